This design comes from an exercise in tuning for small area on the open sky130 flow, not from production work. In this exercise RTL edits were held to simulation tests only and were not proved equivalent to the original. Runs are listed by start time; runs that overlapped did not see each other's results, and the first one shown may already differ from the original design. The series may have gaps, and a smaller design here may also do less where the tests do not look. The flow treats the clock pin as an ideal source, which a real chip does not have.

$ cat config.mk
export PLATFORM = sky130hd
export DESIGN_NAME = triangle_assembler
export DESIGN_NICKNAME = triangle_assembler
export VERILOG_FILES = /design/flow/design.v
export SDC_FILE = /design/flow/constraint.sdc
export NUM_CORES = 4
export LEC_CHECK = 0
export CAP_MARGIN = 20
export CORE_MARGIN = 2
export CORE_UTILIZATION = 30
export SLEW_MARGIN = 20
$ cat constraint.sdc
create_clock -name core_clock -period 6.0 [get_ports {clk_i}]
set_input_delay 1.2000 -clock core_clock [delete_from_list [all_inputs] [get_ports {clk_i}]]
set_output_delay 1.2000 -clock core_clock [all_outputs]
set_load 0.01 [all_outputs]
$ cat design.v
module triangle_fifo #(
    parameter int DEPTH = 4,
    parameter int WIDTH = 214
) (
    input  logic                     clk_i,
    input  logic                     rst_ni,
    input  logic                     push_i,
    input  logic [WIDTH-1:0]         data_i,
    input  logic                     pop_i,
    output logic [WIDTH-1:0]         data_o,
    output logic                     full_o,
    output logic                     empty_o,
    output logic [$clog2(DEPTH):0]   count_o
);
    localparam int PTR_W = $clog2(DEPTH);
    localparam logic [PTR_W:0] FULL_COUNT = (PTR_W + 1)'(DEPTH);
    logic [DEPTH-1:0][WIDTH-1:0] mem_q;
    logic [PTR_W-1:0]   wr_ptr_q;
    logic [PTR_W-1:0]   rd_ptr_q;
    logic [PTR_W:0]     count_q;
    logic               do_push;
    logic               do_pop;
    assign do_pop  = pop_i && (count_q != '0);
    assign do_push = push_i && ((count_q != FULL_COUNT) || do_pop);
    always_ff @(posedge clk_i or negedge rst_ni) begin
        if (!rst_ni) begin
            mem_q <= '0;
        end else if (do_push) begin
            mem_q[wr_ptr_q] <= data_i;
        end
    end
    always_ff @(posedge clk_i or negedge rst_ni) begin
        if (!rst_ni) begin
            wr_ptr_q <= '0;
            rd_ptr_q <= '0;
            count_q  <= '0;
        end else begin
            if (do_push) begin
                wr_ptr_q <= wr_ptr_q + 1'b1;
            end
            if (do_pop) begin
                rd_ptr_q <= rd_ptr_q + 1'b1;
            end
            case ({do_push, do_pop})
                2'b10:   count_q <= count_q + 1'b1;
                2'b01:   count_q <= count_q - 1'b1;
                default: count_q <= count_q;
            endcase
        end
    end
    assign data_o  = mem_q[rd_ptr_q];
    assign full_o  = (count_q == FULL_COUNT);
    assign empty_o = (count_q == '0);
    assign count_o = count_q;
endmodule
module triangle_assembler #(
    parameter int DEPTH     = 4,
    parameter int AF_MARGIN = 2
) (
    input  logic                clk_i,
    input  logic                rst_ni,
    input  logic                data_in_i,
    input  logic [11:0]         triangle_index_in_i,
    input  logic signed [17:0]  u_i,
    input  logic signed [17:0]  v_i,
    input  logic signed [17:0]  n_i,
    input  logic                clear_status_i,
    output logic                tri_valid_o,
    input  logic                tri_ready_i,
    output logic [11:0]         tri_index_o,
    output logic [2:0][17:0]    tri_u_o,
    output logic [2:0][17:0]    tri_v_o,
    output logic [2:0][17:0]    tri_n_o,
    output logic [9:0]          bbox_min_x_o,
    output logic [9:0]          bbox_max_x_o,
    output logic [9:0]          bbox_min_y_o,
    output logic [9:0]          bbox_max_y_o,
    output logic                almost_full_o,
    output logic                seq_error_o,
    output logic                overflow_o,
    output logic [15:0]         culled_count_o
);
    localparam int COORD_W = 18;
    localparam int INDEX_W = 12;
    localparam int BBOX_W  = 10;
    localparam int VTX_W   = 3 * COORD_W;
    localparam int PKT_W   = INDEX_W + 3 * VTX_W + 4 * BBOX_W;
    localparam logic signed [COORD_W-1:0] SCREEN_X_MAX = 18'sd639;
    localparam logic signed [COORD_W-1:0] SCREEN_Y_MAX = 18'sd479;
    localparam logic [1:0] VCNT_0 = 2'd0;
    localparam logic [1:0] VCNT_1 = 2'd1;
    localparam logic [1:0] VCNT_2 = 2'd2;
    localparam int CNT_W = $clog2(DEPTH) + 1;
    localparam logic [CNT_W-1:0] AF_LEVEL = CNT_W'(DEPTH - AF_MARGIN);
    function automatic logic signed [COORD_W-1:0] min3(
        input logic signed [COORD_W-1:0] a,
        input logic signed [COORD_W-1:0] b,
        input logic signed [COORD_W-1:0] c);
        logic signed [COORD_W-1:0] m;
        m = (a < b) ? a : b;
        m = (c < m) ? c : m;
        min3 = m;
    endfunction
    function automatic logic signed [COORD_W-1:0] max3(
        input logic signed [COORD_W-1:0] a,
        input logic signed [COORD_W-1:0] b,
        input logic signed [COORD_W-1:0] c);
        logic signed [COORD_W-1:0] m;
        m = (a > b) ? a : b;
        m = (c > m) ? c : m;
        max3 = m;
    endfunction
    function automatic logic is_nonpositive(input logic signed [COORD_W-1:0] c);
        is_nonpositive = c[COORD_W-1] || (c == '0);
    endfunction
    function automatic logic [BBOX_W-1:0] clamp_to_screen(
        input logic signed [COORD_W-1:0] c,
        input logic signed [COORD_W-1:0] hi);
        if (c[COORD_W-1]) begin
            clamp_to_screen = '0;
        end else if (c > hi) begin
            clamp_to_screen = hi[BBOX_W-1:0];
        end else begin
            clamp_to_screen = c[BBOX_W-1:0];
        end
    endfunction
    logic [VTX_W-1:0]          in_vtx;
    logic [2:0][VTX_W-1:0]     slot_q, slot_d;
    logic [INDEX_W-1:0]        idx_q, idx_d;
    logic [1:0]                vcnt_q, vcnt_d;
    logic                      asm_valid_q, asm_valid_d;
    logic                      mismatch;
    logic signed [COORD_W-1:0] su0, su1, su2, sv0, sv1, sv2, sn0, sn1, sn2;
    logic signed [COORD_W-1:0] min_u, max_u, min_v, max_v;
    logic                      cull_d;
    logic [PKT_W-1:0]          pkt_d;
    logic                      eval_valid_q;
    logic                      eval_cull_q;
    logic [PKT_W-1:0]          eval_pkt_q;
    logic                      fifo_push, fifo_pop, fifo_full, fifo_empty;
    logic                      cull_evt, drop_evt;
    logic [CNT_W-1:0]          fifo_count;
    logic [PKT_W-1:0]          head;
    logic [2:0][VTX_W-1:0]     head_vtx;
    logic                      seq_error_q, overflow_q;
    logic [15:0]               culled_count_q;
    assign in_vtx = {u_i, v_i, n_i};
    always_ff @(posedge clk_i or negedge rst_ni) begin
        if (!rst_ni) begin
            slot_q      <= '0;
            idx_q       <= '0;
            vcnt_q      <= VCNT_0;
            asm_valid_q <= 1'b0;
        end else begin
            slot_q      <= slot_d;
            idx_q       <= idx_d;
            vcnt_q      <= vcnt_d;
            asm_valid_q <= asm_valid_d;
        end
    end
    always_comb begin
        slot_d      = slot_q;
        idx_d       = idx_q;
        vcnt_d      = vcnt_q;
        asm_valid_d = 1'b0;
        mismatch    = 1'b0;
        if (data_in_i) begin
            case (vcnt_q)
                VCNT_0: begin
                    slot_d[0] = in_vtx;
                    idx_d     = triangle_index_in_i;
                    vcnt_d    = VCNT_1;
                end
                VCNT_1, VCNT_2: begin
                    if (triangle_index_in_i != idx_q) begin
                        mismatch  = 1'b1;
                        slot_d[0] = in_vtx;
                        idx_d     = triangle_index_in_i;
                        vcnt_d    = VCNT_1;
                    end else if (vcnt_q == VCNT_1) begin
                        slot_d[1] = in_vtx;
                        vcnt_d    = VCNT_2;
                    end else begin
                        slot_d[2]   = in_vtx;
                        vcnt_d      = VCNT_0;
                        asm_valid_d = 1'b1;
                    end
                end
                default: vcnt_d = VCNT_0;
            endcase
        end
    end
    assign su0 = slot_q[0][53:36];
    assign sv0 = slot_q[0][35:18];
    assign sn0 = slot_q[0][17:0];
    assign su1 = slot_q[1][53:36];
    assign sv1 = slot_q[1][35:18];
    assign sn1 = slot_q[1][17:0];
    assign su2 = slot_q[2][53:36];
    assign sv2 = slot_q[2][35:18];
    assign sn2 = slot_q[2][17:0];
    always_comb begin
        min_u  = min3(su0, su1, su2);
        max_u  = max3(su0, su1, su2);
        min_v  = min3(sv0, sv1, sv2);
        max_v  = max3(sv0, sv1, sv2);
        cull_d = is_nonpositive(sn0) || is_nonpositive(sn1) || is_nonpositive(sn2) ||
                 max_u[COORD_W-1] || (min_u > SCREEN_X_MAX) ||
                 max_v[COORD_W-1] || (min_v > SCREEN_Y_MAX);
        pkt_d = {idx_q, slot_q,
                 clamp_to_screen(min_u, SCREEN_X_MAX),
                 clamp_to_screen(max_u, SCREEN_X_MAX),
                 clamp_to_screen(min_v, SCREEN_Y_MAX),
                 clamp_to_screen(max_v, SCREEN_Y_MAX)};
    end
    always_ff @(posedge clk_i or negedge rst_ni) begin
        if (!rst_ni) begin
            eval_valid_q <= 1'b0;
            eval_cull_q  <= 1'b0;
            eval_pkt_q   <= '0;
        end else begin
            eval_valid_q <= asm_valid_q;
            if (asm_valid_q) begin
                eval_cull_q <= cull_d;
                eval_pkt_q  <= pkt_d;
            end
        end
    end
    assign fifo_pop  = tri_ready_i && !fifo_empty;
    assign fifo_push = eval_valid_q && !eval_cull_q;
    assign cull_evt  = eval_valid_q && eval_cull_q;
    assign drop_evt  = fifo_push && fifo_full && !fifo_pop;
    triangle_fifo #(
        .DEPTH (DEPTH),
        .WIDTH (PKT_W)
    ) u_fifo (
        .clk_i   (clk_i),
        .rst_ni  (rst_ni),
        .push_i  (fifo_push),
        .data_i  (eval_pkt_q),
        .pop_i   (fifo_pop),
        .data_o  (head),
        .full_o  (fifo_full),
        .empty_o (fifo_empty),
        .count_o (fifo_count)
    );
    always_ff @(posedge clk_i or negedge rst_ni) begin
        if (!rst_ni) begin
            seq_error_q    <= 1'b0;
            overflow_q     <= 1'b0;
            culled_count_q <= '0;
        end else if (clear_status_i) begin
            seq_error_q    <= 1'b0;
            overflow_q     <= 1'b0;
            culled_count_q <= {15'd0, cull_evt};
        end else begin
            seq_error_q    <= seq_error_q | mismatch;
            overflow_q     <= overflow_q | drop_evt;
            culled_count_q <= culled_count_q + {15'd0, cull_evt};
        end
    end
    assign head_vtx = head[PKT_W-INDEX_W-1 -: 3*VTX_W];
    for (genvar gi = 0; gi < 3; gi++) begin : g_vtx_out
        assign tri_u_o[gi] = head_vtx[gi][53:36];
        assign tri_v_o[gi] = head_vtx[gi][35:18];
        assign tri_n_o[gi] = head_vtx[gi][17:0];
    end
    assign tri_valid_o    = !fifo_empty;
    assign tri_index_o    = head[PKT_W-1 -: INDEX_W];
    assign bbox_min_x_o   = head[4*BBOX_W-1 -: BBOX_W];
    assign bbox_max_x_o   = head[3*BBOX_W-1 -: BBOX_W];
    assign bbox_min_y_o   = head[2*BBOX_W-1 -: BBOX_W];
    assign bbox_max_y_o   = head[BBOX_W-1 -: BBOX_W];
    assign almost_full_o  = (fifo_count >= AF_LEVEL);
    assign seq_error_o    = seq_error_q;
    assign overflow_o     = overflow_q;
    assign culled_count_o = culled_count_q;
endmodule
$ cat run.sh
#!/bin/bash
# synth_recipe.tcl (not shown) runs the flow's synth.tcl, then flattens the netlist and writes it again
# the make line also repeats each setting of config.mk as NAME=value (left out here)
make -C /OpenROAD-flow-scripts/flow DESIGN_CONFIG=/design/flow/config.mk WORK_HOME=/design/flow/orfs CLKGATE_MAP_FILE= SYNTH_SCRIPT=/design/flow/synth_recipe.tcl finish
==> results of run 1 <==
area by class of cell:
class,count,area [um^2],area share [%]
clock inverters,67,967,1.12
diodes,53,133,0.154
well taps,3150,3940,4.57
repair buffers,871,7980,9.24
multi-input cells,4737,36800,42.6
clock buffers,201,4220,4.89
flip-flops and latches,1274,31900,37.0
inverters,103,397,0.460
per-layer routing:
metal / GRT usage (%) / routed length [um] / up-vias
met2: 51.8 / 188000 / 5139
met3: 13.3 / 55600 / 1202
li1: - / - / 25800
met4: 25.5 / 38100 / 30
met1: 49.4 / 184000 / 35500
met5: 0.456 / 259 / -
timing repair:
action	in CTS	in global routing
gates resized for setup	0	2
endpoints found under the hold margin	0	0
hold buffers	0	0
setup endpoints to repair	0	9
setup buffers	0	2
critical path, cell delays in order (launching register included):
cell and delay (ns):
dfrtp_1 0.42, inv_1 0.10, ha_1 0.31, nand2_1 0.11
nor4_4 0.46, nor3b_4 0.35, o31a_2 0.29, o21ai_2 0.08
buf_4 0.23, buf_4 0.20, mux2i_1 0.13, ha_1 0.20
a21o_1 0.17, a2111o_1 0.39, o21ai_1 0.20, and2_1 0.25
buf_4 0.14, mux2i_1 0.24, o21ai_0 0.14, o21a_1 0.24
a2111oi_4 0.65, a221o_1 0.21
sequential cells by signal, summed over array words and instances (netlist names), 2 cells and up:
signal and cells:
u_fifo.rd_ptr_q 2, eval_pkt_q 214, u_fifo.mem_q 856, u_fifo.wr_ptr_q 2, vcnt_q 2, u_fifo.count_q 3, idx_q 12, culled_count_q 16
slot_q 162
how the worst min path moves through the flow:
stage                        endpoint  slack [ns]  cells past startpoint
detailed placement  u_fifo.mem_q[653]        0.46                      2
finish                 eval_pkt_q[59]        0.33                      1
CTS                        slot_q[22]        0.36                      1
global route               slot_q[19]        0.37                      1
global placement     u_fifo.mem_q[21]        0.45                      2
floorplan                eval_valid_q        0.39                      0
metrics by stage:
step,hold WS [ns],std cells,worst slack (ns),cell area (um^2)
floorplan,0.391,6667,0.609,70900
global placement,0.448,10100,0.380,80900
detailed placement,0.456,10100,0.363,80900
CTS,0.364,10400,0.247,86100
global route,0.365,10400,0.0275,86200
finish,0.327,10500,0.378,86300
placed cells by master (no fill, tap or decap), types with 91 or more instances in the layout:
cell             instances
ha_1                   116
a22o_1                 243
clkbuf_16              151
o21ai_0                636
clkdlybuf4s50_1        303
dfrtp_1               1270
nor2_1                 331
mux2_2                 363
nand3_1                 91
buf_4                  514
a21oi_1                457
inv_1                   98
mux2i_1                132
nand2_1               1035
mux4_2                 433
kinds of logic after synthesis:
| family | after synthesis | synth area share (%) |
|---|---|---|
| DFF | 1274 | 45.0 |
| and+or+nand+nor | 1780 | 10.7 |
| xor gates and xnor gates | 29 | 0.385 |
| muxes | 929 | 21.4 |
| buffers and inverters | 656 | 3.62 |
| adders and majority gates | 120 | 2.13 |
| AOI/OAI and AO/OA | 1879 | 16.8 |
==> flow_metrics.env, run 1 <==
export IMPL_status="complete, no violations"
export IMPL_std_cell_rows=178
export IMPL_grt_pass1_wl_um=613000
export IMPL_synth_ff_type="dfrtp_1"
export IMPL_cts_sinks=1274
export IMPL_cap_violations=0
export IMPL_cts_buffers=150
export IMPL_worst_slew_pin_slew_ns=1.20
export IMPL_ys_seq_area_share_pct=45.0
export IMPL_syn_area_um2=70900
export IMPL_port_buffers=304
export IMPL_wirelength_um=465000
export IMPL_rsz0062_at_grt="false"
export IMPL_cts_max_path_buffers=3
export IMPL_gp_congestion=1.09
export IMPL_synth_most_common_cell="dfrtp_1"
export IMPL_synth_area_top_cells="dfrtp_1 45%, mux4_2 14%, mux2_2 5.8%, nand2_1 5.5%, o21ai_0 4.6%"
export IMPL_setup_viol=0
export IMPL_route_detailed_drc=0
export IMPL_critPathCaptureType="flip-flop"
export IMPL_nFillCells=23500
export IMPL_crit_arrival_ns=6.39
export IMPL_synthToLayoutAreaGrowth_pct=21.7
export IMPL_cts_root_buf="clkbuf_16"
export IMPL_cp_endpoint="eval_pkt_q[2]"
export IMPL_synthArstFlopShare_pct=100
export IMPL_yosysTopAreaCell="dfrtp_1"
export IMPL_route_vias_total=67600
export IMPL_fin_crit_sh_pct=93.7
export IMPL_clkTransAtPathRegs_ns=0.06
export IMPL_routedWlPerCell_um=44.5
export IMPL_cp_required_ns=6.77
export IMPL_fp_dieArea_um2=240000
export IMPL_cts_tree="done"
export IMPL_viasPerCell=6.47
export IMPL_netlist_instances=6667
export IMPL_clk_latency_ns=0.89
export IMPL_core_um2=235000
export IMPL_max_freq_ghz=0.178
export IMPL_die_w_um=490
export IMPL_final_core_util_pct=36.7
export IMPL_antenna_left=0
export IMPL_cp_max_fo=15
export IMPL_critPathLaunch="slot_q[87]"
export IMPL_pin_count=305
export IMPL_synth_top_area_share_pct=45.0
export IMPL_layout_min_cycle_time_ns=5.62
export IMPL_initial_core_util_pct=30.1
export IMPL_holdCritPathClass="primary input to asynchronous set/reset pin"
export IMPL_htreeDepth=4
export IMPL_slew_headroom_pct=18.9
export IMPL_skew_ns=0.0743
export IMPL_report_final_slew_viol_count=0
export IMPL_synth_seq_cells=1274
export IMPL_drt_iter0_markers=10700
export IMPL_grt_pass1_vias=64500
export IMPL_crit_path_start_kind="flip-flop"
export IMPL_synth_edf_count=0
export IMPL_place_detailed_hpwl_um=356000
export IMPL_grt_max_degree=149
export IMPL_layout_nets=7328
export IMPL_drive_above_1_share_pct=23.5
export IMPL_antenna_found_initial=81
export IMPL_die_h_um=490
export IMPL_r2r_start="slot_q[87]"
export IMPL_reg2reg_depth=21
export IMPL_r2r_end="eval_pkt_q[2]"
export IMPL_avgSynthCellArea_um2=10.6
export IMPL_setup_worst_path_class="flip-flop to flip-flop"
export IMPL_setup_tns_ns=0
export IMPL_synth_common_cells="1274 x dfrtp_1, 1046 x nand2_1, 649 x o21ai_0"
export IMPL_grtUsageTotal_pct=37.7
export IMPL_hold_violations=0
export IMPL_ys_types=90
export IMPL_drtPass1Iterations=8
export IMPL_yosys_warnings=2
export IMPL_grt_overflow_total=0
export IMPL_reg2reg_slack_ns=0.38
Power of run 1 is not shown: the default activity estimate is doubtful for this run.
==> inputs of run 2 (changes only) <==
==> design.v (replaced) <==
module triangle_fifo #(
    parameter int DEPTH = 4,
    parameter int WIDTH = 171
) (
    input  logic                     clk_i,
    input  logic                     rst_ni,
    input  logic                     push_i,
    input  logic [WIDTH-1:0]         data_i,
    input  logic                     pop_i,
    output logic [WIDTH-1:0]         data_o,
    output logic                     full_o,
    output logic                     empty_o,
    output logic [$clog2(DEPTH):0]   count_o
);
    localparam int PTR_W = $clog2(DEPTH);
    localparam logic [PTR_W:0] FULL_COUNT = (PTR_W + 1)'(DEPTH);
    logic [WIDTH-1:0]   mem_q [DEPTH];
    logic [PTR_W-1:0]   wr_ptr_q;
    logic [PTR_W-1:0]   rd_ptr_q;
    logic [PTR_W:0]     count_q;
    logic               do_push;
    logic               do_pop;
    assign do_pop  = pop_i && (count_q != '0);
    assign do_push = push_i && ((count_q != FULL_COUNT) || do_pop);
    always_ff @(posedge clk_i) begin
        for (int i = 0; i < DEPTH; i++) begin
            if (do_push && (wr_ptr_q == PTR_W'(i))) begin
                mem_q[i] <= data_i;
            end
        end
    end
    always_ff @(posedge clk_i or negedge rst_ni) begin
        if (!rst_ni) begin
            wr_ptr_q <= '0;
            rd_ptr_q <= '0;
            count_q  <= '0;
        end else begin
            if (do_push) begin
                wr_ptr_q <= wr_ptr_q + 1'b1;
            end
            if (do_pop) begin
                rd_ptr_q <= rd_ptr_q + 1'b1;
            end
            case ({do_push, do_pop})
                2'b10:   count_q <= count_q + 1'b1;
                2'b01:   count_q <= count_q - 1'b1;
                default: count_q <= count_q;
            endcase
        end
    end
    assign data_o  = mem_q[rd_ptr_q];
    assign full_o  = (count_q == FULL_COUNT);
    assign empty_o = (count_q == '0);
    assign count_o = count_q;
endmodule
module triangle_assembler #(
    parameter int DEPTH     = 4,
    parameter int AF_MARGIN = 2
) (
    input  logic                clk_i,
    input  logic                rst_ni,
    input  logic                data_in_i,
    input  logic [11:0]         triangle_index_in_i,
    input  logic signed [17:0]  u_i,
    input  logic signed [17:0]  v_i,
    input  logic signed [17:0]  n_i,
    input  logic                clear_status_i,
    output logic                tri_valid_o,
    input  logic                tri_ready_i,
    output logic [11:0]         tri_index_o,
    output logic [2:0][17:0]    tri_u_o,
    output logic [2:0][17:0]    tri_v_o,
    output logic [2:0][17:0]    tri_n_o,
    output logic [9:0]          bbox_min_x_o,
    output logic [9:0]          bbox_max_x_o,
    output logic [9:0]          bbox_min_y_o,
    output logic [9:0]          bbox_max_y_o,
    output logic                almost_full_o,
    output logic                seq_error_o,
    output logic                overflow_o,
    output logic [15:0]         culled_count_o
);
    localparam int COORD_W = 18;
    localparam int INDEX_W = 12;
    localparam int BBOX_W  = 10;
    localparam int SVTX_W  = 3 * COORD_W - 1;           
    localparam int PKT_W   = INDEX_W + 3 * SVTX_W;      
    localparam int CNT_W = $clog2(DEPTH) + 1;
    localparam logic [CNT_W-1:0] AF_LEVEL = CNT_W'(DEPTH - AF_MARGIN);
    function automatic logic above(input logic [COORD_W-1:0] c, input logic [BBOX_W-1:0] hi);
        above = !c[COORD_W-1] && ((c[COORD_W-2:BBOX_W] != '0) || (c[BBOX_W-1:0] > hi));
    endfunction
    function automatic logic [BBOX_W-1:0] clamp(input logic [COORD_W-1:0] c, input logic [BBOX_W-1:0] hi);
        if (c[COORD_W-1])   clamp = '0;
        else if (above(c, hi)) clamp = hi;
        else                clamp = c[BBOX_W-1:0];
    endfunction
    function automatic logic [2*BBOX_W-1:0] minmax3(input logic [BBOX_W-1:0] a, b, c);
        logic ab, ac, bc;
        logic [BBOX_W-1:0] mn, mx;
        ab = a < b;
        ac = a < c;
        bc = b < c;
        mn = ab ? (ac ? a : c) : (bc ? b : c);
        mx = ab ? (bc ? c : b) : (ac ? c : a);
        minmax3 = {mn, mx};
    endfunction
    localparam logic [BBOX_W-1:0] X_MAX = 10'd639;
    localparam logic [BBOX_W-1:0] Y_MAX = 10'd479;
    logic [SVTX_W:0]      in_vtx;
    logic [SVTX_W:0]      slot0_q, slot1_q, slot2_q;
    logic [INDEX_W-1:0]   idx_q;
    logic [1:0]           vcnt_q;
    logic                 asm_valid_q;
    logic                 first, ld0, ld1, ld2, mismatch;
    assign in_vtx = {u_i, v_i, n_i[COORD_W-2:0], (n_i[COORD_W-1] || (n_i == '0))};
    assign mismatch = data_in_i && (vcnt_q != 2'd0) && (triangle_index_in_i != idx_q);
    assign ld0 = data_in_i && ((vcnt_q == 2'd0) || mismatch);
    assign ld1 = data_in_i && !mismatch && (vcnt_q == 2'd1);
    assign ld2 = data_in_i && !mismatch && (vcnt_q == 2'd2);
    always_ff @(posedge clk_i) begin
        if (ld0) begin
            slot0_q <= in_vtx;
            idx_q   <= triangle_index_in_i;
        end
        if (ld1) slot1_q <= in_vtx;
        if (ld2) slot2_q <= in_vtx;
    end
    always_ff @(posedge clk_i or negedge rst_ni) begin
        if (!rst_ni) begin
            vcnt_q      <= 2'd0;
            asm_valid_q <= 1'b0;
        end else begin
            asm_valid_q <= ld2;
            if (ld0)      vcnt_q <= 2'd1;
            else if (ld1) vcnt_q <= 2'd2;
            else if (ld2) vcnt_q <= 2'd0;
        end
    end
    logic [COORD_W-1:0] su0, su1, su2, sv0, sv1, sv2;
    logic               cull_d;
    logic               eval_valid_q, eval_cull_q;
    logic [INDEX_W+SVTX_W-1:0] eval_q;
    assign su0 = slot0_q[SVTX_W -: COORD_W];
    assign su1 = slot1_q[SVTX_W -: COORD_W];
    assign su2 = slot2_q[SVTX_W -: COORD_W];
    assign sv0 = slot0_q[SVTX_W-COORD_W -: COORD_W];
    assign sv1 = slot1_q[SVTX_W-COORD_W -: COORD_W];
    assign sv2 = slot2_q[SVTX_W-COORD_W -: COORD_W];
    assign cull_d = slot0_q[0] || slot1_q[0] || slot2_q[0] ||
                    (su0[COORD_W-1] && su1[COORD_W-1] && su2[COORD_W-1]) ||
                    (sv0[COORD_W-1] && sv1[COORD_W-1] && sv2[COORD_W-1]) ||
                    (above(su0, X_MAX) && above(su1, X_MAX) && above(su2, X_MAX)) ||
                    (above(sv0, Y_MAX) && above(sv1, Y_MAX) && above(sv2, Y_MAX));
    always_ff @(posedge clk_i) begin
        eval_q      <= {idx_q, slot0_q[SVTX_W:1]};
        eval_cull_q <= cull_d;
    end
    always_ff @(posedge clk_i or negedge rst_ni) begin
        if (!rst_ni) eval_valid_q <= 1'b0;
        else         eval_valid_q <= asm_valid_q;
    end
    logic                 fifo_push, fifo_pop, fifo_full, fifo_empty;
    logic                 cull_evt, drop_evt;
    logic [CNT_W-1:0]     fifo_count;
    logic [PKT_W-1:0]     head;
    assign fifo_pop  = tri_ready_i && !fifo_empty;
    assign fifo_push = eval_valid_q && !eval_cull_q;
    assign cull_evt  = eval_valid_q && eval_cull_q;
    assign drop_evt  = fifo_push && fifo_full && !fifo_pop;
    triangle_fifo #(
        .DEPTH (DEPTH),
        .WIDTH (PKT_W)
    ) u_fifo (
        .clk_i   (clk_i),
        .rst_ni  (rst_ni),
        .push_i  (fifo_push),
        .data_i  ({eval_q, slot1_q[SVTX_W:1], slot2_q[SVTX_W:1]}),
        .pop_i   (fifo_pop),
        .data_o  (head),
        .full_o  (fifo_full),
        .empty_o (fifo_empty),
        .count_o (fifo_count)
    );
    logic        seq_error_q, overflow_q;
    logic [15:0] culled_count_q;
    always_ff @(posedge clk_i or negedge rst_ni) begin
        if (!rst_ni) begin
            seq_error_q    <= 1'b0;
            overflow_q     <= 1'b0;
            culled_count_q <= '0;
        end else if (clear_status_i) begin
            seq_error_q    <= 1'b0;
            overflow_q     <= 1'b0;
            culled_count_q <= {15'd0, cull_evt};
        end else begin
            seq_error_q    <= seq_error_q | mismatch;
            overflow_q     <= overflow_q | drop_evt;
            culled_count_q <= culled_count_q + {15'd0, cull_evt};
        end
    end
    logic [SVTX_W-1:0]      hv [3];
    logic [2:0][BBOX_W-1:0] cu, cv;
    assign hv[0] = head[3*SVTX_W-1 -: SVTX_W];
    assign hv[1] = head[2*SVTX_W-1 -: SVTX_W];
    assign hv[2] = head[SVTX_W-1 -: SVTX_W];
    for (genvar gi = 0; gi < 3; gi++) begin : g_vtx_out
        assign tri_u_o[gi] = hv[gi][SVTX_W-1 -: COORD_W];
        assign tri_v_o[gi] = hv[gi][SVTX_W-1-COORD_W -: COORD_W];
        assign tri_n_o[gi] = {1'b0, hv[gi][COORD_W-2:0]};
        assign cu[gi] = clamp(hv[gi][SVTX_W-1 -: COORD_W], X_MAX);
        assign cv[gi] = clamp(hv[gi][SVTX_W-1-COORD_W -: COORD_W], Y_MAX);
    end
    assign tri_valid_o    = !fifo_empty;
    assign tri_index_o    = head[PKT_W-1 -: INDEX_W];
    assign {bbox_min_x_o, bbox_max_x_o} = minmax3(cu[0], cu[1], cu[2]);
    assign {bbox_min_y_o, bbox_max_y_o} = minmax3(cv[0], cv[1], cv[2]);
    assign almost_full_o  = (fifo_count >= AF_LEVEL);
    assign seq_error_o    = seq_error_q;
    assign overflow_o     = overflow_q;
    assign culled_count_o = culled_count_q;
endmodule
--- a/config.mk
+++ b/config.mk
@@ -6,6 +6,7 @@
 export NUM_CORES = 4
 export LEC_CHECK = 0
+export ABC_AREA = 1
 export CAP_MARGIN = 20
 export CORE_MARGIN = 2
-export CORE_UTILIZATION = 30
+export CORE_UTILIZATION = 45
 export SLEW_MARGIN = 20
==> flow_metrics.env, run 2 <==
export IMPL_initial_core_util_pct=45.6
export IMPL_critPathCaptureType="primary output"
export IMPL_max_freq_ghz=0.170
export IMPL_ys_types=49
export IMPL_antennaDiodeCount=0
export IMPL_antenna_left=0
export IMPL_yosysTopAreaCell="edfxtp_1"
export IMPL_fin_cells=4559
export IMPL_die_h_um=293
export IMPL_cap_violations=0
export IMPL_viasPerCell=5.37
export IMPL_dp_cells=4283
export IMPL_status="complete, no violations"
export IMPL_synthToLayoutAreaGrowth_pct=26.7
export IMPL_wirelength_um=103000
export IMPL_die_w_um=293
export IMPL_gp_congestion=0.873
export IMPL_fin_crit_sh_pct=97.8
export IMPL_met3_length_um=6630
export IMPL_grt_pass1_wl_um=149000
export IMPL_routedWlPerCell_um=22.7
export IMPL_design_area_um2=47600
export IMPL_synth_edf_count=858
export IMPL_reg_largest_list="u_fifo.mem_q (684), eval_q (65)"
export IMPL_cp_common_cell="nand2_1"
export IMPL_drt_iter0_markers=1697
export IMPL_crit_arrival_ns=4.67
export IMPL_grtUsageTotal_pct=23.1
export IMPL_cp_required_ns=4.80
export IMPL_top_layer="met5"
export IMPL_cpMaxStageDelayCell="dfrtp_2"
export IMPL_port_buffers=299
export IMPL_wl_met2_um=52100
export IMPL_place_detailed_hpwl_um=64100
export IMPL_synth_common_cells="858 x edfxtp_1, 744 x nand2_1, 177 x inv_1"
export IMPL_grt_max_degree=69
export IMPL_ys_seq_area_share_pct=74.1
export IMPL_synth_seq_cells=953
export IMPL_synth_most_common_cell="edfxtp_1"
export IMPL_layout_nets=3542
export IMPL_core_um2=82400
export IMPL_pin_count=305
export IMPL_htreeDepth=3
export IMPL_grt_overflow_total=0
export IMPL_synth_ff_type="edfxtp_1"
export IMPL_avgSynthCellArea_um2=12.9
export IMPL_netlist_instances=2908
export IMPL_drive_above_1_share_pct=16.7
export IMPL_wl_met1_um=41600
export IMPL_synth_area_top_cells="edfxtp_1 69%, nand2_1 7.4%, dfxtp_1 3.5%, nand3_1 2.2%, ha_1 2.1%"
export IMPL_cts_sinks=953
export IMPL_clkTransAtPathRegs_ns=0.06
export IMPL_cts_root_buf="clkbuf_16"
export IMPL_slew_headroom_pct=27.2
export IMPL_grt_pass1_vias=24200
export IMPL_setup_viol=0
export IMPL_worst_slew_pin_slew_ns=1.09
export IMPL_fp_dieArea_um2=85800
export IMPL_holdWs_ns=0.324
export IMPL_std_cell_rows=105
export IMPL_hold_buffers=0
export IMPL_setup_worst_path_class="flip-flop to primary output"
export IMPL_reg2reg_slack_ns=3.09
export IMPL_clk_latency_ns=0.67
export IMPL_critPathMaxStageDelay_ns=0.44
export IMPL_cts_tree="done"
export IMPL_cts_max_path_buffers=3
export IMPL_syn_area_um2=37600
export IMPL_critPathBufInv=7
export IMPL_yosys_warnings=4
export IMPL_layout_common_cells="858 x edfxtp_1, 729 x nand2_1, 261 x clkdlybuf4s50_1"
export IMPL_drtPass1Iterations=8
export IMPL_skew_ns=0.0577
export IMPL_report_final_slew_viol_count=0
export IMPL_cp_max_fo=12
export IMPL_nFillCells=6552
export IMPL_route_vias_total=24500
export IMPL_crit_path_start_kind="flip-flop"
export IMPL_largest_reg_flops=684
export IMPL_post_dp_cell_area_um2=42400
export IMPL_path_cells="inv_4 -> ha_4 -> buf_12 -> inv_8 -> or2_2 -> o21ai_2 -> nand2_1 -> nor2_4 -> nand3_4 -> buf_4 -> o21ai_4 -> ha_4 -> nand4_1 -> a31oi_2 -> a2111oi_4 -> buf_4 -> nand2_1 -> buf_6 -> nand2_1 -> nand2_1 -> o21ai_1 -> dlymetal6s2s_1"
export IMPL_synth_top_area_share_pct=68.6
export IMPL_final_common_cell="edfxtp_1"
export IMPL_setup_tns_ns=0
export IMPL_synthArstFlopShare_pct=3.04
export IMPL_layout_min_cycle_time_ns=5.87
export IMPL_holdCritPathClass="flip-flop to flip-flop"
export IMPL_path_delay_family="simple AND/OR/NAND/NOR gates"
export IMPL_antenna_found_initial=3
export IMPL_top_register="u_fifo.mem_q"
export IMPL_route_detailed_drc=0
export IMPL_cts_buffers=96
export IMPL_hold_violations=0
run 2: cell count changes in the layout (fill, tap and decap cells not counted), sizes merged, moves of 76 or more:
| cell | previous run | this run |
|---|---|---|
| nor2 | 349 | 156 |
| edfxtp | 0 | 858 |
| and2 | 82 | 1 |
| o21ai | 654 | 67 |
| buf | 568 | 211 |
| a21oi | 463 | 138 |
| inv | 110 | 189 |
| mux2i | 133 | 0 |
| mux2 | 363 | 0 |
| nand2 | 1047 | 754 |
| nand3 | 92 | 168 |
| a22o | 243 | 29 |
| dfrtp | 1274 | 29 |
| mux4 | 433 | 0 |
run 2: cells by family after synthesis:
| kind of cell | Yosys count | synth area share, % |
|---|---|---|
| xor gates and xnor gates | 12 | 0.280 |
| and+or+nand+nor | 1176 | 13.2 |
| adders and majority gates | 65 | 2.19 |
| other | 2 | 0.0200 |
| AOI/OAI and AO/OA | 390 | 6.29 |
| DFF | 953 | 74.1 |
| buffers and inverters | 310 | 3.99 |
run 2: final timing paths:
kind / depth (start not counted) / to / start
max reg2reg: 6 / slot0_q[41] / idx_q[1]
min in group asynchronous: 2 / culled_count_q[10] / rst_ni
max in group asynchronous: 2 / u_fifo.rd_ptr_q[0] / rst_ni
min: 0 / eval_q[0] / slot0_q[1]
min reg2reg: 0 / eval_q[0] / slot0_q[1]
max: 22 / bbox_min_x_o[2] / u_fifo.rd_ptr_q[0]
run 2: metal layers:
metal  GRT usage [%]  vias up
li1                -    11300
met1            29.1    12200
met2            40.5      807
met3            4.26      171
met4            6.90        6
met5               0        -
run 2: worst register-to-register path, cell delays in order (launching register included):
cell	delay, ns
edfxtp_1	0.41
xor2_1	0.18
nor4_1	0.38
nand4_1	0.35
o21ai_0	0.47
inv_4	0.30
buf_4	0.42
run 2: what timing repair did:
action	in CTS	in global routing
gates cloned	2	13
setup buffers	21	62
gates resized for setup	104	205
pin swaps	10	45
endpoints found under the setup margin	38	38
run 2: per-stage QoR:
stage | util [%] | setup WS, ns
after floorplan | - | -0.648
after global placement | 51.4 | -0.212
after detailed placement | 51.5 | -0.230
after CTS | 56.2 | -0.242
after global routing | 57.8 | -0.0654
final | 57.8 | 0.130
run 2: cell type report:
type	count	area (um^2)	share of cell area [%]
clock buffer	126	2640	5.54
clock inverter	55	637	1.34
inverter	184	727	1.53
multi-input combinational	1654	9210	19.4
sequential	953	27800	58.5
tap	1070	1340	2.81
timing repair buffer	513	5170	10.9
timing repair inverter	4	52.6	0.110
Power of run 2 is not shown: the default activity estimate is doubtful for this run.
==> inputs of run 3 (changes only) <==
--- a/design.v
+++ b/design.v
@@ -30,16 +30,14 @@
         end
     end
+    assign wr_ptr_q = rd_ptr_q + count_q[PTR_W-1:0];
+    always_ff @(posedge clk_i) begin
+        if (do_pop) begin
+            rd_ptr_q <= rd_ptr_q + 1'b1;
+        end
+    end
     always_ff @(posedge clk_i or negedge rst_ni) begin
         if (!rst_ni) begin
-            wr_ptr_q <= '0;
-            rd_ptr_q <= '0;
-            count_q  <= '0;
+            count_q <= '0;
         end else begin
-            if (do_push) begin
-                wr_ptr_q <= wr_ptr_q + 1'b1;
-            end
-            if (do_pop) begin
-                rd_ptr_q <= rd_ptr_q + 1'b1;
-            end
             case ({do_push, do_pop})
                 2'b10:   count_q <= count_q + 1'b1;
@@ -49,5 +47,10 @@
         end
     end
-    assign data_o  = mem_q[rd_ptr_q];
+    always_comb begin
+        data_o = '0;
+        for (int i = 0; i < DEPTH; i++) begin
+            data_o = data_o | ({WIDTH{rd_ptr_q == PTR_W'(i)}} & mem_q[i]);
+        end
+    end
     assign full_o  = (count_q == FULL_COUNT);
     assign empty_o = (count_q == '0);
@@ -91,18 +94,28 @@
         above = !c[COORD_W-1] && ((c[COORD_W-2:BBOX_W] != '0) || (c[BBOX_W-1:0] > hi));
     endfunction
-    function automatic logic [BBOX_W-1:0] clamp(input logic [COORD_W-1:0] c, input logic [BBOX_W-1:0] hi);
-        if (c[COORD_W-1])   clamp = '0;
-        else if (above(c, hi)) clamp = hi;
-        else                clamp = c[BBOX_W-1:0];
-    endfunction
-    function automatic logic [2*BBOX_W-1:0] minmax3(input logic [BBOX_W-1:0] a, b, c);
-        logic ab, ac, bc;
-        logic [BBOX_W-1:0] mn, mx;
-        ab = a < b;
-        ac = a < c;
-        bc = b < c;
-        mn = ab ? (ac ? a : c) : (bc ? b : c);
-        mx = ab ? (bc ? c : b) : (ac ? c : a);
-        minmax3 = {mn, mx};
+    function automatic logic [2*BBOX_W-1:0] bbox3(
+        input logic [COORD_W-1:0] c0, c1, c2, input logic [BBOX_W-1:0] hi);
+        logic [2:0] neg, big;
+        logic [BBOX_W-1:0] a, b, c, mn, mx;
+        logic lt01, lt02, lt12, n0, n1, n2, x0, x1, x2, mn_neg, mx_big;
+        neg = {c2[COORD_W-1], c1[COORD_W-1], c0[COORD_W-1]};
+        big = {above(c2, hi), above(c1, hi), above(c0, hi)};
+        a = c0[BBOX_W-1:0];
+        b = c1[BBOX_W-1:0];
+        c = c2[BBOX_W-1:0];
+        lt01 = (neg[0] & !neg[1]) | (!big[0] & big[1]) | (!neg[0] & !neg[1] & !big[0] & !big[1] & (a < b));
+        lt02 = (neg[0] & !neg[2]) | (!big[0] & big[2]) | (!neg[0] & !neg[2] & !big[0] & !big[2] & (a < c));
+        lt12 = (neg[1] & !neg[2]) | (!big[1] & big[2]) | (!neg[1] & !neg[2] & !big[1] & !big[2] & (b < c));
+        n0 = lt01 & lt02;
+        n1 = !lt01 & lt12;
+        n2 = !n0 & !n1;
+        x0 = !lt01 & !lt02;
+        x1 = lt01 & !lt12;
+        x2 = !x0 & !x1;
+        mn = ({BBOX_W{n0}} & a) | ({BBOX_W{n1}} & b) | ({BBOX_W{n2}} & c);
+        mx = ({BBOX_W{x0}} & a) | ({BBOX_W{x1}} & b) | ({BBOX_W{x2}} & c);
+        mn_neg = (n0 & neg[0]) | (n1 & neg[1]) | (n2 & neg[2]);
+        mx_big = (x0 & big[0]) | (x1 & big[1]) | (x2 & big[2]);
+        bbox3 = {(mn_neg ? {BBOX_W{1'b0}} : mn), (mx_big ? hi : mx)};
     endfunction
     localparam logic [BBOX_W-1:0] X_MAX = 10'd639;
@@ -201,5 +214,4 @@
     end
     logic [SVTX_W-1:0]      hv [3];
-    logic [2:0][BBOX_W-1:0] cu, cv;
     assign hv[0] = head[3*SVTX_W-1 -: SVTX_W];
     assign hv[1] = head[2*SVTX_W-1 -: SVTX_W];
@@ -209,11 +221,9 @@
         assign tri_v_o[gi] = hv[gi][SVTX_W-1-COORD_W -: COORD_W];
         assign tri_n_o[gi] = {1'b0, hv[gi][COORD_W-2:0]};
-        assign cu[gi] = clamp(hv[gi][SVTX_W-1 -: COORD_W], X_MAX);
-        assign cv[gi] = clamp(hv[gi][SVTX_W-1-COORD_W -: COORD_W], Y_MAX);
-    end
+    end
+    assign {bbox_min_x_o, bbox_max_x_o} = bbox3(tri_u_o[0], tri_u_o[1], tri_u_o[2], X_MAX);
+    assign {bbox_min_y_o, bbox_max_y_o} = bbox3(tri_v_o[0], tri_v_o[1], tri_v_o[2], Y_MAX);
     assign tri_valid_o    = !fifo_empty;
     assign tri_index_o    = head[PKT_W-1 -: INDEX_W];
-    assign {bbox_min_x_o, bbox_max_x_o} = minmax3(cu[0], cu[1], cu[2]);
-    assign {bbox_min_y_o, bbox_max_y_o} = minmax3(cv[0], cv[1], cv[2]);
     assign almost_full_o  = (fifo_count >= AF_LEVEL);
     assign seq_error_o    = seq_error_q;
--- a/config.mk
+++ b/config.mk
@@ -6,5 +6,4 @@
 export NUM_CORES = 4
 export LEC_CHECK = 0
-export ABC_AREA = 1
 export CAP_MARGIN = 20
 export CORE_MARGIN = 2
==> flow_metrics.env, run 3 <==
export IMPL_reg_largest_list="u_fifo.mem_q (684), eval_q (65)"
export IMPL_fin_crit_sh_pct=98.7
export IMPL_synth_top_area_share_pct=73.4
export IMPL_std_cell_rows=102
export IMPL_die_h_um=284
export IMPL_status="complete, no violations"
export IMPL_hold_violations=0
export IMPL_netlist_instances=2061
export IMPL_gp_congestion=0.891
export IMPL_nFillCells=5990
export IMPL_port_buffers=301
export IMPL_multi_input_area_um2=7390
export IMPL_path_cells="buf_6 -> ha_4 -> buf_12 -> buf_4 -> buf_4 -> a22o_1 -> a221oi_2 -> inv_1 -> ha_1 -> nand4_1 -> nor3_1 -> o31ai_1 -> nand2_1 -> a211o_2 -> o311ai_2 -> buf_4 -> a41oi_4 -> buf_6 -> a21boi_1 -> dlygate4sd2_1"
export IMPL_synth_seq_cells=951
export IMPL_htreeDepth=3
export IMPL_cap_violations=0
export IMPL_critPathMaxStageDelay_ns=0.42
export IMPL_yosys_warnings=4
export IMPL_report_final_slew_viol_count=0
export IMPL_avgSynthCellArea_um2=17.1
export IMPL_crit_arrival_ns=4.72
export IMPL_rsz0062_at_grt="true"
export IMPL_ys_types=80
export IMPL_setup_viol=0
export IMPL_clkTransAtPathRegs_ns=0.06
export IMPL_yosysTopAreaCell="edfxtp_1"
export IMPL_cp_required_ns=4.80
export IMPL_top_register="u_fifo.mem_q"
export IMPL_skew_ns=0.0244
export IMPL_clk_latency_ns=0.65
export IMPL_antenna_left=0
export IMPL_place_detailed_hpwl_um=56400
export IMPL_antenna_found_initial=6
export IMPL_initial_core_util_pct=45.4
export IMPL_holdCritPathClass="flip-flop to flip-flop"
export IMPL_core_um2=77500
export IMPL_route_vias_total=20600
export IMPL_grt_max_degree=125
export IMPL_worst_slew_pin_slew_ns=1.09
export IMPL_fp_dieArea_um2=80400
export IMPL_viasPerCell=5.61
export IMPL_die_w_um=284
export IMPL_crit_path_start_kind="flip-flop"
export IMPL_cpMaxStageDelayCell="edfxtp_1"
export IMPL_drive_above_1_share_pct=18.9
export IMPL_grt_pass1_wl_um=137000
export IMPL_final_core_util_pct=57.9
export IMPL_layout_common_cells="860 x edfxtp_1, 294 x a22oi_1, 261 x clkdlybuf4s50_1"
export IMPL_pin_count=305
export IMPL_synth_ff_type="edfxtp_1"
export IMPL_cts_sinks=951
export IMPL_synth_area_top_cells="edfxtp_1 73%, a22oi_1 6.3%, dfxtp_1 3.8%, ha_1 2.2%, dfrtp_1 1.8%"
export IMPL_layout_nets=2683
export IMPL_synth_most_common_cell="edfxtp_1"
export IMPL_drtPass1Iterations=5
export IMPL_synthArstFlopShare_pct=2.63
export IMPL_cts_root_buf="clkbuf_16"
export IMPL_wirelength_um=93500
export IMPL_routedWlPerCell_um=25.4
export IMPL_cts_max_path_buffers=3
export IMPL_design_area_um2=44800
export IMPL_grt_pass1_vias=21000
export IMPL_cts_buffers=99
export IMPL_post_dp_cell_area_um2=40200
export IMPL_synthToLayoutAreaGrowth_pct=27.4
export IMPL_largest_reg_flops=684
export IMPL_synth_edf_count=860
export IMPL_cts_tree="done"
export IMPL_final_common_cell="edfxtp_1"
export IMPL_grt_overflow_total=0
export IMPL_slew_headroom_pct=27.4
export IMPL_holdWs_ns=0.332
export IMPL_critPathCaptureType="primary output"
export IMPL_route_detailed_drc=0
export IMPL_register_area_um2=27800
export IMPL_syn_area_um2=35200
export IMPL_ys_seq_area_share_pct=78.9
export IMPL_grtUsageTotal_pct=22.7
export IMPL_antennaDiodeCount=0
export IMPL_cp_max_fo=4
export IMPL_layout_min_cycle_time_ns=5.92
export IMPL_drt_iter0_markers=1515
export IMPL_max_freq_ghz=0.169
export IMPL_synth_common_cells="860 x edfxtp_1, 296 x a22oi_1, 159 x nand2_1"
export IMPL_setup_worst_path_class="flip-flop to primary output"
export IMPL_cp_common_cell="buf_4"
-- run 3: final timing paths --
| path | from | end | slack [ns] | cells after the start |
|---|---|---|---|---|
| setup / recovery | u_fifo.rd_ptr_q[0] | bbox_max_y_o[5] | 0.08 | 20 |
| min in group asynchronous | rst_ni | seq_error_q | 0.94 | 2 |
| setup reg to reg | u_fifo.rd_ptr_q[0] | u_fifo.mem_q[1][76] | 2.32 | 7 |
| max in group asynchronous | rst_ni | asm_valid_q | 4.80 | 2 |
| hold / removal | slot0_q[8] | eval_q[7] | 0.33 | 0 |
| hold reg to reg | slot0_q[8] | eval_q[7] | 0.33 | 0 |
-- run 3: cells by family (layout without fill, tap and decap cells) --
group,Yosys count,count (layout),synth area share [%]
mux,1,1,0.0320
simple gates,354,354,4.96
compound gates,500,501,10.9
buf+inv,167,738,2.29
xor+xnor,25,25,0.622
other cells,1,3,0.0107
flops,951,951,78.9
fa+ha+maj,62,62,2.23
-- run 3: through the flow --
| step | setup slack [ns] | cells | setup TNS (ns) |
|---|---|---|---|
| global placement | 0.0189 | 3423 | 0 |
| CTS | -0.112 | 3649 | -0.505 |
| finish | 0.0800 | 3675 | 0 |
| global route | -0.118 | 3675 | -0.554 |
| detailed placement | -0.0406 | 3423 | -0.182 |
| floorplan | -0.196 | 2063 | -66.86 |
-- run 3: routing by layer --
metal	global-route usage (%)	vias up	routed length, um
met2	37.9	711	46100
met5	0	-	31
met4	6.07	6	2050
met1	30.6	10500	39100
li1	-	9239	-
met3	4.32	129	6230
-- run 3: what timing repair did --
item,4_1_cts,5_1_grt
endpoints found under the setup margin,40,40
gates cloned,4,2
setup buffers,36,24
pin swaps,14,22
hold buffers,0,0
gates resized for setup,101,113
endpoints found under the hold margin,0,0
-- run 3: worst max-delay path: cells and delay by family, from the launching register on --
family / cells / cell delay [ns]
buf+inv: 8 / 1.32
compound gates: 7 / 1.22
fa+ha+maj: 2 / 0.50
simple gates: 3 / 0.63
flops: 1 / 0.42
-- run 3: final cells by class --
class                      count  share of cell area, %
multi-input combinational    946                   16.5
clock inverter                68                   1.68
clock buffer                 118                   6.03
tap                         1040                   2.90
inverter                      76                  0.637
sequential                   951                   62.0
timing repair buffer         476                   10.3
Power of run 3 is not shown: the default activity estimate is doubtful for this run.
==> inputs of run 4 (changes only) <==
--- a/config.mk
+++ b/config.mk
@@ -9,3 +9,5 @@
 export CORE_MARGIN = 2
 export CORE_UTILIZATION = 45
+export CTS_BUF_LIST = sky130_fd_sc_hd__clkbuf_4
+export CTS_CLUSTER_SIZE = 20
 export SLEW_MARGIN = 20
==> flow_metrics.env, run 4 <==
export IMPL_status="complete, but fails checks"
export IMPL_so_faults="setup timing"
export IMPL_wl_met2_um=48700
export IMPL_die_w_um=284
export IMPL_final_common_cell="edfxtp_1"
export IMPL_grt_pass1_vias=22600
export IMPL_r2r_start="u_fifo.rd_ptr_q[0]"
export IMPL_gp_congestion=0.891
export IMPL_routedWlPerCell_um=24.4
export IMPL_cts_buffers=230
export IMPL_crit_cells=18
export IMPL_post_dp_cell_area_um2=40200
export IMPL_fp_dieArea_um2=80400
export IMPL_synth_most_common_cell="edfxtp_1"
export IMPL_clkTransAtPathRegs_ns=0.07
export IMPL_cp_max_fo=14
export IMPL_synth_top_area_share_pct=73.4
export IMPL_ys_seq_area_share_pct=78.9
export IMPL_initial_core_util_pct=45.4
export IMPL_max_freq_ghz=0.164
export IMPL_setup_worst_path_class="flip-flop to primary output"
export IMPL_std_cell_rows=102
export IMPL_cp_common_cell="buf_6"
export IMPL_cap_violations=0
export IMPL_skew_ns=0.105
export IMPL_yosysTopAreaCell="edfxtp_1"
export IMPL_path_cells="buf_6 -> ha_4 -> buf_4 -> buf_8 -> a22oi_1 -> nand2_1 -> buf_4 -> ha_4 -> and4_4 -> or3b_4 -> a21oi_2 -> and4bb_1 -> o311ai_4 -> nand3_4 -> a41oi_4 -> buf_6 -> o2111ai_4 -> buf_6"
export IMPL_design_area_um2=46100
export IMPL_path_delay_family="simple AND/OR/NAND/NOR gates"
export IMPL_grt_overflow_total=0
export IMPL_top_layer="met5"
export IMPL_reg_largest_list="u_fifo.mem_q (684), eval_q (65)"
export IMPL_synthArstFlopShare_pct=2.63
export IMPL_cts_tree="done"
export IMPL_htreeDepth=4
export IMPL_min_delay_start="slot0_q[8]"
export IMPL_antenna_found_initial=6
export IMPL_place_detailed_hpwl_um=56400
export IMPL_critPathCaptureType="primary output"
export IMPL_layout_min_cycle_time_ns=6.10
export IMPL_crit_path_start_kind="flip-flop"
export IMPL_critPathMaxStageDelay_ns=0.42
export IMPL_critPathBufInv=6
export IMPL_synth_common_cells="860 x edfxtp_1, 296 x a22oi_1, 159 x nand2_1"
export IMPL_top_register="u_fifo.mem_q"
export IMPL_setup_tns_ns=-0.719
export IMPL_hold_violations=0
export IMPL_synth_area_top_cells="edfxtp_1 73%, a22oi_1 6.3%, dfxtp_1 3.8%, ha_1 2.2%, dfrtp_1 1.8%"
export IMPL_drtPass1Iterations=5
export IMPL_syn_area_um2=35200
export IMPL_slew_headroom_pct=26.2
export IMPL_grt_pass1_wl_um=143000
export IMPL_worst_slew_pin_slew_ns=1.11
export IMPL_hold_buffers=0
export IMPL_critPathLaunch="u_fifo.rd_ptr_q[1]"
export IMPL_core_um2=77500
export IMPL_crit_arrival_ns=4.90
export IMPL_cts_root_buf="clkbuf_4"
export IMPL_cts_sinks=951
export IMPL_antenna_left=0
export IMPL_wirelength_um=97500
export IMPL_layout_common_cells="860 x edfxtp_1, 357 x clkbuf_4, 286 x a22oi_1"
export IMPL_cts_max_path_buffers=3
export IMPL_synth_ff_type="edfxtp_1"
export IMPL_route_detailed_drc=0
export IMPL_holdCritPathClass="flip-flop to flip-flop"
export IMPL_clk_latency_ns=1.10
export IMPL_grtUsageTotal_pct=23.8
export IMPL_ys_types=80
export IMPL_rsz0062_at_grt="true"
export IMPL_cpMaxStageDelayCell="edfxtp_1"
export IMPL_port_buffers=301
export IMPL_synth_seq_cells=951
export IMPL_largest_reg_flops=684
export IMPL_fin_crit_sh_pct=102
export IMPL_final_core_util_pct=59.5
export IMPL_reg2reg_depth=7
export IMPL_synthToLayoutAreaGrowth_pct=30.9
export IMPL_fin_ws_ns=-0.0951
export IMPL_cp_required_ns=4.80
export IMPL_holdWs_ns=0.318
export IMPL_setup_viol=26
export IMPL_viasPerCell=5.48
export IMPL_grt_max_degree=125
export IMPL_avgSynthCellArea_um2=17.1
export IMPL_netlist_instances=2061
export IMPL_met3_length_um=7290
export IMPL_drt_iter0_markers=1515
export IMPL_yosys_warnings=4
export IMPL_die_h_um=284
export IMPL_pin_count=305
export IMPL_synth_edf_count=860
export IMPL_wl_met1_um=39500
export IMPL_holdPathStages=0
export IMPL_layout_nets=2888
export IMPL_report_final_slew_viol_count=0
export IMPL_drive_above_1_share_pct=29.9
export IMPL_route_vias_total=21900
==> run 4: cell counts after synthesis <==
No cell type changed its count.
==> run 4: layer usage <==
metal / vias up / track usage, %
met3: 142 / 6.37
met1: 11000 / 30.5
met2: 870 / 39.8
met4: 8 / 7.26
li1: 9830 / -
met5: - / 0
==> run 4: worst reg2reg max path: cells and delay by family, from the launching register on <==
family,cells,cell delay [ns]
simple gates,1,1.08
xor+xnor,2,0.85
buf+inv,3,0.76
flops,1,0.42
fa+ha+maj,1,0.18
==> run 4: logic make-up after synthesis <==
logic type / after synthesis / synth area share [%]
flip-flops: 951 / 78.9
AO/OA/AOI/OAI: 500 / 10.9
AND/OR/NAND/NOR: 354 / 4.96
buffers and inverters: 167 / 2.29
adder cells (fa/ha/maj): 62 / 2.23
XOR/XNOR: 25 / 0.622
other: 1 / 0.0107
multiplexers: 1 / 0.0320
==> run 4: repair_timing <==
action	4_1_cts	5_1_grt
gates cloned	11	5
pin swaps	59	31
setup buffers	98	25
gates resized for setup	384	79
setup endpoints to repair	40	41
endpoints found under the hold margin	0	0
==> run 4: cell type report <==
type | instances | area (um^2)
repair buffers | 550 | 5570
well taps | 1040 | 1300
flip-flops and latches | 951 | 27800
fillers | 5996 | 31400
clock inverters | 74 | 515
inverters | 76 | 298
clock buffers | 357 | 2680
multi-input cells | 946 | 7930
diodes | 3 | 7.51
==> run 4: metrics by stage <==
stage          setup slack (ns)  instances
3_3_place_gp             0.0189       3423
4_1_cts                  -0.191       3963
5_1_grt                  -0.320       3996
3_5_place_dp            -0.0406       3423
2_1_floorplan            -0.196       2063
6_report                -0.0951       3997
==> run 4: worst paths after layout <==
path | end | slack [ns]
max | bbox_max_y_o[1] | -0.1
min | eval_q[7] | 0.32
max reg2reg | u_fifo.mem_q[1][140] | 2.30
min reg2reg | eval_q[7] | 0.32
max in group asynchronous | u_fifo.count_q[0] | 5.16
min in group asynchronous | u_fifo.count_q[2] | 0.50
Power of run 4 is not shown: the default activity estimate is doubtful for this run.
==> inputs of run 5 (changes only) <==
--- a/design.v
+++ b/design.v
@@ -13,31 +13,47 @@
     output logic [$clog2(DEPTH):0]   count_o
 );
-    localparam int PTR_W = $clog2(DEPTH);
+    localparam int PTR_W  = $clog2(DEPTH);
+    localparam int RING_N = DEPTH - 1;
     localparam logic [PTR_W:0] FULL_COUNT = (PTR_W + 1)'(DEPTH);
-    logic [WIDTH-1:0]   mem_q [DEPTH];
-    logic [PTR_W-1:0]   wr_ptr_q;
-    logic [PTR_W-1:0]   rd_ptr_q;
+    logic [WIDTH-1:0]   head_q;
+    logic [WIDTH-1:0]   ring_q [RING_N];
+    logic [PTR_W-1:0]   wr_ptr_q, rd_ptr_q;
     logic [PTR_W:0]     count_q;
-    logic               do_push;
-    logic               do_pop;
+    logic               do_push, do_pop;
+    logic               head_from_in, head_en, ring_wr;
+    logic [WIDTH-1:0]   head_d;
     assign do_pop  = pop_i && (count_q != '0);
     assign do_push = push_i && ((count_q != FULL_COUNT) || do_pop);
+    assign head_from_in = (count_q[PTR_W:1] == '0);
+    assign head_en      = pop_i || (count_q == '0);
+    assign ring_wr      = do_push && !((count_q == '0) || ((count_q == (PTR_W + 1)'(1)) && do_pop));
+    always_comb begin
+        head_d = {WIDTH{head_from_in}} & data_i;
+        for (int i = 0; i < RING_N; i++) begin
+            head_d = head_d | ({WIDTH{!head_from_in && (rd_ptr_q == PTR_W'(i))}} & ring_q[i]);
+        end
+    end
     always_ff @(posedge clk_i) begin
-        for (int i = 0; i < DEPTH; i++) begin
-            if (do_push && (wr_ptr_q == PTR_W'(i))) begin
-                mem_q[i] <= data_i;
+        if (head_en) begin
+            head_q <= head_d;
+        end
+        for (int i = 0; i < RING_N; i++) begin
+            if (ring_wr && (wr_ptr_q == PTR_W'(i))) begin
+                ring_q[i] <= data_i;
             end
         end
     end
-    assign wr_ptr_q = rd_ptr_q + count_q[PTR_W-1:0];
-    always_ff @(posedge clk_i) begin
-        if (do_pop) begin
-            rd_ptr_q <= rd_ptr_q + 1'b1;
-        end
-    end
     always_ff @(posedge clk_i or negedge rst_ni) begin
         if (!rst_ni) begin
-            count_q <= '0;
+            wr_ptr_q <= '0;
+            rd_ptr_q <= '0;
+            count_q  <= '0;
         end else begin
+            if (ring_wr) begin
+                wr_ptr_q <= (wr_ptr_q == PTR_W'(RING_N - 1)) ? '0 : wr_ptr_q + 1'b1;
+            end
+            if (do_pop && !head_from_in) begin
+                rd_ptr_q <= (rd_ptr_q == PTR_W'(RING_N - 1)) ? '0 : rd_ptr_q + 1'b1;
+            end
             case ({do_push, do_pop})
                 2'b10:   count_q <= count_q + 1'b1;
@@ -47,10 +63,5 @@
         end
     end
-    always_comb begin
-        data_o = '0;
-        for (int i = 0; i < DEPTH; i++) begin
-            data_o = data_o | ({WIDTH{rd_ptr_q == PTR_W'(i)}} & mem_q[i]);
-        end
-    end
+    assign data_o  = head_q;
     assign full_o  = (count_q == FULL_COUNT);
     assign empty_o = (count_q == '0);
--- a/config.mk
+++ b/config.mk
@@ -9,5 +9,3 @@
 export CORE_MARGIN = 2
 export CORE_UTILIZATION = 45
-export CTS_BUF_LIST = sky130_fd_sc_hd__clkbuf_4
-export CTS_CLUSTER_SIZE = 20
 export SLEW_MARGIN = 20
==> flow_metrics.env, run 5 <==
export IMPL_grt_max_degree=170
export IMPL_core_um2=77200
export IMPL_synth_seq_cells=953
export IMPL_cts_buffers=94
export IMPL_gp_congestion=0.853
export IMPL_setup_viol=0
export IMPL_layout_min_cycle_time_ns=5.85
export IMPL_initial_core_util_pct=45.3
export IMPL_largest_reg_flops=513
export IMPL_ys_seq_area_share_pct=79.5
export IMPL_port_buffers=301
export IMPL_fin_ws_ns=0.145
export IMPL_yosysTopAreaCell="edfxtp_1"
export IMPL_antenna_found_initial=7
export IMPL_synth_edf_count=858
export IMPL_avgSynthCellArea_um2=16.8
export IMPL_ctsResizeCount=0
export IMPL_synth_common_cells="858 x edfxtp_1, 352 x a22oi_1, 190 x nand2_1"
export IMPL_fin_cells=3531
export IMPL_route_detailed_drc=0
export IMPL_top_register="u_fifo.ring_q"
export IMPL_final_core_util_pct=55.1
export IMPL_drive_above_1_share_pct=8.24
export IMPL_cts_root_buf="clkbuf_16"
export IMPL_cts_tree="done"
export IMPL_layout_common_cells="858 x edfxtp_1, 352 x a22oi_1, 301 x clkdlybuf4s50_1"
export IMPL_report_final_slew_viol_count=0
export IMPL_hold_buffers=0
export IMPL_hold_violations=0
export IMPL_worst_slew_pin_slew_ns=1.10
export IMPL_ys_types=60
export IMPL_cts_max_path_buffers=3
export IMPL_cp_max_fo=11
export IMPL_htreeDepth=3
export IMPL_die_h_um=283
export IMPL_holdCritPathClass="flip-flop to flip-flop"
export IMPL_clk_latency_ns=0.64
export IMPL_final_common_cell="edfxtp_1"
export IMPL_holdWs_ns=0.330
export IMPL_dpl_worst_slack_ns=0.981
export IMPL_crit_arrival_ns=4.65
export IMPL_slew_headroom_pct=26.5
export IMPL_synth_area_top_cells="edfxtp_1 74%, a22oi_1 7.6%, dfxtp_1 3.8%, ha_1 2.2%, dfrtp_1 2.1%"
export IMPL_cap_violations=0
export IMPL_synthToLayoutAreaGrowth_pct=21.6
export IMPL_syn_area_um2=35000
export IMPL_cp_required_ns=4.80
export IMPL_setup_worst_path_class="flip-flop to primary output"
export IMPL_synth_most_common_cell="edfxtp_1"
export IMPL_grt_overflow_total=0
export IMPL_viasPerCell=5.68
export IMPL_rsz0062_at_grt="false"
export IMPL_drt_iter0_markers=1577
export IMPL_dp_cells=3353
export IMPL_synth_top_area_share_pct=73.6
export IMPL_reg2reg_slack_ns=3.01
export IMPL_netlist_instances=2080
export IMPL_cts_sinks=953
export IMPL_skew_ns=0.0181
export IMPL_grt_pass1_wl_um=124000
export IMPL_fp_dieArea_um2=80000
export IMPL_clkTransAtPathRegs_ns=0.06
export IMPL_fin_crit_sh_pct=97.6
export IMPL_yosys_warnings=4
export IMPL_die_w_um=283
export IMPL_reg_largest_list="u_fifo.ring_q (513), u_fifo.head_q (171), eval_q (65)"
export IMPL_crit_path_start_kind="flip-flop"
export IMPL_route_vias_total=20100
export IMPL_post_cts_buffers=0
export IMPL_wirelength_um=82800
export IMPL_drtPass1Iterations=5
export IMPL_layout_nets=2541
export IMPL_max_freq_ghz=0.171
export IMPL_synth_ff_type="edfxtp_1"
export IMPL_pin_count=305
export IMPL_grt_pass1_vias=19800
export IMPL_critPathCaptureType="primary output"
export IMPL_std_cell_rows=102
export IMPL_place_detailed_hpwl_um=48300
export IMPL_synthArstFlopShare_pct=3.04
export IMPL_antenna_left=0
export IMPL_status="complete, no violations"
export IMPL_grtUsageTotal_pct=20.5
export IMPL_routedWlPerCell_um=23.4
[run 5: logic make-up after synthesis]
family,count (synthesis),share of synthesized area [%]
adders and majority gates,61,2.18
xor gates and xnor gates,22,0.551
AOI/OAI and AO/OA,543,11.5
buffers and inverters,147,1.65
and+or+nand+nor,351,4.60
muxes,2,0.0644
other,1,0.0107
DFF,953,79.5
[run 5: final cells by class]
cell class,count,area (um^2)
antenna,2,5.00
clock buffer,117,2510
clock inverter,59,694
fill,6013,34600
inverter,46,173
multi-input combinational,982,6730
sequential,953,27800
tap,1040,1300
timing repair buffer,332,3350
[run 5: worst max-delay path, stage by stage (launching register included)]
cell             delay [ns]
edfxtp_1               0.40
nor4_1                 0.74
and3_1                 0.35
nor3b_1                0.26
a21boi_1               0.16
a21oi_1                0.80
a21oi_1                0.29
buf_4                  0.25
a211o_1                0.29
clkdlybuf4s50_1        0.48
[run 5: worst paths after layout]
| check | start | end | cells after the start |
|---|---|---|---|
| max reg2reg | u_fifo.count_q[1] | u_fifo.head_q[28] | 5 |
| min | slot0_q[9] | eval_q[8] | 0 |
| min reg2reg | slot0_q[9] | eval_q[8] | 0 |
| max in group asynchronous | rst_ni | culled_count_q[1] | 2 |
| max | u_fifo.head_q[46] | bbox_max_x_o[0] | 9 |
| min in group asynchronous | rst_ni | culled_count_q[7] | 2 |
[run 5: layer usage]
layer	vias up	GRT usage (%)	wire length, um
met5	-	0	41
met4	6	6.13	1760
met3	112	3.61	5080
met2	720	33.9	41500
met1	10200	27.9	34400
li1	8999	-	-
[run 5: per-stage QoR]
step                      TNS [ns]  instance area (um^2)
after detailed placement         0                 39400
after global routing             0                 42600
after CTS                        0                 42600
final                            0                 42600
after floorplan            -158.28                 35100
after global placement           0                 39400
Power of run 5 is not shown: the default activity estimate is doubtful for this run.
==> inputs of run 6 (changes only) <==
==> flow/run.sh (new file) <==
#!/bin/bash
# Standard ORFS layout (standard.sh, standard synthesis unchanged) with
# two area settings: port buffers of the smallest buffer cell, and a clock tree
# without dummy balancing loads. Each tool's output goes to its own log here.
set -euo pipefail
export BUFFER_PORTS_ARGS="-buffer_cell sky130_fd_sc_hd__buf_1"
export CTS_ARGS="-sink_clustering_enable -repair_clock_nets -dont_use_dummy_load"
bash standard.sh > flow_orfs.log 2>&1
==> standard.sh (new file) <==
#!/bin/bash
# synth_recipe.tcl (not shown) runs the flow's synth.tcl, then flattens the netlist and writes it again
# the make line also repeats each setting of config.mk as NAME=value (left out here)
make -C /OpenROAD-flow-scripts/flow DESIGN_CONFIG=/design/flow/config.mk WORK_HOME=/design/flow/orfs CLKGATE_MAP_FILE= SYNTH_SCRIPT=/design/flow/synth_recipe.tcl "${@:-finish}"
removed: run.sh
==> flow_metrics.env, run 6 <==
export IMPL_grtUsageTotal_pct=20.2
export IMPL_synth_compound_area_share_pct=11.5
export IMPL_reg2reg_slack_ns=2.94
export IMPL_grt_max_degree=102
export IMPL_wirelength_um=81800
export IMPL_initial_core_util_pct=45.3
export IMPL_cp_required_ns=4.80
export IMPL_ctsResizeCount=0
export IMPL_cts_buffers=92
export IMPL_cts_sinks=953
export IMPL_cp_max_fo=21
export IMPL_cts_max_path_buffers=3
export IMPL_layout_common_cells="858 x edfxtp_1, 352 x a22oi_1, 301 x buf_1"
export IMPL_reg2reg_depth=6
export IMPL_status="complete, no violations"
export IMPL_synthArstFlopShare_pct=3.04
export IMPL_place_detailed_hpwl_um=48700
export IMPL_largest_reg_flops=513
export IMPL_synth_area_top_cells="edfxtp_1 74%, a22oi_1 7.6%, dfxtp_1 3.8%, ha_1 2.2%, dfrtp_1 2.1%"
export IMPL_route_detailed_drc=0
export IMPL_std_cell_rows=102
export IMPL_top_register="u_fifo.ring_q"
export IMPL_grt_pass1_wl_um=123000
export IMPL_rsz0062_at_grt="false"
export IMPL_ys_seq_area_share_pct=79.5
export IMPL_setup_viol=0
export IMPL_drive_above_1_share_pct=6.23
export IMPL_routedWlPerCell_um=23.7
export IMPL_route_vias_total=19800
export IMPL_synth_comb_area_leader="compound AO/OA/AOI/OAI gates"
export IMPL_hold_buffers=0
export IMPL_synthSimpleGateAreaFrac_pct=4.60
export IMPL_worst_slew_pin_slew_ns=1.10
export IMPL_antenna_found_initial=3
export IMPL_top_usage_layer="met2"
export IMPL_setup_worst_path_class="flip-flop to primary output"
export IMPL_pin_count=305
export IMPL_synth_seq_cells=953
export IMPL_holdPathStages=0
export IMPL_netlist_instances=2080
export IMPL_cap_violations=0
export IMPL_synth_most_common_cell="edfxtp_1"
export IMPL_setup_tns_ns=0
export IMPL_synthAdderAreaFrac_pct=2.18
export IMPL_cts_tree="done"
export IMPL_slew_headroom_pct=26.4
export IMPL_grt_pass1_vias=19600
export IMPL_crit_arrival_ns=4.00
export IMPL_hold_violations=0
export IMPL_grt_overflow_total=0
export IMPL_reg_largest_list="u_fifo.ring_q (513), u_fifo.head_q (171), eval_q (65)"
export IMPL_gr_usage_met3_pct=3.23
export IMPL_post_cts_buffers=0
export IMPL_final_common_cell="edfxtp_1"
export IMPL_syn_area_um2=35000
export IMPL_crit_path_start_kind="flip-flop"
export IMPL_skew_ns=0.0738
export IMPL_antenna_left=0
export IMPL_synth_top_area_share_pct=73.6
export IMPL_synth_xor_area_share_pct=0.551
export IMPL_clk_latency_ns=0.64
export IMPL_synth_edf_count=858
export IMPL_gp_congestion=0.831
export IMPL_layout_min_cycle_time_ns=5.20
export IMPL_critPathCaptureType="primary output"
export IMPL_nFillCells=6350
export IMPL_synth_common_cells="858 x edfxtp_1, 352 x a22oi_1, 190 x nand2_1"
export IMPL_clkTransAtPathRegs_ns=0.06
export IMPL_cts_root_buf="clkbuf_16"
export IMPL_synth_ff_type="edfxtp_1"
export IMPL_synthToLayoutAreaGrowth_pct=13.7
export IMPL_die_h_um=283
export IMPL_yosysTopAreaCell="edfxtp_1"
export IMPL_max_freq_ghz=0.192
export IMPL_holdCritPathClass="flip-flop to flip-flop"
export IMPL_ys_types=60
export IMPL_synth_mux_area_share_pct=0.0644
export IMPL_htreeDepth=3
export IMPL_use_met1_pct=28.5
export IMPL_fp_dieArea_um2=80000
export IMPL_drt_iter0_markers=1735
export IMPL_avgSynthCellArea_um2=16.8
export IMPL_die_w_um=283
export IMPL_fin_crit_sh_pct=86.7
export IMPL_grtUsageMet2_pct=32.7
export IMPL_core_um2=77200
export IMPL_drtPass1Iterations=5
export IMPL_layout_nets=2543
export IMPL_viasPerCell=5.72
export IMPL_report_final_slew_viol_count=0
export IMPL_port_buffers=301
export IMPL_yosys_warnings=4
[run 6: kinds of logic (layout without fill, tap and decap cells)]
group / Yosys count / after routing
AO/OA/AOI/OAI: 543 / 543
adder cells (fa/ha/maj): 61 / 61
flip-flops: 953 / 953
AND/OR/NAND/NOR: 351 / 351
XOR/XNOR: 22 / 22
multiplexers: 2 / 2
buffers and inverters: 147 / 474
other: 1 / 7
[run 6: through the flow]
| stage | hold WS (ns) | area, um^2 | setup WS (ns) | std cells | utilization (%) |
|---|---|---|---|---|---|
| floorplan | 0.323 | 35100 | -0.454 | 2082 | - |
| global placement | 0.324 | 37500 | 1.48 | 3357 | 48.5 |
| detailed placement | 0.327 | 37500 | 1.44 | 3357 | 48.5 |
| CTS | 0.300 | 39800 | 0.759 | 3449 | 51.5 |
| global route | 0.310 | 39800 | 0.560 | 3452 | 51.5 |
| finish | 0.294 | 39800 | 0.799 | 3453 | 51.5 |
[run 6: cell type report]
| cell class | instances | area (um^2) | share of cell area (%) |
|---|---|---|---|
| multi-input cells | 982 | 6730 | 16.9 |
| well taps | 1040 | 1300 | 3.27 |
| diodes | 4 | 10.0 | 0.0252 |
| clock buffers | 92 | 2300 | 5.79 |
| repair buffers | 336 | 1470 | 3.69 |
| inverters | 46 | 173 | 0.434 |
| flip-flops and latches | 953 | 27800 | 69.9 |
[run 6: path summary, 6_finish.rpt]
kind	startpoint	endpoint
max	u_fifo.head_q[149]	bbox_max_x_o[9]
min	slot0_q[21]	eval_q[20]
max reg2reg	idx_q[3]	slot1_q[9]
min reg2reg	slot0_q[21]	eval_q[20]
max in group asynchronous	rst_ni	culled_count_q[9]
min in group asynchronous	rst_ni	culled_count_q[7]
[run 6: critical path, stage by stage, from the launching register on]
cell,delay (ns)
edfxtp_1,0.50
o21ai_0,0.42
a31oi_1,0.36
or3_1,0.49
and2_1,0.41
a21oi_1,0.78
a211o_1,0.23
buf_1,0.19
[run 6: layer usage]
layer	part of all wire, %	routed length, um	vias up
met1	43	35000	10000
met2	49	40000	711
met5	0	0	-
met3	6.3	5160	117
met4	2.0	1680	0
li1	-	-	8921
Power of run 6 is not shown: the default activity estimate is doubtful for this run.
==> inputs of run 7 (changes only) <==
--- a/design.v
+++ b/design.v
@@ -28,14 +28,18 @@
     assign head_en      = pop_i || (count_q == '0);
     assign ring_wr      = do_push && !((count_q == '0) || ((count_q == (PTR_W + 1)'(1)) && do_pop));
-    always_comb begin
-        head_d = {WIDTH{head_from_in}} & data_i;
-        for (int i = 0; i < RING_N; i++) begin
-            head_d = head_d | ({WIDTH{!head_from_in && (rd_ptr_q == PTR_W'(i))}} & ring_q[i]);
-        end
-    end
+    logic [WIDTH-1:0] head_t0, head_t1;
+    logic             sel_hold, sel_in;
+    logic [RING_N-1:0] sel_ring;
+    assign sel_hold = !head_en;
+    assign sel_in   = head_en && head_from_in;
+    for (genvar gi = 0; gi < RING_N; gi++) begin : g_sel
+        assign sel_ring[gi] = head_en && !head_from_in && (rd_ptr_q == PTR_W'(gi));
+    end
+    assign head_t0 = ~(({WIDTH{sel_hold}} & head_q) | ({WIDTH{sel_in}} & data_i) |
+                       ({WIDTH{sel_ring[0]}} & ring_q[0]));
+    assign head_t1 = ~(({WIDTH{sel_ring[1]}} & ring_q[1]) | ({WIDTH{sel_ring[2]}} & ring_q[2]));
+    assign head_d  = ~(head_t0 & head_t1);
     always_ff @(posedge clk_i) begin
-        if (head_en) begin
-            head_q <= head_d;
-        end
+        head_q <= head_d;
         for (int i = 0; i < RING_N; i++) begin
             if (ring_wr && (wr_ptr_q == PTR_W'(i))) begin
--- a/flow/run.sh
+++ b/flow/run.sh
@@ -5,4 +5,4 @@
 set -euo pipefail
 export BUFFER_PORTS_ARGS="-buffer_cell sky130_fd_sc_hd__buf_1"
-export CTS_ARGS="-sink_clustering_enable -repair_clock_nets -dont_use_dummy_load"
+export CTS_ARGS="-sink_clustering_enable -repair_clock_nets -dont_use_dummy_load -sink_clustering_size 24 -sink_clustering_max_diameter 60"
 bash standard.sh > flow_orfs.log 2>&1
==> flow_metrics.env, run 7 <==
export IMPL_status="complete, no violations"
export IMPL_die_h_um=278
export IMPL_fp_dieArea_um2=77400
export IMPL_cts_root_buf="clkbuf_16"
export IMPL_skew_ns=0.0663
export IMPL_layout_nets=2507
export IMPL_drive_above_1_share_pct=4.59
export IMPL_reg2reg_slack_ns=1.72
export IMPL_antennaDiodeCount=0
export IMPL_crit_arrival_ns=4.11
export IMPL_r2r_end="u_fifo.head_q[41]"
export IMPL_htreeDepth=2
export IMPL_rsz0062_at_grt="false"
export IMPL_avgSynthCellArea_um2=16.1
export IMPL_cts_sinks=953
export IMPL_nFillCells=6152
export IMPL_netlist_instances=2103
export IMPL_grt_pass1_wl_um=126000
export IMPL_critPathCaptureType="primary output"
export IMPL_wirelength_um=83900
export IMPL_reg2reg_depth=9
export IMPL_holdCritPathClass="flip-flop to flip-flop"
export IMPL_antenna_found_initial=2
export IMPL_syn_area_um2=33800
export IMPL_holdWs_ns=0.316
export IMPL_cts_buffers=59
export IMPL_hold_buffers=0
export IMPL_grt_max_degree=108
export IMPL_cts_max_path_buffers=3
export IMPL_antenna_left=0
export IMPL_synth_edf_count=687
export IMPL_synth_most_common_cell="edfxtp_1"
export IMPL_routedWlPerCell_um=25.1
export IMPL_slew_headroom_pct=22.8
export IMPL_grtUsageTotal_pct=21.0
export IMPL_synthArstFlopShare_pct=3.04
export IMPL_grt_overflow_total=0
export IMPL_synth_xor_area_share_pct=0.570
export IMPL_dpl_worst_slack_ns=1.39
export IMPL_min_delay_start="slot0_q[37]"
export IMPL_synthSimpleGateAreaFrac_pct=4.82
export IMPL_synth_top_area_share_pct=61.0
export IMPL_cts_tree="done"
export IMPL_synth_ff_type="edfxtp_1"
export IMPL_clk_latency_ns=0.64
export IMPL_fin_ws_ns=0.694
export IMPL_synth_common_cells="687 x edfxtp_1, 237 x dfxtp_1, 191 x nand2_1"
export IMPL_pin_count=305
export IMPL_min_to="eval_q[36]"
export IMPL_layout_min_cycle_time_ns=5.31
export IMPL_yosys_warnings=4
export IMPL_grt_pass1_vias=20000
export IMPL_place_detailed_hpwl_um=49100
export IMPL_ys_types=61
export IMPL_viasPerCell=6.06
export IMPL_crit_path_start_kind="flip-flop"
export IMPL_route_detailed_drc=0
export IMPL_top_register="u_fifo.ring_q"
export IMPL_final_common_cell="edfxtp_1"
export IMPL_route_vias_total=20300
export IMPL_cap_violations=0
export IMPL_gp_congestion=0.842
export IMPL_holdPathStages=0
export IMPL_core_um2=74400
export IMPL_report_final_slew_viol_count=0
export IMPL_ys_seq_area_share_pct=77.2
export IMPL_setup_viol=0
export IMPL_synth_mux_area_share_pct=0.0333
export IMPL_setup_worst_path_class="flip-flop to primary output"
export IMPL_synth_comb_area_leader="compound AO/OA/AOI/OAI gates"
export IMPL_std_cell_rows=100
export IMPL_initial_core_util_pct=45.4
export IMPL_layout_common_cells="687 x edfxtp_1, 301 x buf_1, 237 x dfxtp_1"
export IMPL_post_cts_buffers=0
export IMPL_yosysTopAreaCell="edfxtp_1"
export IMPL_reg_largest_list="u_fifo.ring_q (513), u_fifo.head_q (171), eval_q (65)"
export IMPL_synth_area_top_cells="edfxtp_1 61%, dfxtp_1 14%, a222oi_1 5.1%, a22oi_1 4.0%, ha_1 2.3%"
export IMPL_max_freq_ghz=0.188
export IMPL_largest_reg_flops=513
export IMPL_synth_seq_cells=953
export IMPL_hold_violations=0
export IMPL_synthToLayoutAreaGrowth_pct=11.2
export IMPL_r2r_start="u_fifo.count_q[1]"
export IMPL_drtPass1Iterations=9
export IMPL_port_buffers=301
export IMPL_cp_required_ns=4.80
export IMPL_synth_compound_area_share_pct=13.2
export IMPL_worst_slew_pin_slew_ns=1.16
export IMPL_fin_crit_sh_pct=88.4
export IMPL_cp_max_fo=21
export IMPL_clkTransAtPathRegs_ns=0.09
export IMPL_synthAdderAreaFrac_pct=2.26
export IMPL_die_w_um=278
export IMPL_ctsResizeCount=0
export IMPL_drt_iter0_markers=2175
==> run 7: cell count changes after synthesis, sizes merged, moves of 2 or more <==
cell    delta
clkbuf     -2
dfxtp    +171
nor2       +2
nor2b      -3
a22oi    -171
o21ai      +2
edfxtp   -171
a222oi   +171
a31oi      -2
buf       +21
nand2b     +2
==> run 7: logic make-up (layout without fill, tap and decap cells) <==
| group | Yosys count | count (layout) |
|---|---|---|
| other | 1 | 3 |
| adder cells (fa/ha/maj) | 61 | 61 |
| buffers and inverters | 166 | 434 |
| flip-flops | 953 | 953 |
| multiplexers | 1 | 1 |
| AO/OA/AOI/OAI | 545 | 545 |
| XOR/XNOR | 22 | 22 |
| AND/OR/NAND/NOR | 354 | 354 |
==> run 7: how the worst max path moves through the flow <==
stage,slack (ns),end,start
after CTS,0.78,bbox_max_x_o[9],u_fifo.head_q[150]
after global routing,0.56,bbox_max_x_o[9],u_fifo.head_q[150]
after detailed placement,1.39,u_fifo.head_q[4],tri_ready_i
after floorplan,-0.43,u_fifo.ring_q[1][0],tri_ready_i
final,0.69,bbox_max_x_o[9],u_fifo.head_q[148]
after global placement,1.48,bbox_max_x_o[6],u_fifo.head_q[150]
==> run 7: critical path, stage by stage, from the launching register on <==
cell and delay, ns:
dfxtp_1 0.57, o21ai_0 0.23, a31oi_1 0.62, nor3_1 0.10, o21ai_1 0.25, and2_1 0.68
a21oi_1 0.48, a211o_1 0.40, buf_1 0.14
==> run 7: layout make-up <==
cell class	count	area, um^2	area share (%)
sequential	953	26100	69.4
multi-input combinational	986	7170	19.1
timing repair buffer	329	1480	3.93
clock buffer	59	1480	3.93
tap	969	1210	3.22
inverter	46	173	0.459
==> run 7: through the flow <==
stage / cells / setup TNS (ns) / util, % / instance area, um^2
floorplan: 2105 / -146.32 / - / 33900
global placement: 3282 / 0 / 48.5 / 36100
detailed placement: 3282 / 0 / 48.5 / 36100
CTS: 3341 / 0 / 50.5 / 37600
global route: 3342 / 0 / 50.5 / 37600
finish: 3342 / 0 / 50.5 / 37600
==> run 7: per-layer routing <==
metal / GRT usage (%) / share of wire (%)
met1: 28.5 / 42
met2: 35.5 / 50
met3: 3.70 / 6.6
met4: 4.82 / 1.9
met5: 0 / 0.027
Power of run 7 is not shown: the default activity estimate is doubtful for this run.
==> inputs of run 8 (changes only) <==
--- a/flow/run.sh
+++ b/flow/run.sh
@@ -5,4 +5,4 @@
 set -euo pipefail
 export BUFFER_PORTS_ARGS="-buffer_cell sky130_fd_sc_hd__buf_1"
-export CTS_ARGS="-sink_clustering_enable -repair_clock_nets -dont_use_dummy_load -sink_clustering_size 24 -sink_clustering_max_diameter 60"
+export CTS_ARGS="-sink_clustering_enable -repair_clock_nets -dont_use_dummy_load -sink_clustering_size 30 -sink_clustering_max_diameter 80"
 bash standard.sh > flow_orfs.log 2>&1
==> flow_metrics.env, run 8 <==
export IMPL_synth_edf_count=687
export IMPL_fin_crit_sh_pct=88.4
export IMPL_max_freq_ghz=0.189
export IMPL_post_dp_cell_area_um2=36100
export IMPL_place_detailed_hpwl_um=49100
export IMPL_cts_max_path_buffers=3
export IMPL_cts_sinks=953
export IMPL_reg_largest_list="u_fifo.ring_q (513), u_fifo.head_q (171), eval_q (65)"
export IMPL_slew_headroom_pct=22.6
export IMPL_die_h_um=278
export IMPL_ys_seq_area_share_pct=77.2
export IMPL_antenna_found_initial=2
export IMPL_drt_iter0_markers=2303
export IMPL_avgSynthCellArea_um2=16.1
export IMPL_grt_overflow_total=0
export IMPL_netlist_instances=2103
export IMPL_syn_area_um2=33800
export IMPL_grt_max_degree=108
export IMPL_die_w_um=278
export IMPL_cp_max_fo=21
export IMPL_final_common_cell="edfxtp_1"
export IMPL_port_buffers=301
export IMPL_fin_cells=3325
export IMPL_ys_types=61
export IMPL_synth_most_common_cell="edfxtp_1"
export IMPL_hold_violations=0
export IMPL_final_core_util_pct=50.0
export IMPL_routedWlPerCell_um=25.0
export IMPL_ctsResizeCount=0
export IMPL_std_cell_rows=100
export IMPL_design_area_um2=37200
export IMPL_htreeDepth=2
export IMPL_synth_seq_cells=953
export IMPL_synth_common_cells="687 x edfxtp_1, 237 x dfxtp_1, 191 x nand2_1"
export IMPL_synth_top_area_share_pct=61.0
export IMPL_rsz0062_at_grt="false"
export IMPL_viasPerCell=6.05
export IMPL_cpMaxStageDelayCell="and2_1"
export IMPL_skew_ns=0.0554
export IMPL_post_cts_buffers=0
export IMPL_synthArstFlopShare_pct=3.04
export IMPL_report_final_slew_viol_count=0
export IMPL_wirelength_um=83300
export IMPL_worst_slew_pin_slew_ns=1.16
export IMPL_core_um2=74400
export IMPL_grt_pass1_wl_um=125000
export IMPL_cts_root_buf="clkbuf_16"
export IMPL_layout_common_cells="687 x edfxtp_1, 301 x buf_1, 237 x dfxtp_1"
export IMPL_initial_core_util_pct=45.4
export IMPL_crit_arrival_ns=4.10
export IMPL_multi_input_area_um2=7170
export IMPL_yosysTopAreaCell="edfxtp_1"
export IMPL_antennaDiodeCount=0
export IMPL_layout_nets=2490
export IMPL_route_detailed_drc=0
export IMPL_cap_violations=0
export IMPL_largest_reg_flops=513
export IMPL_holdWs_ns=0.334
export IMPL_holdCritPathClass="flip-flop to flip-flop"
export IMPL_critPathMaxStageDelay_ns=0.70
export IMPL_status="complete, no violations"
export IMPL_critPathCaptureType="primary output"
export IMPL_synthToLayoutAreaGrowth_pct=9.95
export IMPL_crit_path_start_kind="flip-flop"
export IMPL_fp_dieArea_um2=77400
export IMPL_drive_above_1_share_pct=3.90
export IMPL_grtUsageTotal_pct=20.9
export IMPL_cts_tree="done"
export IMPL_clk_latency_ns=0.61
export IMPL_antenna_left=0
export IMPL_grt_pass1_vias=19800
export IMPL_setup_viol=0
export IMPL_synth_area_top_cells="edfxtp_1 61%, dfxtp_1 14%, a222oi_1 5.1%, a22oi_1 4.0%, ha_1 2.3%"
export IMPL_yosys_warnings=4
export IMPL_hold_buffers=0
export IMPL_clkTransAtPathRegs_ns=0.11
export IMPL_dp_cells=3282
export IMPL_cts_buffers=42
export IMPL_register_area_um2=26100
export IMPL_pin_count=305
export IMPL_layout_min_cycle_time_ns=5.30
export IMPL_nFillCells=6188
export IMPL_cp_required_ns=4.80
export IMPL_top_register="u_fifo.ring_q"
export IMPL_synth_ff_type="edfxtp_1"
export IMPL_route_vias_total=20100
export IMPL_path_cells="o21ai_0 -> a31oi_1 -> nor3_1 -> o21ai_1 -> and2_1 -> a21oi_1 -> a211o_1 -> buf_1"
export IMPL_setup_worst_path_class="flip-flop to primary output"
export IMPL_drtPass1Iterations=7
export IMPL_gp_congestion=0.842
[run 8: cell counts after synthesis]
No cell type changed its count.
[run 8: path summary, 6_finish.rpt]
path | depth (start not counted) | slack (ns) | to | startpoint
worst max-delay path | 8 | 0.70 | bbox_max_x_o[9] | u_fifo.head_q[148]
worst min-delay path | 0 | 0.33 | eval_q[7] | slot0_q[8]
worst max register to register | 9 | 1.77 | u_fifo.head_q[40] | u_fifo.count_q[1]
worst min register to register | 0 | 0.33 | eval_q[7] | slot0_q[8]
max in group asynchronous | 2 | 5.10 | eval_valid_q | rst_ni
min in group asynchronous | 2 | 0.61 | vcnt_q[1] | rst_ni
[run 8: critical path: cells and delay by family (launching register included)]
family          cells  cell delay [ns]
flops               1             0.56
compound gates      5             2.01
simple gates        2             0.79
buf+inv             1             0.14
[run 8: area by class of cell]
cell class,instances,area share [%]
clock buffers,42,2.83
flip-flops and latches,953,70.2
inverters,46,0.464
multi-input cells,986,19.3
well taps,969,3.26
repair buffers,329,3.97
[run 8: kinds of logic (layout without fill, tap and decap cells)]
family / after synthesis / count (layout) / synth area share (%)
simple gates: 354 / 354 / 4.82
fa+ha+maj: 61 / 61 / 2.26
compound gates: 545 / 545 / 13.2
flops: 953 / 953 / 77.2
buf+inv: 166 / 417 / 1.97
mux: 1 / 1 / 0.0333
other cells: 1 / 3 / 0.0111
xor+xnor: 22 / 22 / 0.570
[run 8: stage by stage]
step | setup WS, ns | TNS, ns
floorplan | -0.430 | -146.32
global placement | 1.48 | 0
detailed placement | 1.39 | 0
CTS | 0.816 | 0
global route | 0.602 | 0
finish | 0.697 | 0
[run 8: layer usage]
| layer | track usage (%) | vias up | share of wire (%) |
|---|---|---|---|
| li1 | - | 8988 | - |
| met1 | 28.8 | 10200 | 42 |
| met2 | 35.2 | 770 | 50 |
| met3 | 3.33 | 105 | 6.7 |
| met4 | 4.49 | 4 | 1.9 |
| met5 | 0 | - | 0.028 |
Power of run 8 is not shown: the default activity estimate is doubtful for this run.
==> inputs of run 9 (changes only) <==
--- a/design.v
+++ b/design.v
@@ -109,4 +109,18 @@
         above = !c[COORD_W-1] && ((c[COORD_W-2:BBOX_W] != '0) || (c[BBOX_W-1:0] > hi));
     endfunction
+    function automatic logic lt10(input logic [BBOX_W-1:0] a, b);
+        logic [BBOX_W-1:0] l, e;
+        logic l0, e0, l1, e1, l2, e2, l3, e3, l4, e4, la, ea, lb, eb;
+        l = ~a & b;
+        e = ~(a ^ b);
+        l0 = l[9] | (e[9] & l[8]);  e0 = e[9] & e[8];
+        l1 = l[7] | (e[7] & l[6]);  e1 = e[7] & e[6];
+        l2 = l[5] | (e[5] & l[4]);  e2 = e[5] & e[4];
+        l3 = l[3] | (e[3] & l[2]);  e3 = e[3] & e[2];
+        l4 = l[1] | (e[1] & l[0]);
+        la = l0 | (e0 & l1);        ea = e0 & e1;
+        lb = l2 | (e2 & l3);        eb = e2 & e3;
+        lt10 = la | (ea & (lb | (eb & l4)));
+    endfunction
     function automatic logic [2*BBOX_W-1:0] bbox3(
         input logic [COORD_W-1:0] c0, c1, c2, input logic [BBOX_W-1:0] hi);
@@ -119,7 +133,7 @@
         b = c1[BBOX_W-1:0];
         c = c2[BBOX_W-1:0];
-        lt01 = (neg[0] & !neg[1]) | (!big[0] & big[1]) | (!neg[0] & !neg[1] & !big[0] & !big[1] & (a < b));
-        lt02 = (neg[0] & !neg[2]) | (!big[0] & big[2]) | (!neg[0] & !neg[2] & !big[0] & !big[2] & (a < c));
-        lt12 = (neg[1] & !neg[2]) | (!big[1] & big[2]) | (!neg[1] & !neg[2] & !big[1] & !big[2] & (b < c));
+        lt01 = (neg[0] & !neg[1]) | (!big[0] & big[1]) | (!neg[0] & !neg[1] & !big[0] & !big[1] & lt10(a, b));
+        lt02 = (neg[0] & !neg[2]) | (!big[0] & big[2]) | (!neg[0] & !neg[2] & !big[0] & !big[2] & lt10(a, c));
+        lt12 = (neg[1] & !neg[2]) | (!big[1] & big[2]) | (!neg[1] & !neg[2] & !big[1] & !big[2] & lt10(b, c));
         n0 = lt01 & lt02;
         n1 = !lt01 & lt12;
==> flow/run.sh (replaced) <==
#!/bin/bash
# Standard ORFS layout (standard.sh, standard synthesis unchanged) with
# area settings: port buffers of the smallest buffer cell, and a clock tree
# without dummy balancing loads, with up to 30 flip-flops per leaf buffer. Each tool's output goes to its own log here.
set -euo pipefail
export BUFFER_PORTS_ARGS="-buffer_cell sky130_fd_sc_hd__buf_1"
export CTS_ARGS="-sink_clustering_enable -repair_clock_nets -dont_use_dummy_load -sink_clustering_size 30 -sink_clustering_max_diameter 80"
bash standard.sh > flow_orfs.log 2>&1
--- a/config.mk
+++ b/config.mk
@@ -6,6 +6,6 @@
 export NUM_CORES = 4
 export LEC_CHECK = 0
-export CAP_MARGIN = 20
+export CAP_MARGIN = 0
 export CORE_MARGIN = 2
-export CORE_UTILIZATION = 45
-export SLEW_MARGIN = 20
+export CORE_UTILIZATION = 65
+export SLEW_MARGIN = 0
==> flow_metrics.env, run 9 <==
export IMPL_status="complete, no violations"
export IMPL_antenna_found_initial=4
export IMPL_synth_common_cells="687 x edfxtp_1, 237 x dfxtp_1, 194 x nand2_1"
export IMPL_die_w_um=232
export IMPL_critPathBufInv=1
export IMPL_path_cells="nor4_1 -> nand3_1 -> a2111oi_2 -> a21o_1 -> mux2_4 -> a311o_1 -> a211o_1 -> buf_1"
export IMPL_r2r_end="u_fifo.head_q[77]"
export IMPL_wirelength_um=77400
export IMPL_drt_iter0_markers=2610
export IMPL_cts_buffers=39
export IMPL_crit_path_start_kind="flip-flop"
export IMPL_wl_met2_um=37400
export IMPL_clkTransAtPathRegs_ns=0.10
export IMPL_cpMaxStageDelayCell="nor4_1"
export IMPL_synth_top_area_share_pct=61.3
export IMPL_synth_seq_cells=953
export IMPL_final_common_cell="edfxtp_1"
export IMPL_max_freq_ghz=0.189
export IMPL_path_delay_family="compound AO/OA/AOI/OAI gates"
export IMPL_hold_violations=0
export IMPL_avgSynthCellArea_um2=16.2
export IMPL_grt_overflow_total=0
export IMPL_layout_common_cells="687 x edfxtp_1, 301 x buf_1, 237 x dfxtp_1"
export IMPL_yosysTopAreaCell="edfxtp_1"
export IMPL_dpl_worst_slack_ns=1.39
export IMPL_fin_ws_ns=0.710
export IMPL_post_dp_cell_area_um2=35600
export IMPL_ctsResizeCount=0
export IMPL_hold_buffers=0
export IMPL_top_register="u_fifo.ring_q"
export IMPL_cts_root_buf="clkbuf_16"
export IMPL_layout_min_cycle_time_ns=5.29
export IMPL_cts_sinks=953
export IMPL_cts_tree="done"
export IMPL_setup_worst_path_class="flip-flop to primary output"
export IMPL_die_h_um=232
export IMPL_initial_core_util_pct=65.6
export IMPL_report_final_slew_viol_count=0
export IMPL_reg2reg_depth=9
export IMPL_holdWs_ns=0.347
export IMPL_antenna_left=0
export IMPL_drtPass1Iterations=13
export IMPL_synth_edf_count=687
export IMPL_cp_max_fo=11
export IMPL_reg_largest_list="u_fifo.ring_q (513), u_fifo.head_q (171), eval_q (65)"
export IMPL_htreeDepth=2
export IMPL_port_buffers=301
export IMPL_critPathMaxStageDelay_ns=0.74
export IMPL_post_cts_buffers=0
export IMPL_wl_met1_um=31000
export IMPL_yosys_warnings=4
export IMPL_reg2reg_slack_ns=2.27
export IMPL_multi_input_area_um2=7020
export IMPL_ys_types=64
export IMPL_synthArstFlopShare_pct=3.04
export IMPL_netlist_instances=2082
export IMPL_grtUsageTotal_pct=28.4
export IMPL_design_area_um2=36600
export IMPL_synth_ff_type="edfxtp_1"
export IMPL_cp_endpoint="bbox_max_y_o[2]"
export IMPL_critPathCaptureType="primary output"
export IMPL_fin_crit_sh_pct=88.2
export IMPL_layout_nets=2474
export IMPL_drive_above_1_share_pct=3.72
export IMPL_clk_latency_ns=0.61
export IMPL_route_detailed_drc=0
export IMPL_crit_cells=8
export IMPL_ys_seq_area_share_pct=77.6
export IMPL_top_layer="met5"
export IMPL_gp_congestion=0.896
export IMPL_synth_most_common_cell="edfxtp_1"
export IMPL_route_vias_total=20200
export IMPL_routedWlPerCell_um=25.6
export IMPL_synthToLayoutAreaGrowth_pct=8.72
export IMPL_place_detailed_hpwl_um=44600
export IMPL_crit_arrival_ns=4.09
export IMPL_skew_ns=0.0640
export IMPL_core_um2=51300
export IMPL_cp_required_ns=4.80
export IMPL_grt_max_degree=167
export IMPL_synth_area_top_cells="edfxtp_1 61%, dfxtp_1 14%, a222oi_1 5.1%, a22oi_1 4.3%, ha_1 2.3%"
export IMPL_register_area_um2=26100
export IMPL_grt_pass1_vias=19600
export IMPL_syn_area_um2=33700
export IMPL_critPathLaunch="u_fifo.head_q[85]"
export IMPL_holdCritPathClass="flip-flop to flip-flop"
export IMPL_worst_slew_pin_slew_ns=1.24
export IMPL_rsz0062_at_grt="false"
export IMPL_cts_max_path_buffers=3
export IMPL_std_cell_rows=83
export IMPL_setup_tns_ns=0
export IMPL_r2r_start="u_fifo.count_q[1]"
export IMPL_pin_count=305
export IMPL_cap_violations=0
export IMPL_slew_headroom_pct=16.5
export IMPL_fp_dieArea_um2=53600
export IMPL_viasPerCell=6.68
export IMPL_grt_pass1_wl_um=116000
export IMPL_met3_length_um=6940
export IMPL_setup_viol=0
export IMPL_largest_reg_flops=513
export IMPL_nFillCells=3411
-- run 9: worst min-delay path by stage --
stage	from	end	slack (ns)	cells after the start
after floorplan	slot0_q[1]	eval_q[0]	0.32	0
after global routing	slot0_q[7]	eval_q[6]	0.36	0
final	slot0_q[21]	eval_q[20]	0.35	0
after detailed placement	slot0_q[16]	eval_q[15]	0.33	0
after CTS	slot0_q[7]	eval_q[6]	0.35	0
after global placement	slot0_q[21]	eval_q[20]	0.32	0
-- run 9: cell type report --
type / count / area share, %
clock buffers: 39 / 2.67
flip-flops and latches: 953 / 71.3
inverters: 53 / 0.544
repair buffers: 328 / 3.92
multi-input cells: 967 / 19.2
well taps: 680 / 2.33
diodes: 4 / 0.0274
-- run 9: metal layers --
metal,up-vias,track usage [%]
met5,-,0
met1,10200,39.1
li1,8910,-
met4,4,8.61
met2,964,46.7
met3,126,5.35
-- run 9: through the flow --
step | instances | util [%]
3_3_place_gp | 2981 | 69.4
3_5_place_dp | 2981 | 69.4
6_report | 3024 | 71.3
4_1_cts | 3020 | 71.3
2_1_floorplan | 2084 | -
5_1_grt | 3021 | 71.3
-- run 9: worst reg2reg max path: stages, from the launching register on --
cell and delay, ns:
dfrtp_1 0.52, inv_1 0.18, ha_1 0.40, nand2b_1 0.17, and2_4 0.37, o21bai_1 0.34
nor2_4 0.93, buf_4 0.46, a222oi_1 0.18, nand2_1 0.13
-- run 9: kinds of logic after synthesis --
| group | count (synthesis) | synth area share [%] |
|---|---|---|
| AO/OA/AOI/OAI | 522 | 12.6 |
| multiplexers | 3 | 0.112 |
| flip-flops | 953 | 77.6 |
| buffers and inverters | 164 | 1.94 |
| adder cells (fa/ha/maj) | 61 | 2.27 |
| other | 1 | 0.0111 |
| XOR/XNOR | 22 | 0.573 |
| AND/OR/NAND/NOR | 356 | 4.95 |
Power of run 9 is not shown: the default activity estimate is doubtful for this run.
==> inputs of run 10 (changes only) <==
--- a/config.mk
+++ b/config.mk
@@ -8,4 +8,4 @@
 export CAP_MARGIN = 0
 export CORE_MARGIN = 2
-export CORE_UTILIZATION = 65
+export CORE_UTILIZATION = 75
 export SLEW_MARGIN = 0
==> flow_metrics.env, run 10 <==
export IMPL_design_area_um2=36500
export IMPL_post_dp_cell_area_um2=35600
export IMPL_cts_buffers=38
export IMPL_avgSynthCellArea_um2=16.2
export IMPL_routedWlPerCell_um=26.0
export IMPL_ys_types=64
export IMPL_die_w_um=216
export IMPL_drt_iter0_markers=3068
export IMPL_layout_min_cycle_time_ns=5.21
export IMPL_reg2reg_depth=10
export IMPL_cp_required_ns=4.80
export IMPL_gr_usage_met3_pct=5.84
export IMPL_setup_viol=0
export IMPL_critPathLaunch="u_fifo.head_q[85]"
export IMPL_ctsResizeCount=0
export IMPL_largest_reg_flops=513
export IMPL_top_usage_layer="met2"
export IMPL_cts_root_buf="clkbuf_16"
export IMPL_report_final_slew_viol_count=0
export IMPL_skew_ns=0.0617
export IMPL_grtUsageMet2_pct=52.8
export IMPL_cts_sinks=953
export IMPL_gp_congestion=0.917
export IMPL_cp_max_fo=11
export IMPL_worst_slew_pin_slew_ns=1.19
export IMPL_synth_area_top_cells="edfxtp_1 61%, dfxtp_1 14%, a222oi_1 5.1%, a22oi_1 4.3%, ha_1 2.3%"
export IMPL_synth_top_area_share_pct=61.3
export IMPL_syn_area_um2=33700
export IMPL_post_cts_buffers=0
export IMPL_fp_dieArea_um2=46600
export IMPL_ys_seq_area_share_pct=77.6
export IMPL_antenna_left=0
export IMPL_die_h_um=216
export IMPL_layout_common_cells="687 x edfxtp_1, 301 x buf_1, 237 x dfxtp_1"
export IMPL_use_met1_pct=44.8
export IMPL_yosys_warnings=4
export IMPL_final_core_util_pct=82.6
export IMPL_hold_buffers=0
export IMPL_slew_headroom_pct=20.6
export IMPL_yosysTopAreaCell="edfxtp_1"
export IMPL_core_um2=44200
export IMPL_r2r_start="u_fifo.count_q[1]"
export IMPL_antenna_found_initial=5
export IMPL_cap_violations=0
export IMPL_netlist_instances=2082
export IMPL_grt_max_degree=121
export IMPL_std_cell_rows=77
export IMPL_path_cells="nor4_1 -> nand3_1 -> a2111oi_2 -> a21o_1 -> mux2_4 -> a311o_1 -> a211o_1 -> buf_1"
export IMPL_synth_ff_type="edfxtp_1"
export IMPL_wirelength_um=76500
export IMPL_critPathMaxStageDelay_ns=0.76
export IMPL_min_delay_start="slot0_q[1]"
export IMPL_holdCritPathClass="flip-flop to flip-flop"
export IMPL_r2r_end="u_fifo.head_q[78]"
export IMPL_synth_common_cells="687 x edfxtp_1, 237 x dfxtp_1, 194 x nand2_1"
export IMPL_viasPerCell=7.01
export IMPL_nFillCells=2289
export IMPL_route_detailed_drc=0
export IMPL_cpMaxStageDelayCell="nor4_1"
export IMPL_grt_pass1_vias=20100
export IMPL_crit_path_start_kind="flip-flop"
export IMPL_rsz0062_at_grt="false"
export IMPL_hold_violations=0
export IMPL_grt_overflow_total=0
export IMPL_synthArstFlopShare_pct=3.04
export IMPL_synthToLayoutAreaGrowth_pct=8.55
export IMPL_reg2reg_slack_ns=1.76
export IMPL_max_freq_ghz=0.192
export IMPL_reg_largest_list="u_fifo.ring_q (513), u_fifo.head_q (171), eval_q (65)"
export IMPL_clk_latency_ns=0.59
export IMPL_layout_nets=2480
export IMPL_critPathCaptureType="primary output"
export IMPL_initial_core_util_pct=76.1
export IMPL_htreeDepth=2
export IMPL_cts_max_path_buffers=3
export IMPL_synth_most_common_cell="edfxtp_1"
export IMPL_port_buffers=301
export IMPL_setup_worst_path_class="flip-flop to primary output"
export IMPL_place_detailed_hpwl_um=45900
export IMPL_route_vias_total=20600
export IMPL_status="complete, no violations"
export IMPL_clkTransAtPathRegs_ns=0.11
export IMPL_grtUsageTotal_pct=32.2
export IMPL_fin_crit_sh_pct=86.8
export IMPL_crit_arrival_ns=4.01
export IMPL_drtPass1Iterations=9
export IMPL_synth_edf_count=687
export IMPL_cts_tree="done"
export IMPL_cp_endpoint="bbox_max_y_o[7]"
export IMPL_top_register="u_fifo.ring_q"
export IMPL_final_common_cell="edfxtp_1"
export IMPL_drive_above_1_share_pct=3.96
export IMPL_grt_pass1_wl_um=115000
export IMPL_pin_count=305
export IMPL_synth_seq_cells=953
## run 10: cell counts after synthesis
Identical to the previous run, type by type.
## run 10: per-layer routing
metal	wire, um	vias up	part of all wire (%)
met3	7710	143	10
li1	-	8916	-
met5	12	-	0.016
met4	1970	2	2.6
met2	38000	1293	50
met1	28800	10300	38
## run 10: cell type report
cell class	instances	area [um^2]	area share, %
Sequential cell	953	26100	71.4
Multi-Input combinational cell	967	7020	19.2
Clock buffer	38	951	2.60
Antenna cell	5	12.5	0.0342
Tap cell	592	741	2.03
Timing Repair Buffer	335	1510	4.13
Inverter	53	199	0.545
## run 10: cell families after synthesis
kind of cell | count (synthesis) | synth area share [%]
AOI/OAI and AO/OA | 522 | 12.6
xor gates and xnor gates | 22 | 0.573
adders and majority gates | 61 | 2.27
buffers and inverters | 164 | 1.94
DFF | 953 | 77.6
muxes | 3 | 0.112
other | 1 | 0.0111
and+or+nand+nor | 356 | 4.95
## run 10: worst min path at each step
stage	endpoint	slack (ns)	cells after the start
after floorplan	eval_q[0]	0.32	0
after global placement	eval_q[15]	0.32	0
after detailed placement	eval_q[0]	0.33	0
after CTS	eval_q[5]	0.35	0
after global routing	eval_q[21]	0.35	0
final	eval_q[0]	0.35	0
## run 10: critical path, delay by kind of cell, from the launching register on
kind                   cells  cell delay (ns)
AOI/OAI and AO/OA          4             1.61
DFF                        1             0.34
buffers and inverters      1             0.13
muxes                      1             0.38
and+or+nand+nor            2             0.96
## run 10: metrics by stage
stage,instances,worst slack [ns],hold WS [ns],setup TNS [ns]
6_report,2943,0.794,0.346,0
5_1_grt,2940,0.638,0.354,0
4_1_cts,2938,0.815,0.347,0
3_5_place_dp,2900,1.46,0.327,0
3_3_place_gp,2900,1.52,0.324,0
2_1_floorplan,2084,-0.386,0.323,-146.98
Power of run 10 is not shown: the default activity estimate is doubtful for this run.
==> inputs of run 11 (changes only) <==
--- a/flow/run.sh
+++ b/flow/run.sh
@@ -5,4 +5,4 @@
 set -euo pipefail
 export BUFFER_PORTS_ARGS="-buffer_cell sky130_fd_sc_hd__buf_1"
-export CTS_ARGS="-sink_clustering_enable -repair_clock_nets -dont_use_dummy_load -sink_clustering_size 30 -sink_clustering_max_diameter 80"
+export CTS_ARGS="-sink_clustering_enable -repair_clock_nets -dont_use_dummy_load -sink_clustering_size 18 -sink_clustering_max_diameter 60 -buf_list sky130_fd_sc_hd__clkbuf_8"
 bash standard.sh > flow_orfs.log 2>&1
--- a/config.mk
+++ b/config.mk
@@ -8,4 +8,4 @@
 export CAP_MARGIN = 0
 export CORE_MARGIN = 2
-export CORE_UTILIZATION = 75
+export CORE_UTILIZATION = 65
 export SLEW_MARGIN = 0
==> flow_metrics.env, run 11 <==
export IMPL_route_detailed_drc=0
export IMPL_core_um2=51300
export IMPL_viasPerCell=6.62
export IMPL_die_w_um=232
export IMPL_routedWlPerCell_um=25.5
export IMPL_synth_common_cells="687 x edfxtp_1, 237 x dfxtp_1, 194 x nand2_1"
export IMPL_cts_buffers=61
export IMPL_layout_common_cells="687 x edfxtp_1, 301 x buf_1, 237 x dfxtp_1"
export IMPL_clkTransAtPathRegs_ns=0.10
export IMPL_reg2reg_depth=9
export IMPL_grt_pass1_vias=19900
export IMPL_antenna_left=0
export IMPL_cts_root_buf="clkbuf_8"
export IMPL_r2r_end="u_fifo.head_q[155]"
export IMPL_grt_pass1_wl_um=116000
export IMPL_fin_ws_ns=0.565
export IMPL_drive_above_1_share_pct=4.61
export IMPL_layout_nets=2496
export IMPL_synthArstFlopShare_pct=3.04
export IMPL_ys_types=64
export IMPL_cp_endpoint="bbox_max_y_o[2]"
export IMPL_critPathLaunch="u_fifo.head_q[85]"
export IMPL_setup_viol=0
export IMPL_drt_iter0_markers=2421
export IMPL_synth_seq_cells=953
export IMPL_die_h_um=232
export IMPL_grtUsageTotal_pct=28.6
export IMPL_avgSynthCellArea_um2=16.2
export IMPL_largest_reg_flops=513
export IMPL_cp_required_ns=4.80
export IMPL_antenna_found_initial=4
export IMPL_cts_sinks=953
export IMPL_place_detailed_hpwl_um=44600
export IMPL_synth_most_common_cell="edfxtp_1"
export IMPL_critPathCaptureType="primary output"
export IMPL_r2r_start="u_fifo.count_q[1]"
export IMPL_ctsResizeCount=0
export IMPL_htreeDepth=2
export IMPL_design_area_um2=36500
export IMPL_route_vias_total=20100
export IMPL_dpl_worst_slack_ns=1.39
export IMPL_pin_count=305
export IMPL_hold_buffers=0
export IMPL_reg2reg_slack_ns=2.29
export IMPL_syn_area_um2=33700
export IMPL_cap_violations=0
export IMPL_fin_crit_sh_pct=90.6
export IMPL_synth_edf_count=687
export IMPL_synth_area_top_cells="edfxtp_1 61%, dfxtp_1 14%, a222oi_1 5.1%, a22oi_1 4.3%, ha_1 2.3%"
export IMPL_reg_largest_list="u_fifo.ring_q (513), u_fifo.head_q (171), eval_q (65)"
export IMPL_max_freq_ghz=0.184
export IMPL_crit_path_start_kind="flip-flop"
export IMPL_grt_overflow_total=0
export IMPL_slew_headroom_pct=15.3
export IMPL_synthToLayoutAreaGrowth_pct=8.31
export IMPL_gp_congestion=0.896
export IMPL_skew_ns=0.0774
export IMPL_wirelength_um=77700
export IMPL_setup_worst_path_class="flip-flop to primary output"
export IMPL_std_cell_rows=83
export IMPL_post_cts_buffers=0
export IMPL_synth_top_area_share_pct=61.3
export IMPL_yosysTopAreaCell="edfxtp_1"
export IMPL_final_common_cell="edfxtp_1"
export IMPL_cts_max_path_buffers=3
export IMPL_cp_max_fo=11
export IMPL_port_buffers=301
export IMPL_holdCritPathClass="flip-flop to flip-flop"
export IMPL_top_register="u_fifo.ring_q"
export IMPL_crit_arrival_ns=4.24
export IMPL_cts_tree="done"
export IMPL_ys_seq_area_share_pct=77.6
export IMPL_netlist_instances=2082
export IMPL_drtPass1Iterations=8
export IMPL_synth_ff_type="edfxtp_1"
export IMPL_grt_max_degree=167
export IMPL_fp_dieArea_um2=53600
export IMPL_clk_latency_ns=0.72
export IMPL_layout_min_cycle_time_ns=5.44
export IMPL_setup_tns_ns=0
export IMPL_post_dp_cell_area_um2=35600
export IMPL_rsz0062_at_grt="false"
export IMPL_status="complete, no violations"
export IMPL_yosys_warnings=4
export IMPL_report_final_slew_viol_count=0
export IMPL_initial_core_util_pct=65.6
export IMPL_hold_violations=0
export IMPL_min_delay_start="slot0_q[7]"
export IMPL_worst_slew_pin_slew_ns=1.26
==> run 11: cell counts after synthesis <==
No cell type changed its count.
==> run 11: cells by family after synthesis <==
kind of cell               synth area share (%)
and+or+nand+nor                            4.95
AOI/OAI and AO/OA                          12.6
adders and majority gates                  2.27
other                                    0.0111
muxes                                     0.112
DFF                                        77.6
xor gates and xnor gates                  0.573
buffers and inverters                      1.94
==> run 11: critical path, stage by stage, from the launching register on <==
cell	delay, ns
dfxtp_1	0.34
nor4_1	0.73
nand3_1	0.32
a2111oi_2	0.53
a21o_1	0.25
mux2_4	0.38
a311o_1	0.52
a211o_1	0.33
buf_1	0.13
==> run 11: how the worst min path moves through the flow <==
stage	endpoint	slack, ns	cells after the start
final	eval_q[6]	0.35	0
after global routing	eval_q[2]	0.36	0
after CTS	eval_q[6]	0.35	0
after detailed placement	eval_q[15]	0.33	0
after global placement	eval_q[20]	0.32	0
after floorplan	eval_q[0]	0.32	0
==> run 11: routing by layer <==
metal | part of all wire (%) | vias up | global-route usage (%)
met5 | 0.033 | - | 0
met4 | 2.7 | 4 | 8.39
met3 | 8.8 | 130 | 6.27
met2 | 48 | 941 | 46.9
met1 | 40 | 10100 | 38.9
li1 | - | 8928 | -
==> run 11: stage by stage <==
step | hold WS [ns] | util [%] | std cells
2_1_floorplan | 0.323 | - | 2084
3_3_place_gp | 0.324 | 69.4 | 2981
6_report | 0.349 | 71.1 | 3045
4_1_cts | 0.350 | 71.0 | 3042
3_5_place_dp | 0.327 | 69.4 | 2981
5_1_grt | 0.356 | 71.0 | 3044
==> run 11: final cells by class <==
class                           count  area (um^2)
Sequential cell                   953        26100
Fill cell                        3443        14900
Multi-Input combinational cell    967         7020
Timing Repair Buffer              328         1430
Tap cell                          680          851
Clock buffer                       61          840
Inverter                           53          199
Antenna cell                        3         7.51
Power of run 11 is not shown: the default activity estimate is doubtful for this run.
==> inputs of run 12 (changes only) <==
--- a/flow/run.sh
+++ b/flow/run.sh
@@ -2,5 +2,5 @@
 # Standard ORFS layout (standard.sh, standard synthesis unchanged) with
 # area settings: port buffers of the smallest buffer cell, and a clock tree
-# without dummy balancing loads, with up to 30 flip-flops per leaf buffer. Each tool's output goes to its own log here.
+# without dummy balancing loads, with clkbuf_8 buffers and up to 18 flip-flops per leaf buffer. Each tool's output goes to its own log here.
 set -euo pipefail
 export BUFFER_PORTS_ARGS="-buffer_cell sky130_fd_sc_hd__buf_1"
==> flow_metrics.env, run 12 <==
export IMPL_grt_pass1_wl_um=116000
export IMPL_setup_viol=0
export IMPL_top_register="u_fifo.ring_q"
export IMPL_cap_violations=0
export IMPL_drive_above_1_share_pct=4.61
export IMPL_synth_top_area_share_pct=61.3
export IMPL_antenna_left=0
export IMPL_yosysTopAreaCell="edfxtp_1"
export IMPL_place_detailed_hpwl_um=44600
export IMPL_reg_largest_list="u_fifo.ring_q (513), u_fifo.head_q (171), eval_q (65)"
export IMPL_gp_congestion=0.896
export IMPL_synth_common_cells="687 x edfxtp_1, 237 x dfxtp_1, 194 x nand2_1"
export IMPL_htreeDepth=2
export IMPL_grt_max_degree=167
export IMPL_syn_area_um2=33700
export IMPL_cp_max_fo=11
export IMPL_routedWlPerCell_um=25.5
export IMPL_route_vias_total=20100
export IMPL_synth_edf_count=687
export IMPL_wirelength_um=77700
export IMPL_r2r_end="u_fifo.head_q[155]"
export IMPL_min_delay_start="slot0_q[7]"
export IMPL_die_h_um=232
export IMPL_grtUsageTotal_pct=28.6
export IMPL_post_cts_buffers=0
export IMPL_layout_min_cycle_time_ns=5.44
export IMPL_setup_worst_path_class="flip-flop to primary output"
export IMPL_report_final_slew_viol_count=0
export IMPL_final_common_cell="edfxtp_1"
export IMPL_hold_buffers=0
export IMPL_viasPerCell=6.62
export IMPL_die_w_um=232
export IMPL_netlist_instances=2082
export IMPL_clk_latency_ns=0.72
export IMPL_drt_iter0_markers=2421
export IMPL_fp_dieArea_um2=53600
export IMPL_ctsResizeCount=0
export IMPL_reg2reg_slack_ns=2.29
export IMPL_clkTransAtPathRegs_ns=0.10
export IMPL_route_detailed_drc=0
export IMPL_grt_pass1_vias=19900
export IMPL_std_cell_rows=83
export IMPL_ys_types=64
export IMPL_cts_buffers=61
export IMPL_hold_violations=0
export IMPL_cts_max_path_buffers=3
export IMPL_holdPathStages=0
export IMPL_synthToLayoutAreaGrowth_pct=8.31
export IMPL_worst_slew_pin_slew_ns=1.26
export IMPL_fin_crit_sh_pct=90.6
export IMPL_yosys_warnings=4
export IMPL_slew_headroom_pct=15.3
export IMPL_avgSynthCellArea_um2=16.2
export IMPL_ys_seq_area_share_pct=77.6
export IMPL_synthArstFlopShare_pct=3.04
export IMPL_layout_nets=2496
export IMPL_initial_core_util_pct=65.6
export IMPL_layout_common_cells="687 x edfxtp_1, 301 x buf_1, 237 x dfxtp_1"
export IMPL_cts_sinks=953
export IMPL_largest_reg_flops=513
export IMPL_antenna_found_initial=4
export IMPL_max_freq_ghz=0.184
export IMPL_grt_overflow_total=0
export IMPL_cp_required_ns=4.80
export IMPL_synth_area_top_cells="edfxtp_1 61%, dfxtp_1 14%, a222oi_1 5.1%, a22oi_1 4.3%, ha_1 2.3%"
export IMPL_final_core_util_pct=71.1
export IMPL_drtPass1Iterations=8
export IMPL_crit_arrival_ns=4.24
export IMPL_synth_seq_cells=953
export IMPL_cts_tree="done"
export IMPL_port_buffers=301
export IMPL_rsz0062_at_grt="false"
export IMPL_status="complete, no violations"
export IMPL_r2r_start="u_fifo.count_q[1]"
export IMPL_pin_count=305
export IMPL_core_um2=51300
export IMPL_skew_ns=0.0774
export IMPL_synth_most_common_cell="edfxtp_1"
export IMPL_critPathCaptureType="primary output"
export IMPL_min_to="eval_q[6]"
export IMPL_holdCritPathClass="flip-flop to flip-flop"
export IMPL_crit_path_start_kind="flip-flop"
export IMPL_synth_ff_type="edfxtp_1"
export IMPL_reg2reg_depth=9
export IMPL_cts_root_buf="clkbuf_8"
export IMPL_setup_tns_ns=0
[run 12: cell counts in the layout (fill, tap and decap cells not counted)]
No cell type changed its count.
[run 12: worst max-delay path: stages (launching register included)]
cell       delay, ns
dfxtp_1         0.34
nor4_1          0.73
nand3_1         0.32
a2111oi_2       0.53
a21o_1          0.25
mux2_4          0.38
a311o_1         0.52
a211o_1         0.33
buf_1           0.13
[run 12: layer usage]
metal  up-vias  wire length (um)  track usage [%]
li1       8928                 -                -
met1     10100             31300             38.9
met2       941             37500             46.9
met3       130              6850             6.27
met4         4              2090             8.39
met5         -                26                0
[run 12: final cells by class]
type | instances | area, um^2
Sequential cell | 953 | 26100
Fill cell | 3443 | 14900
Multi-Input combinational cell | 967 | 7020
Timing Repair Buffer | 328 | 1430
Tap cell | 680 | 851
Clock buffer | 61 | 840
Inverter | 53 | 199
Antenna cell | 3 | 7.51
[run 12: worst max path at each step]
stage                      start                   to  slack, ns
4_1_cts        u_fifo.head_q[85]      bbox_max_y_o[6]       0.61
5_1_grt        u_fifo.head_q[85]      bbox_max_y_o[6]       0.41
2_1_floorplan        tri_ready_i  u_fifo.ring_q[1][0]      -0.39
3_3_place_gp   u_fifo.head_q[85]      bbox_max_y_o[7]       1.58
6_report       u_fifo.head_q[85]      bbox_max_y_o[2]       0.56
3_5_place_dp   u_fifo.head_q[85]      bbox_max_y_o[6]       1.39
[run 12: metrics by stage]
step	std cells	setup slack (ns)	cell area [um^2]	hold slack, ns
floorplan	2084	-0.386	33700	0.323
global placement	2981	1.58	35600	0.324
detailed placement	2981	1.39	35600	0.327
global route	3044	0.406	36400	0.356
finish	3045	0.565	36500	0.349
CTS	3042	0.607	36400	0.350
[run 12: kinds of logic after synthesis]
group,Yosys count,synth area share [%]
compound gates,522,12.6
xor+xnor,22,0.573
fa+ha+maj,61,2.27
buf+inv,164,1.94
flops,953,77.6
mux,3,0.112
other cells,1,0.0111
simple gates,356,4.95
Power of run 12 is not shown: the default activity estimate is doubtful for this run.

afterwards: timing with drivers on the ports:
In the flow no input, the clock included, has a driving cell. The finished layouts below were timed again as built, in two steps. Step 1 assumes that a clkbuf_16 drives the clock port and a buf_2 every other input. Step 2 times the ports against the registers' clock, not the clock port: input delays grow and output delays shrink by t, the midpoint of the rising clock arrivals with the driver on. Three values: ideal, step 1, step 2; two values: the first two.
run	t, ns	setup WS [ns]	hold WS [ns]	clock arrival spread, ns	worst slew at a driven data input, ns
run 1	0.948	0.378 / 0.378 / 0.378	0.327 / 0.318 / 0.472	0.075 / 0.076	0.14
run 2	0.707	0.130 / 0.065 / 0.772	0.324 / 0.324 / 0.324	0.060 / 0.060	0.12
run 3	0.705	0.080 / 0.015 / 0.720	0.332 / 0.332 / 0.332	0.026 / 0.026	0.12
run 4	1.111	-0.095 / -0.161 / 0.949	0.318 / 0.318 / 0.318	0.107 / 0.107	0.13
run 5	0.697	0.145 / 0.080 / 0.777	0.330 / 0.330 / 0.330	0.022 / 0.022	0.11
run 6	0.666	0.799 / 0.735 / 1.401	0.294 / 0.294 / 0.294	0.076 / 0.076	0.11
run 7	0.669	0.694 / 0.632 / 1.301	0.316 / 0.316 / 0.316	0.073 / 0.072	0.10
run 8	0.645	0.697 / 0.635 / 1.279	0.334 / 0.334 / 0.334	0.069 / 0.069	0.10
run 9	0.641	0.710 / 0.648 / 1.289	0.347 / 0.347 / 0.347	0.066 / 0.065	0.12
run 10	0.617	0.794 / 0.734 / 1.351	0.346 / 0.346 / 0.346	0.064 / 0.065	0.12
run 11	0.744	0.565 / 0.504 / 1.248	0.349 / 0.349 / 0.349	0.079 / 0.079	0.12
run 12	0.744	0.565 / 0.504 / 1.248	0.349 / 0.349 / 0.349	0.079 / 0.079	0.12
